This is an optimization exercise on Yosys and OpenROAD, whose aim is small area, a short achievable clock period and few clock cycles, not a production implementation.
Where RTL was checked, it was by simulation tests only, not by an equivalence proof against the original.
The runs stand in the order in which they began. Some may have run side by side, so a run need not build on the results above it, and the first need not be the original design.
Not every run is shown, and edits may drop behaviour that the tests do not exercise.
Function not checked in runs 2 and 3: the RTL went through the layout flow alone.
No activity file was given, so power comes from the tool's default toggle rates.

**design/flow/config.mk**
```make
export PLATFORM = sky130hd
export DESIGN_NAME = toroidal_life_generation_step_top
export DESIGN_NICKNAME = toroidal_life_generation_step_top
export VERILOG_FILES = /design/flow/design.v
export SDC_FILE = /design/flow/constraint.sdc
export NUM_CORES = 4
export LEC_CHECK = 0
export CAP_MARGIN = 20
export CORE_MARGIN = 2
export CORE_UTILIZATION = 40
export SLEW_MARGIN = 20
```
**design/flow/constraint.sdc**
```tcl
create_clock -name core_clock -period 10.0 [get_ports {i_clk}]
set_input_delay 2.0000 -clock core_clock [delete_from_list [all_inputs] [get_ports {i_clk}]]
set_output_delay 2.0000 -clock core_clock [all_outputs]
set_load 0.01 [all_outputs]
```
**design/flow/design.v**
```verilog
package tlgs_pkg;
    localparam int MAX_W      = 64;
    localparam int MAX_H      = 64;
    localparam int ROW_AW     = $clog2(MAX_H);
    localparam int COL_AW     = $clog2(MAX_W);
    localparam int GW_W       = 7;
    localparam int CS_W       = 6;
    localparam int CS_MAX     = 32;
    localparam int PIX_W      = 12;
    localparam int DIV_CNT_W  = $clog2(PIX_W);
    localparam int NB_CNT_W   = 4;
    typedef enum logic [1:0] {
        REQ_TOGGLE,
        REQ_CLEAR,
        REQ_STEP,
        REQ_READ
    } t_req;
    typedef struct packed {
        logic              clr;
        logic              we;
        logic [ROW_AW-1:0] waddr;
        logic [ROW_AW-1:0] raddr;
        logic [MAX_W-1:0]  wdata;
    } t_mem_cmd;
    typedef struct packed {
        logic             start;
        logic [PIX_W-1:0] dividend;
        logic [CS_W-1:0]  divisor;
    } t_div_req;
endpackage
import tlgs_pkg::*;
module tlgs_div (
    input  logic             i_clk,
    input  logic             i_rst_n,
    input  tlgs_pkg::t_div_req         i_req,
    output logic             o_done,
    output logic [PIX_W-1:0] o_quot
);
    logic                 r_busy;
    logic                 r_done;
    logic [DIV_CNT_W-1:0] r_cnt;
    logic [CS_W-1:0]      r_rem;
    logic [CS_W-1:0]      r_dsr;
    logic [PIX_W-1:0]     r_quo;
    logic [CS_W:0]        rem_sh;
    logic                 q_bit;
    logic [CS_W-1:0]      n_rem;
    always_comb begin
        rem_sh = {r_rem, r_quo[PIX_W-1]};
        q_bit  = rem_sh >= {1'b0, r_dsr};
        if (q_bit) begin
            n_rem = CS_W'(rem_sh - {1'b0, r_dsr});
        end else begin
            n_rem = rem_sh[CS_W-1:0];
        end
    end
    always_ff @(posedge i_clk) begin
        if (!i_rst_n) begin
            r_busy <= 1'b0;
            r_done <= 1'b0;
            r_cnt  <= '0;
            r_rem  <= '0;
            r_dsr  <= '0;
            r_quo  <= '0;
        end else begin
            r_done <= 1'b0;
            if (i_req.start) begin
                r_busy <= 1'b1;
                r_cnt  <= DIV_CNT_W'(PIX_W - 1);
                r_rem  <= '0;
                r_quo  <= i_req.dividend;
                r_dsr  <= i_req.divisor;
            end else if (r_busy) begin
                r_rem <= n_rem;
                r_quo <= {r_quo[PIX_W-2:0], q_bit};
                if (r_cnt == '0) begin
                    r_busy <= 1'b0;
                    r_done <= 1'b1;
                end else begin
                    r_cnt <= r_cnt - DIV_CNT_W'(1);
                end
            end
        end
    end
    assign o_done = r_done;
    assign o_quot = r_quo;
endmodule
import tlgs_pkg::*;
module tlgs_row_mem (
    input  logic             i_clk,
    input  logic             i_rst_n,
    input  tlgs_pkg::t_mem_cmd         i_cmd,
    output logic [MAX_W-1:0] o_rdata
);
    logic [MAX_W-1:0] r_mem [MAX_H];
    logic [MAX_H-1:0] r_vld;
    logic [MAX_W-1:0] r_rdata;
    logic             r_rvld;
    always_ff @(posedge i_clk) begin
        if (i_cmd.we) begin
            r_mem[i_cmd.waddr] <= i_cmd.wdata;
        end
        r_rdata <= r_mem[i_cmd.raddr];
    end
    always_ff @(posedge i_clk) begin
        if (!i_rst_n) begin
            r_vld  <= '0;
            r_rvld <= 1'b0;
        end else begin
            r_rvld <= r_vld[i_cmd.raddr];
            if (i_cmd.clr) begin
                r_vld <= '0;
            end else if (i_cmd.we) begin
                r_vld[i_cmd.waddr] <= 1'b1;
            end
        end
    end
    assign o_rdata = r_rvld ? r_rdata : '0;
endmodule
import tlgs_pkg::*;
module tlgs_row_unit (
    input  logic [MAX_W-1:0] i_prev,
    input  logic [MAX_W-1:0] i_cur,
    input  logic [MAX_W-1:0] i_next,
    input  logic [GW_W-1:0]  i_width,
    output logic [MAX_W-1:0] o_row
);
    logic [COL_AW-1:0]   last_col;
    logic [MAX_W-1:0]    rows  [3];
    logic [MAX_W-1:0]    l_nb  [3];
    logic [MAX_W-1:0]    r_nb  [3];
    logic [NB_CNT_W-1:0] nb_cnt [MAX_W];
    assign last_col = COL_AW'(i_width - GW_W'(1));
    assign rows[0]  = i_prev;
    assign rows[1]  = i_cur;
    assign rows[2]  = i_next;
    always_comb begin
        for (int r = 0; r < 3; r++) begin
            for (int x = 0; x < MAX_W; x++) begin
                if (x == 0) begin
                    l_nb[r][x] = rows[r][last_col];
                end else begin
                    l_nb[r][x] = rows[r][x-1];
                end
                if (COL_AW'(x) == last_col || x == MAX_W - 1) begin
                    r_nb[r][x] = rows[r][0];
                end else begin
                    r_nb[r][x] = rows[r][(x+1) % MAX_W];
                end
            end
        end
    end
    always_comb begin
        for (int x = 0; x < MAX_W; x++) begin
            nb_cnt[x] = NB_CNT_W'(l_nb[0][x]) + NB_CNT_W'(i_prev[x]) + NB_CNT_W'(r_nb[0][x])
                      + NB_CNT_W'(l_nb[1][x]) + NB_CNT_W'(r_nb[1][x])
                      + NB_CNT_W'(l_nb[2][x]) + NB_CNT_W'(i_next[x]) + NB_CNT_W'(r_nb[2][x]);
            if (GW_W'(x) < i_width) begin
                o_row[x] = (nb_cnt[x] == NB_CNT_W'(3))
                         || (i_cur[x] && nb_cnt[x] == NB_CNT_W'(2));
            end else begin
                o_row[x] = i_cur[x];
            end
        end
    end
endmodule
import tlgs_pkg::*;
module toroidal_life_generation_step_top (
    input  logic              i_clk,
    input  logic              i_rst_n,
    input  logic              i_in_valid,
    output logic              o_in_stall,
    input  logic [1:0]        i_req_type,
    input  logic [PIX_W-1:0]  i_pixel_x,
    input  logic [PIX_W-1:0]  i_pixel_y,
    input  logic [COL_AW-1:0] i_cell_x,
    input  logic [ROW_AW-1:0] i_cell_y,
    output logic              o_out_valid,
    input  logic              i_out_stall,
    output logic              o_cell_alive,
    output logic              o_ignored,
    input  logic              psel,
    input  logic              penable,
    input  logic              pwrite,
    input  logic [3:0]        paddr,
    input  logic [31:0]       pwdata,
    output logic [31:0]       prdata,
    output logic              pready
);
    localparam logic [1:0] REG_GRID_W = 2'd0;
    localparam logic [1:0] REG_GRID_H = 2'd1;
    localparam logic [1:0] REG_CELL_SZ = 2'd2;
    typedef enum logic [3:0] {
        S_IDLE,
        S_TOG_CHK,
        S_DIV_X,
        S_DIV_Y,
        S_TOG_RD,
        S_TOG_WR,
        S_RD_ADDR,
        S_RD_DATA,
        S_ST_LAST,
        S_ST_FIRST,
        S_ST_HOLD,
        S_ST_RN,
        S_ST_WR,
        S_DONE
    } t_state;
    t_state            r_state;
    logic [GW_W-1:0]   r_gw;
    logic [GW_W-1:0]   r_gh;
    logic [CS_W-1:0]   r_cs;
    logic [PIX_W-1:0]  r_px;
    logic [PIX_W-1:0]  r_py;
    logic [COL_AW-1:0] r_cx;
    logic [ROW_AW-1:0] r_cy;
    logic [COL_AW-1:0] r_qx;
    logic [ROW_AW-1:0] r_qy;
    logic [ROW_AW-1:0] r_y;
    logic [MAX_W-1:0]  r_prev;
    logic [MAX_W-1:0]  r_cur;
    logic [MAX_W-1:0]  r_row0;
    logic              r_res_alive;
    logic              r_res_ign;
    logic              r_out_valid;
    logic              r_o_alive;
    logic              r_o_ign;
    logic [GW_W-1:0]   w_eff;
    logic [GW_W-1:0]   h_eff;
    logic [CS_W-1:0]   cs_eff;
    logic [PIX_W:0]    lim_x;
    logic [PIX_W:0]    lim_y;
    logic              pix_out;
    logic              in_acc;
    logic              cfg_wr;
    logic              last_row;
    tlgs_pkg::t_mem_cmd          mem_cmd;
    logic [MAX_W-1:0]  mem_rdata;
    logic [MAX_W-1:0]  nxt_row;
    logic [MAX_W-1:0]  new_row;
    tlgs_pkg::t_div_req          div_req;
    logic              div_done;
    logic [PIX_W-1:0]  div_quot;
    assign w_eff  = (r_gw == '0) ? GW_W'(1) : ((r_gw > GW_W'(MAX_W)) ? GW_W'(MAX_W) : r_gw);
    assign h_eff  = (r_gh == '0) ? GW_W'(1) : ((r_gh > GW_W'(MAX_H)) ? GW_W'(MAX_H) : r_gh);
    assign cs_eff = (r_cs == '0) ? CS_W'(1) : ((r_cs > CS_W'(CS_MAX)) ? CS_W'(CS_MAX) : r_cs);
    assign lim_x   = (PIX_W+1)'(w_eff) * (PIX_W+1)'(cs_eff);
    assign lim_y   = (PIX_W+1)'(h_eff) * (PIX_W+1)'(cs_eff);
    assign pix_out = ({1'b0, r_px} >= lim_x) || ({1'b0, r_py} >= lim_y);
    assign in_acc   = i_in_valid && !o_in_stall;
    assign cfg_wr   = psel && penable && pwrite && pready;
    assign last_row = (GW_W'(r_y) + GW_W'(1)) == h_eff;
    assign nxt_row  = last_row ? r_row0 : mem_rdata;
    always_ff @(posedge i_clk) begin
        if (!i_rst_n) begin
            r_gw <= GW_W'(64);
            r_gh <= GW_W'(64);
            r_cs <= CS_W'(10);
        end else if (cfg_wr) begin
            unique case (paddr[3:2])
                REG_GRID_W:  r_gw <= pwdata[GW_W-1:0];
                REG_GRID_H:  r_gh <= pwdata[GW_W-1:0];
                REG_CELL_SZ: r_cs <= pwdata[CS_W-1:0];
                default: ;
            endcase
        end
    end
    always_comb begin
        unique case (paddr[3:2])
            REG_GRID_W:  prdata = 32'(r_gw);
            REG_GRID_H:  prdata = 32'(r_gh);
            REG_CELL_SZ: prdata = 32'(r_cs);
            default:     prdata = '0;
        endcase
    end
    assign pready = 1'b1;
    always_comb begin
        mem_cmd     = '0;
        mem_cmd.clr = in_acc && (i_req_type == REQ_CLEAR);
        unique case (r_state)
            S_TOG_RD:   mem_cmd.raddr = r_qy;
            S_TOG_WR: begin
                mem_cmd.we    = 1'b1;
                mem_cmd.waddr = r_qy;
                mem_cmd.wdata = mem_rdata ^ (MAX_W'(1) << r_qx);
            end
            S_RD_ADDR:  mem_cmd.raddr = r_cy;
            S_ST_LAST:  mem_cmd.raddr = ROW_AW'(h_eff - GW_W'(1));
            S_ST_FIRST: mem_cmd.raddr = '0;
            S_ST_RN:    mem_cmd.raddr = r_y + ROW_AW'(1);
            S_ST_WR: begin
                mem_cmd.we    = 1'b1;
                mem_cmd.waddr = r_y;
                mem_cmd.wdata = new_row;
            end
            default: ;
        endcase
    end
    always_comb begin
        div_req         = '0;
        div_req.divisor = cs_eff;
        if (r_state == S_TOG_CHK && !pix_out) begin
            div_req.start    = 1'b1;
            div_req.dividend = r_px;
        end else if (r_state == S_DIV_X && div_done) begin
            div_req.start    = 1'b1;
            div_req.dividend = r_py;
        end
    end
    tlgs_row_mem u_mem (
        .i_clk   (i_clk),
        .i_rst_n (i_rst_n),
        .i_cmd   (mem_cmd),
        .o_rdata (mem_rdata)
    );
    tlgs_row_unit u_row (
        .i_prev  (r_prev),
        .i_cur   (r_cur),
        .i_next  (nxt_row),
        .i_width (w_eff),
        .o_row   (new_row)
    );
    tlgs_div u_div (
        .i_clk   (i_clk),
        .i_rst_n (i_rst_n),
        .i_req   (div_req),
        .o_done  (div_done),
        .o_quot  (div_quot)
    );
    always_ff @(posedge i_clk) begin
        if (!i_rst_n) begin
            r_state     <= S_IDLE;
            r_out_valid <= 1'b0;
            r_o_alive   <= 1'b0;
            r_o_ign     <= 1'b0;
            r_res_alive <= 1'b0;
            r_res_ign   <= 1'b0;
            r_px        <= '0;
            r_py        <= '0;
            r_cx        <= '0;
            r_cy        <= '0;
            r_qx        <= '0;
            r_qy        <= '0;
            r_y         <= '0;
            r_prev      <= '0;
            r_cur       <= '0;
            r_row0      <= '0;
        end else begin
            if (r_out_valid && !i_out_stall && r_state != S_DONE) begin
                r_out_valid <= 1'b0;
            end
            unique case (r_state)
                S_IDLE: begin
                    if (in_acc) begin
                        r_px        <= i_pixel_x;
                        r_py        <= i_pixel_y;
                        r_cx        <= i_cell_x;
                        r_cy        <= i_cell_y;
                        r_res_alive <= 1'b0;
                        r_res_ign   <= 1'b0;
                        unique case (i_req_type)
                            REQ_TOGGLE: r_state <= S_TOG_CHK;
                            REQ_CLEAR:  r_state <= S_DONE;
                            REQ_STEP:   r_state <= S_ST_LAST;
                            REQ_READ:   r_state <= S_RD_ADDR;
                        endcase
                    end
                end
                S_TOG_CHK: begin
                    if (pix_out) begin
                        r_res_ign <= 1'b1;
                        r_state   <= S_DONE;
                    end else begin
                        r_state <= S_DIV_X;
                    end
                end
                S_DIV_X: begin
                    if (div_done) begin
                        r_qx    <= div_quot[COL_AW-1:0];
                        r_state <= S_DIV_Y;
                    end
                end
                S_DIV_Y: begin
                    if (div_done) begin
                        r_qy    <= div_quot[ROW_AW-1:0];
                        r_state <= S_TOG_RD;
                    end
                end
                S_TOG_RD:  r_state <= S_TOG_WR;
                S_TOG_WR:  r_state <= S_DONE;
                S_RD_ADDR: r_state <= S_RD_DATA;
                S_RD_DATA: begin
                    if (GW_W'(r_cx) < w_eff && GW_W'(r_cy) < h_eff) begin
                        r_res_alive <= mem_rdata[r_cx];
                    end else begin
                        r_res_ign <= 1'b1;
                    end
                    r_state <= S_DONE;
                end
                S_ST_LAST:  r_state <= S_ST_FIRST;
                S_ST_FIRST: begin
                    r_prev  <= mem_rdata;
                    r_state <= S_ST_HOLD;
                end
                S_ST_HOLD: begin
                    r_cur   <= mem_rdata;
                    r_row0  <= mem_rdata;
                    r_y     <= '0;
                    r_state <= S_ST_RN;
                end
                S_ST_RN: r_state <= S_ST_WR;
                S_ST_WR: begin
                    r_prev <= r_cur;
                    r_cur  <= nxt_row;
                    if (last_row) begin
                        r_state <= S_DONE;
                    end else begin
                        r_y     <= r_y + ROW_AW'(1);
                        r_state <= S_ST_RN;
                    end
                end
                S_DONE: begin
                    if (!r_out_valid || !i_out_stall) begin
                        r_out_valid <= 1'b1;
                        r_o_alive   <= r_res_alive;
                        r_o_ign     <= r_res_ign;
                        r_state     <= S_IDLE;
                    end
                end
                default: r_state <= S_IDLE;
            endcase
        end
    end
    assign o_in_stall   = (r_state != S_IDLE);
    assign o_out_valid  = r_out_valid;
    assign o_cell_alive = r_o_alive;
    assign o_ignored    = r_o_ign;
endmodule
```
**design/flow/run.sh**
```bash
#!/bin/bash
# synth_recipe.tcl (not shown) runs the flow's synth.tcl, then flattens the netlist and writes it again
# the make line also repeats each setting of config.mk as NAME=value (left out here)
make -C /OpenROAD-flow-scripts/flow DESIGN_CONFIG=/design/flow/config.mk WORK_HOME=/design/flow/orfs CLKGATE_MAP_FILE= SYNTH_SCRIPT=/design/flow/synth_recipe.tcl finish
```
==> qor.yml, run 1 <==
place:
  placedCellCount: 23100
  globalplace.congestion: 0.989
  port_buffers: 64
  hpwl_um: 356000
clock_tree:
  post_cts_resized: 0
  clock-sinks: 4530
  cts_tree: "done"
  clockBufferDepth: 4
  clock_latency_ns: 1.06
  cts_max_level: 5
  postCtsSetupBuffers: 0
  clk_pin_slew_ns: 0.06
  cts_hold_buf: 0
  cts_made_buffers: 448
  root_buffer: "clkbuf_16"
logic_synthesis:
  syn_inst: 17100
  ys_seq_area_frac: 0.657
  synth_adder_area_share: 0.0477
  synth-edff-count: 4096
  synthArstFlopShare: 0
  synth_area_mm2: 0.200
  yosys.area_share.simple: 0.172
  synth_xor_area_frac: 0.00435
  synth_area_per_cell_um2: 11.7
  synth_seq_cells: 4530
  synth-main-ff-cell: "edfxtp_1"
  yosysWarnings: 8
  ys_types: 82
  synthMuxAreaShare: 0.0166
  synth_comb_area_leader: "simple AND/OR/NAND/NOR gates"
  synth_compound_area_frac: 0.0705
power_and_ir_drop:
  cellLeakagePower_nw: 75.4
  power_mw: 51.2
  irDropWorstVdd_mv: 0.168
  p_per_area_mw_per_mm2: 228
cells_and_area:
  nets: 17600
  drive_above_1_share: 0.0795
  final_common_cell: "nand2_1"
  final_util: 0.452
  layout_common_cells: "nand2_1 (4575), edfxtp_1 (4096), nand3_1 (2163)"
  fin_cells: 23900
  fill_cells: 44800
  area_growth_pct: 12.3
sta:
  setup-violations-final: 0
  final_max_slew_viol_count: 0
  rsz0062_at_grt: "false"
  finClkSkew_ns: 0.102
  final.setup.tns_ns: 0
  period_needed_ns: 8.43
  hold_viol: 0
  worstMarginPinSlew_ns: 1.45
  relSlewSlack: 0.0347
  fmax_mhz: 119
  period_share: 0.843
floorplanning:
  io_pins: 118
  die_w_um: 712
  coreArea_mm2: 0.498
  dieArea_mm2: 0.507
  rows: 259
  die_y_um: 712
  start_util: 0.402
grt:
  grt_remaining_overflow: 0
  grt_max_degree: 186
  grtUsageTotal: 0.257
  grt_pass1_vias: 131000
  grt_pass1_wl_um: 957000
  antenna_found_initial: 20
drt:
  routedWlPerCell_um: 28.2
  via_per_inst: 5.90
  dr.pass1.iters: 6
  vias: 141000
  detail-route-antenna-nets: 0
  drc: 0
  drt-initial-drc-count: 19200
  wirelength_um: 675000
hold_path:
  hold_path_class: "reg -> reg"
status:
  outcome: "complete, no violations"
setup_path:
  end_kind: "register"
  cp.required_ns: 10.73
  startpoint_type: "register"
  cp_max_fo: 64
  r2r_setup_slack_ns: 1.57
  arrival_ns: 9.16
  crit_type: "reg -> reg"
flow_run:
  drv_cap: 0
-- power by group --
| part | total [mW] | internal [mW] | switching, mW |
|---|---|---|---|
| registers | 21.0 | 20.6 | 0.419 |
| clock network | 17.0 | 9.63 | 7.39 |
| logic | 13.1 | 4.00 | 9.14 |
| total | 51.2 | 34.3 | 17.0 |
-- worst max-delay path: stages (launching register included) --
cell,delay (ns)
dfxtp_1,0.30
buf_4,0.18
nor4_2,0.28
buf_4,0.24
a21oi_1,0.16
nor2_2,0.52
clkinv_2,0.77
buf_4,0.46
nor2_1,0.85
nand3_1,0.46
o21ai_0,0.43
fa_1,0.48
inv_1,0.08
fa_1,0.45
fa_1,0.48
fa_1,0.41
nor2_1,0.14
nand3_1,0.10
a21oi_1,0.15
o221ai_1,0.30
o21ai_4,0.15
buf_4,0.50
-- sequential cells by signal, summed over array words and instances (netlist names), 64 cells and up --
signal / flops
r_row0: 64
u_mem.r_mem: 4096
r_prev: 64
u_mem.r_vld: 64
u_mem.r_rdata: 64
r_cur: 64
-- cell type report --
type	instances	area (µm²)	area share
sequential	4530	132000	0.585
tap	6655	8330	0.0370
inverter	345	1300	0.00579
clock buffer	582	12100	0.0536
timing repair buffer	488	5150	0.0229
multi-input combinational	11100	63900	0.284
antenna	5	12.5	0.0000556
clock inverter	255	2600	0.0115
-- per-layer routing --
layer  part of all wire  GRT usage  vias to the layer above
li1                   -          -                    61500
met1               0.40      0.355                    71000
met2               0.45      0.400                     7399
met3               0.10     0.0480                     1310
met4              0.049      0.108                       10
met5            0.00011          0                        -
-- final timing paths --
| path | start | to | cells past startpoint |
|---|---|---|---|
| setup / recovery | r_gw[1]$_SDFFE_PN0P_ | u_mem.r_mem[52][48]$_DFFE_PP_ | 21 |
| hold reg to reg | u_mem.r_vld[34]$_SDFFE_PP0P_ | u_mem.r_vld[34]$_SDFFE_PP0P_ | 2 |
| hold / removal | u_mem.r_vld[34]$_SDFFE_PP0P_ | u_mem.r_vld[34]$_SDFFE_PP0P_ | 2 |
| setup reg to reg | r_gw[1]$_SDFFE_PN0P_ | u_mem.r_mem[52][48]$_DFFE_PP_ | 21 |
-- synthesized netlist by cell type, types with 10 or more instances --
library cell     n  share of area
a211o_1         12        0.00052
a211oi_1       198         0.0074
a21oi_1        554          0.014
a221oi_1        68         0.0030
a22oi_1         11        0.00041
a311oi_1       651          0.028
a31oi_1        146         0.0046
and3_1         293         0.0091
buf_1           84         0.0016
buf_2          229         0.0057
buf_4           30         0.0011
clkbuf_1       863          0.016
dfxtp_1        434          0.043
edfxtp_1      4096           0.61
fa_1           299          0.030
ha_1           285          0.018
inv_1          338         0.0063
mux2_2          51         0.0029
mux2i_1        126         0.0063
mux4_2          66         0.0074
nand2_1       4582          0.086
nand2b_1        73         0.0023
nand3_1       2164          0.054
nor2_1         801          0.015
nor2b_1         54         0.0017
nor3_1          62         0.0015
nor4_1          11        0.00034
o211ai_1        16        0.00060
o21a_1          13        0.00049
o21ai_0        201         0.0050
o21bai_1        12        0.00045
o221ai_1        44         0.0019
o22ai_1         32         0.0010
or2_2           10        0.00031
or3_1           13        0.00041
xnor2_1         72         0.0031
xor2_1          25         0.0011
-- cell families (layout without fill, tap and decap cells) --
group	count (synthesis)	count (layout)
adders and majority gates	584	584
other	2	31
buffers and inverters	1556	1670
DFF	4530	4530
muxes	243	243
AOI/OAI and AO/OA	2023	2023
and+or+nand+nor	8106	8106
xor gates and xnor gates	98	98
-- per-stage QoR --
step | instance area [µm²] | hold slack, ns | setup WS, ns
3_5_place_dp | 210000 | 0.454 | 1.77
4_1_cts | 225000 | 0.467 | 1.66
2_1_floorplan | 200000 | 0.431 | 1.74
3_3_place_gp | 210000 | 0.445 | 1.84
6_report | 225000 | 0.465 | 1.57
5_1_grt | 225000 | 0.489 | 1.46
Testbench counts, summed over its fixed seeds: cycles 41,508.
==> run 2: changes to the inputs <==
==> design/flow/design.v (replaced) <==
package tlgs_pkg;
    localparam int MAX_W      = 64;
    localparam int MAX_H      = 64;
    localparam int ROW_AW     = $clog2(MAX_H);
    localparam int COL_AW     = $clog2(MAX_W);
    localparam int GW_W       = 7;
    localparam int CS_W       = 6;
    localparam int CS_MAX     = 32;
    localparam int PIX_W      = 12;
    localparam int DIV_CNT_W  = $clog2(PIX_W);
    localparam int NB_CNT_W   = 4;
    typedef enum logic [1:0] {
        REQ_TOGGLE,
        REQ_CLEAR,
        REQ_STEP,
        REQ_READ
    } t_req;
    typedef struct packed {
        logic              clr;
        logic              we;
        logic [ROW_AW-1:0] waddr;
        logic [ROW_AW-1:0] raddr;
        logic [MAX_W-1:0]  wdata;
    } t_mem_cmd;
    typedef struct packed {
        logic             start;
        logic [PIX_W-1:0] dividend;
        logic [CS_W-1:0]  divisor;
    } t_div_req;
endpackage
import tlgs_pkg::*;
module tlgs_div (
    input  logic             i_clk,
    input  logic             i_rst_n,
    input  tlgs_pkg::t_div_req         i_req,
    output logic             o_done,
    output logic [PIX_W-1:0] o_quot
);
    logic                 r_busy;
    logic                 r_done;
    logic [DIV_CNT_W-1:0] r_cnt;
    logic [CS_W-1:0]      r_rem;
    logic [CS_W-1:0]      r_dsr;
    logic [PIX_W-1:0]     r_quo;
    logic [CS_W:0]        rem_sh;
    logic                 q_bit;
    logic [CS_W-1:0]      n_rem;
    always_comb begin
        rem_sh = {r_rem, r_quo[PIX_W-1]};
        q_bit  = rem_sh >= {1'b0, r_dsr};
        if (q_bit) begin
            n_rem = CS_W'(rem_sh - {1'b0, r_dsr});
        end else begin
            n_rem = rem_sh[CS_W-1:0];
        end
    end
    always_ff @(posedge i_clk) begin
        if (!i_rst_n) begin
            r_busy <= 1'b0;
            r_done <= 1'b0;
            r_cnt  <= '0;
            r_rem  <= '0;
            r_dsr  <= '0;
            r_quo  <= '0;
        end else begin
            r_done <= 1'b0;
            if (i_req.start) begin
                r_busy <= 1'b1;
                r_cnt  <= DIV_CNT_W'(PIX_W - 1);
                r_rem  <= '0;
                r_quo  <= i_req.dividend;
                r_dsr  <= i_req.divisor;
            end else if (r_busy) begin
                r_rem <= n_rem;
                r_quo <= {r_quo[PIX_W-2:0], q_bit};
                if (r_cnt == '0) begin
                    r_busy <= 1'b0;
                    r_done <= 1'b1;
                end else begin
                    r_cnt <= r_cnt - DIV_CNT_W'(1);
                end
            end
        end
    end
    assign o_done = r_done;
    assign o_quot = r_quo;
endmodule
import tlgs_pkg::*;
module tlgs_row_mem (
    input  logic             i_clk,
    input  logic             i_rst_n,
    input  tlgs_pkg::t_mem_cmd         i_cmd,
    output logic [MAX_W-1:0] o_rdata
);
    logic [MAX_W-1:0] r_mem [MAX_H];
    logic [MAX_H-1:0] r_vld;
    logic [MAX_W-1:0] r_rdata;
    logic             r_rvld;
    always_ff @(posedge i_clk) begin
        if (i_cmd.we) begin
            r_mem[i_cmd.waddr] <= i_cmd.wdata;
        end
        r_rdata <= r_mem[i_cmd.raddr];
    end
    always_ff @(posedge i_clk) begin
        if (!i_rst_n) begin
            r_vld  <= '0;
            r_rvld <= 1'b0;
        end else begin
            r_rvld <= r_vld[i_cmd.raddr];
            if (i_cmd.clr) begin
                r_vld <= '0;
            end else if (i_cmd.we) begin
                r_vld[i_cmd.waddr] <= 1'b1;
            end
        end
    end
    assign o_rdata = r_rvld ? r_rdata : '0;
endmodule
import tlgs_pkg::*;
module tlgs_row_unit (
    input  logic [MAX_W-1:0] i_prev,
    input  logic [MAX_W-1:0] i_cur,
    input  logic [MAX_W-1:0] i_next,
    input  logic [GW_W-1:0]  i_width,
    output logic [MAX_W-1:0] o_row
);
    logic [COL_AW-1:0]   last_col;
    logic [MAX_W-1:0]    rows  [3];
    logic [MAX_W-1:0]    l_nb  [3];
    logic [MAX_W-1:0]    r_nb  [3];
    logic [NB_CNT_W-1:0] nb_cnt [MAX_W];
    assign last_col = COL_AW'(i_width - GW_W'(1));
    assign rows[0]  = i_prev;
    assign rows[1]  = i_cur;
    assign rows[2]  = i_next;
    always_comb begin
        for (int r = 0; r < 3; r++) begin
            for (int x = 0; x < MAX_W; x++) begin
                if (x == 0) begin
                    l_nb[r][x] = rows[r][last_col];
                end else begin
                    l_nb[r][x] = rows[r][x-1];
                end
                if (COL_AW'(x) == last_col || x == MAX_W - 1) begin
                    r_nb[r][x] = rows[r][0];
                end else begin
                    r_nb[r][x] = rows[r][(x+1) % MAX_W];
                end
            end
        end
    end
    always_comb begin
        for (int x = 0; x < MAX_W; x++) begin
            nb_cnt[x] = NB_CNT_W'(l_nb[0][x]) + NB_CNT_W'(i_prev[x]) + NB_CNT_W'(r_nb[0][x])
                      + NB_CNT_W'(l_nb[1][x]) + NB_CNT_W'(r_nb[1][x])
                      + NB_CNT_W'(l_nb[2][x]) + NB_CNT_W'(i_next[x]) + NB_CNT_W'(r_nb[2][x]);
            if (GW_W'(x) < i_width) begin
                o_row[x] = (nb_cnt[x] == NB_CNT_W'(3))
                         || (i_cur[x] && nb_cnt[x] == NB_CNT_W'(2));
            end else begin
                o_row[x] = i_cur[x];
            end
        end
    end
endmodule
import tlgs_pkg::*;
module toroidal_life_generation_step_top (
    input  logic              i_clk,
    input  logic              i_rst_n,
    input  logic              i_in_valid,
    output logic              o_in_stall,
    input  logic [1:0]        i_req_type,
    input  logic [PIX_W-1:0]  i_pixel_x,
    input  logic [PIX_W-1:0]  i_pixel_y,
    input  logic [COL_AW-1:0] i_cell_x,
    input  logic [ROW_AW-1:0] i_cell_y,
    output logic              o_out_valid,
    input  logic              i_out_stall,
    output logic              o_cell_alive,
    output logic              o_ignored,
    input  logic              psel,
    input  logic              penable,
    input  logic              pwrite,
    input  logic [3:0]        paddr,
    input  logic [31:0]       pwdata,
    output logic [31:0]       prdata,
    output logic              pready
);
    localparam int K  = 8;              
    localparam int G  = MAX_H / K;      
    localparam int KW = $clog2(K);
    localparam int GW = $clog2(G);
    localparam int F  = 8;              
    localparam int FW = $clog2(F);
    localparam logic [1:0] REG_GRID_W  = 2'd0;
    localparam logic [1:0] REG_GRID_H  = 2'd1;
    localparam logic [1:0] REG_CELL_SZ = 2'd2;
    logic [GW_W-1:0] r_gw;
    logic [GW_W-1:0] r_gh;
    logic [CS_W-1:0] r_cs;
    logic            cfg_wr;
    assign cfg_wr = psel && penable && pwrite;
    always_ff @(posedge i_clk) begin
        if (!i_rst_n) begin
            r_gw <= GW_W'(64);
            r_gh <= GW_W'(64);
            r_cs <= CS_W'(10);
        end else if (cfg_wr) begin
            case (paddr[3:2])
                REG_GRID_W:  r_gw <= pwdata[GW_W-1:0];
                REG_GRID_H:  r_gh <= pwdata[GW_W-1:0];
                REG_CELL_SZ: r_cs <= pwdata[CS_W-1:0];
                default: ;
            endcase
        end
    end
    always_comb begin
        case (paddr[3:2])
            REG_GRID_W:  prdata = 32'(r_gw);
            REG_GRID_H:  prdata = 32'(r_gh);
            REG_CELL_SZ: prdata = 32'(r_cs);
            default:     prdata = '0;
        endcase
    end
    assign pready = 1'b1;
    logic [GW_W-1:0]  w_eff, h_eff;
    logic [CS_W-1:0]  cs_eff;
    logic [GW_W-1:0]  q_w, q_h;
    logic [CS_W-1:0]  q_cs;
    logic [PIX_W-1:0] q_limx, q_limy;
    logic [MAX_W-1:0] q_colkeep;    
    logic [MAX_W-1:0] q_wlast;      
    logic             q_h64;
    logic [ROW_AW-1:0] q_hm1;
    assign w_eff  = (r_gw == '0) ? GW_W'(1) : ((r_gw > GW_W'(MAX_W)) ? GW_W'(MAX_W) : r_gw);
    assign h_eff  = (r_gh == '0) ? GW_W'(1) : ((r_gh > GW_W'(MAX_H)) ? GW_W'(MAX_H) : r_gh);
    assign cs_eff = (r_cs == '0) ? CS_W'(1) : ((r_cs > CS_W'(CS_MAX)) ? CS_W'(CS_MAX) : r_cs);
    always_ff @(posedge i_clk) begin
        if (!i_rst_n) begin
            q_w       <= GW_W'(64);
            q_h       <= GW_W'(64);
            q_cs      <= CS_W'(10);
            q_limx    <= PIX_W'(640);
            q_limy    <= PIX_W'(640);
            q_colkeep <= '0;
            q_wlast   <= {1'b1, 63'b0};
            q_h64     <= 1'b1;
            q_hm1     <= ROW_AW'(63);
        end else begin
            q_w    <= w_eff;
            q_h    <= h_eff;
            q_cs   <= cs_eff;
            q_limx <= PIX_W'(w_eff * cs_eff);
            q_limy <= PIX_W'(h_eff * cs_eff);
            for (int x = 0; x < MAX_W; x++) begin
                q_colkeep[x] <= GW_W'(x) >= w_eff;
                q_wlast[x]   <= GW_W'(x + 1) == w_eff;
            end
            q_h64 <= h_eff == GW_W'(64);
            q_hm1 <= ROW_AW'(h_eff - GW_W'(1));
        end
    end
    logic              v0, v1, v2;
    logic [1:0]        t0, t1, t2;
    logic [PIX_W-1:0]  px0, py0;
    logic [COL_AW-1:0] cx0;
    logic [ROW_AW-1:0] cy0;
    logic              ign1, ign2;
    logic [2:0]        qxh1, qyh1;
    logic [7:0]        rx1, ry1;
    logic [COL_AW-1:0] cx1;
    logic [ROW_AW-1:0] cy1;
    logic [COL_AW-1:0] ax2;
    logic [ROW_AW-1:0] ay2;
    logic              pre2;
    logic              done_x, adv2, free2, mv1, free1, mv0, free0;
    logic              stall, acc, pop;
    logic [FW:0]       cnt_q;
    logic              ign_n1;
    logic [2:0]        qxh_n, qyh_n;
    logic [PIX_W-1:0]  remx, remy;
    always_comb begin
        if (t0 == REQ_TOGGLE) ign_n1 = (px0 >= q_limx) || (py0 >= q_limy);
        else if (t0 == REQ_READ) ign_n1 = (GW_W'(cx0) >= q_w) || (GW_W'(cy0) >= q_h);
        else ign_n1 = 1'b0;
        remx = px0;
        remy = py0;
        for (int i = 5; i >= 3; i--) begin
            if (remx >= (PIX_W'(q_cs) << i)) begin
                remx = remx - (PIX_W'(q_cs) << i);
                qxh_n[i-3] = 1'b1;
            end else begin
                qxh_n[i-3] = 1'b0;
            end
            if (remy >= (PIX_W'(q_cs) << i)) begin
                remy = remy - (PIX_W'(q_cs) << i);
                qyh_n[i-3] = 1'b1;
            end else begin
                qyh_n[i-3] = 1'b0;
            end
        end
    end
    logic [2:0]        qxl_n, qyl_n;
    logic [8:0]        rx, ry;
    always_comb begin
        rx = {1'b0, rx1};
        ry = {1'b0, ry1};
        for (int i = 2; i >= 0; i--) begin
            if (rx >= (9'(q_cs) << i)) begin
                rx = rx - (9'(q_cs) << i);
                qxl_n[i] = 1'b1;
            end else begin
                qxl_n[i] = 1'b0;
            end
            if (ry >= (9'(q_cs) << i)) begin
                ry = ry - (9'(q_cs) << i);
                qyl_n[i] = 1'b1;
            end else begin
                qyl_n[i] = 1'b0;
            end
        end
    end
    localparam logic [2:0] OP_NOP = 3'd0;
    localparam logic [2:0] OP_RD  = 3'd1;
    localparam logic [2:0] OP_TOG = 3'd2;
    localparam logic [2:0] OP_CLR = 3'd3;
    localparam logic [2:0] OP_PRE = 3'd4;
    localparam logic [2:0] OP_GRP = 3'd5;
    logic [MAX_W-1:0] r_grid [MAX_H];
    logic             r_rst_d, r_rst_d2;
    logic [MAX_W-1:0] r_last;      
    logic [MAX_W-1:0] r_row0;      
    logic [MAX_W-1:0] r_grp [K];   
    logic [MAX_W-1:0] r_nrow;      
    logic              e_v;
    logic [2:0]        e_op;
    logic [GW-1:0]     e_g;
    logic [KW-1:0]     e_rsel;
    logic [COL_AW-1:0] e_ax;
    logic              e_ign;
    logic              e_last;
    logic [GW-1:0]    gsel, nsel;
    logic             drn2;
    logic             is_step;
    logic             e_tog, e_run, clr_all, zf, fwd_g, fwd_n;
    logic [MAX_W-1:0] e_oh;
    assign gsel = ay2[ROW_AW-1:KW];
    assign nsel = gsel + GW'(1);
    assign is_step = v2 && (t2 == REQ_STEP);
    assign e_tog   = e_v && (e_op == OP_TOG) && !e_ign;
    assign e_run   = e_v && (e_op == OP_GRP);
    assign zf      = !r_rst_d || (v2 && t2 == REQ_CLEAR) || (e_v && (e_op == OP_CLR));
    assign clr_all = !r_rst_d2 || (e_v && (e_op == OP_CLR));
    assign e_oh    = MAX_W'(1) << e_ax;
    assign fwd_g   = e_tog && (e_g == gsel);
    assign fwd_n   = e_tog && (e_g == nsel) && (e_rsel == '0);
    always_ff @(posedge i_clk) begin
        for (int j = 0; j < K; j++) begin
            if (zf) r_grp[j] <= '0;
            else         r_grp[j] <= r_grid[{gsel, KW'(j)}]
                                     ^ ((fwd_g && e_rsel == KW'(j)) ? e_oh : '0);
        end
        if (zf) r_nrow <= '0;
        else         r_nrow <= r_grid[{nsel, KW'(0)}] ^ (fwd_n ? e_oh : '0);
    end
    logic [MAX_W-1:0] row0_old, up0, nin;
    logic [MAX_W-1:0] win [K+2];
    logic [1:0]       hs  [K+2][MAX_W];
    logic             s0, k, u0, u1;
    logic [MAX_W-1:0] bus [K];
    logic             keep_r;
    logic             lv;
    logic             l, c, rr;
    always_comb begin
        row0_old = (e_g == '0) ? r_grp[0] : r_row0;
        up0      = (e_g == '0 && q_h64) ? r_grid[MAX_H-1] : r_last;
        win[0]   = up0;
        for (int j = 0; j < K; j++) begin
            if (j != 0 && {1'b0, e_g, KW'(j)} == q_h) win[j+1] = row0_old;
            else                                      win[j+1] = r_grp[j];
        end
        if ({1'b0, GW'(e_g + GW'(1)), KW'(0)} == q_h || (q_h64 && e_g == GW'(G-1)))
            nin = row0_old;
        else
            nin = r_nrow;
        win[K+1] = nin;
        for (int r = 0; r < K + 2; r++) begin
            for (int x = 0; x < MAX_W; x++) begin
                c = win[r][x];
                if (x == 0) begin
                    l = |(win[r] & q_wlast);
                end else begin
                    l = win[r][x-1];
                end
                if (x == MAX_W - 1) rr = win[r][0];
                else                rr = q_wlast[x] ? win[r][0] : win[r][x+1];
                hs[r][x] = {(l & c) | (l & rr) | (c & rr), l ^ c ^ rr};
            end
        end
        for (int j = 0; j < K; j++) begin
            keep_r = !e_run || ({1'b0, e_g, KW'(j)} >= q_h);
            for (int x = 0; x < MAX_W; x++) begin
                s0 = hs[j][x][0] ^ hs[j+1][x][0] ^ hs[j+2][x][0];
                k  = (hs[j][x][0] & hs[j+1][x][0]) | (hs[j][x][0] & hs[j+2][x][0])
                   | (hs[j+1][x][0] & hs[j+2][x][0]);
                u0 = hs[j][x][1] ^ hs[j+1][x][1] ^ hs[j+2][x][1];
                u1 = (hs[j][x][1] & hs[j+1][x][1]) | (hs[j][x][1] & hs[j+2][x][1])
                   | (hs[j+1][x][1] & hs[j+2][x][1]);
                if (s0) lv = !u1 && (u0 ^ k);
                else    lv = r_grp[j][x] && (u1 ? (!u0 && !k) : (u0 && k));
                if (keep_r || q_colkeep[x])   bus[j][x] = r_grp[j][x] ^ (e_tog && e_rsel == KW'(j) && e_ax == COL_AW'(x));
                else                               bus[j][x] = lv;
            end
        end
    end
    always_ff @(posedge i_clk) begin
        r_rst_d  <= i_rst_n;
        r_rst_d2 <= r_rst_d;
        for (int g = 0; g < G; g++) begin
            if (clr_all || ((e_run || e_tog) && e_g == GW'(g))) begin
                for (int j = 0; j < K; j++) r_grid[g*K + j] <= bus[j];
            end
        end
        if (e_v && e_op == OP_PRE) begin
            r_last <= r_grp[e_rsel];
        end else if (e_run) begin
            r_last <= r_grp[K-1];
            if (e_g == '0) r_row0 <= r_grp[0];
        end
    end
    assign done_x = !is_step || drn2;
    assign adv2   = v2 && done_x;
    assign free2  = !v2 || adv2;
    assign mv1    = v1 && free2;
    assign free1  = !v1 || mv1;
    assign mv0    = v0 && free1;
    assign free0  = !v0 || mv0;
    assign stall  = !free0 || (cnt_q == (FW+1)'(F));
    assign acc    = i_in_valid && !stall;
    logic [1:0]    fifo [F];
    logic [FW-1:0] wp, rp;
    logic [FW:0]   fcnt;
    logic          push;
    logic [1:0]    res;
    always_comb begin
        push = 1'b0;
        res  = 2'b00;
        if (e_v) begin
            case (e_op)
                OP_RD: begin
                    push = 1'b1;
                    res  = {r_grp[e_rsel][e_ax] && !e_ign, e_ign};
                end
                OP_TOG: begin
                    push = 1'b1;
                    res  = {1'b0, e_ign};
                end
                OP_CLR: push = 1'b1;
                OP_GRP: push = e_last;
                default: ;
            endcase
        end
    end
    assign pop = (fcnt != '0) && !i_out_stall;
    always_ff @(posedge i_clk) begin
        if (push) fifo[wp] <= res;
        if (!i_rst_n) begin
            v0    <= 1'b0;
            v1    <= 1'b0;
            v2    <= 1'b0;
            cnt_q <= '0;
            wp    <= '0;
            rp    <= '0;
            fcnt  <= '0;
            pre2  <= 1'b0;
            drn2  <= 1'b0;
            e_v   <= 1'b0;
        end else begin
            cnt_q <= cnt_q + (FW+1)'(acc) - (FW+1)'(pop);
            if (push) wp <= wp + FW'(1);
            if (pop)  rp <= rp + FW'(1);
            fcnt <= fcnt + (FW+1)'(push) - (FW+1)'(pop);
            if (acc)      v0 <= 1'b1;
            else if (mv0) v0 <= 1'b0;
            if (mv0)      v1 <= 1'b1;
            else if (mv1) v1 <= 1'b0;
            if (mv1)      v2 <= 1'b1;
            else if (adv2) v2 <= 1'b0;
            if (mv1) begin
                pre2 <= (t1 == REQ_STEP) && !q_h64;
                drn2 <= 1'b0;
            end else if (is_step) begin
                if (pre2) pre2 <= 1'b0;
                else if (gsel == q_hm1[ROW_AW-1:KW]) drn2 <= 1'b1;
            end
            e_v <= v2;
        end
        e_g    <= gsel;
        e_rsel <= ay2[KW-1:0];
        e_ax   <= ax2;
        e_ign  <= ign2;
        e_last <= gsel == q_hm1[ROW_AW-1:KW];
        case (t2)
            REQ_READ:   e_op <= OP_RD;
            REQ_TOGGLE: e_op <= OP_TOG;
            REQ_CLEAR:  e_op <= OP_CLR;
            default:    e_op <= pre2 ? OP_PRE : (drn2 ? OP_NOP : OP_GRP);
        endcase
        if (acc) begin
            t0  <= i_req_type;
            px0 <= i_pixel_x;
            py0 <= i_pixel_y;
            cx0 <= i_cell_x;
            cy0 <= i_cell_y;
        end
        if (mv0) begin
            t1   <= t0;
            ign1 <= ign_n1;
            qxh1 <= qxh_n;
            qyh1 <= qyh_n;
            rx1  <= remx[7:0];
            ry1  <= remy[7:0];
            cx1  <= cx0;
            cy1  <= cy0;
        end
        if (mv1) begin
            t2   <= t1;
            ign2 <= ign1;
            if (t1 == REQ_TOGGLE) begin
                ax2 <= {qxh1, qxl_n};
                ay2 <= {qyh1, qyl_n};
            end else if (t1 == REQ_STEP) begin
                ax2 <= cx1;
                ay2 <= q_h64 ? '0 : q_hm1;
            end else begin
                ax2 <= cx1;
                ay2 <= cy1;
            end
        end else if (is_step) begin
            if (pre2)       ay2 <= '0;
            else if (!drn2) ay2 <= ay2 + ROW_AW'(K);
        end
    end
    assign o_in_stall   = stall;
    assign o_out_valid  = fcnt != '0;
    assign o_cell_alive = fifo[rp][1];
    assign o_ignored    = fifo[rp][0];
endmodule
--- a/design/flow/config.mk
+++ b/design/flow/config.mk
@@ -7,5 +7,6 @@
 export LEC_CHECK = 0
 export CAP_MARGIN = 20
 export CORE_MARGIN = 2
-export CORE_UTILIZATION = 40
+export CORE_UTILIZATION = 35
+export PLACE_DENSITY = 0.4
 export SLEW_MARGIN = 20
==> run 2 against run 1 <==
Maximum frequency decreased by 1.5%. Via count increased by 60%. Wire length increased by 140%. Global-route usage increased by 11 points. Utilization decreased by 5.0 points. Clock power increased by 32%. Cell count increased by 59%. First-iteration DRC count increased by 66%. Worst setup slack got worse by 0.13 ns. Combinational power increased by 100%. Critical path depth decreased by 4. Sequential power increased by 31%. Largest power group unchanged.
==> qor.yml, run 2 <==
drt:
  top_layer: "met5"  # unchanged
  routedWlPerCell_um: 41.9  # was 28.2 µm
  detail-route-antenna-nets: 0  # unchanged
  dr_wl_met2_um: 689000  # was 303000 µm
  drt-initial-drc-count: 32000  # was 19200
  dr.pass1.iters: 10  # was 6
  drc: 0  # unchanged
  wl_met3_um: 148000  # was 68600 µm
  via_per_inst: 5.95  # was 5.90
  met1Wirelength_um: 655000  # was 270000 µm
  vias: 226000  # was 141000
  wirelength_um: 1590000  # was 675000 µm
cells_and_area:
  final_common_cell: "edfxtp_1"  # was nand2_1
  area_growth_pct: 14.6  # was 12.3%
  nets: 29200  # was 17600
  drive_above_1_share: 0.126  # was 0.0795
  fin_cells: 38000  # was 23900
  fill_cells: 80200  # was 44800
  largest_register: "r_grid"  # was u_mem.r_mem
  layout_common_cells: "edfxtp_1 (4330), nand2_1 (3742), nor2_1 (2187)"  # was nand2_1 (4575), edfxtp_1 (4096), nand3_1 (2163)
  reg_top3: "r_grid x4096, r_grp x512"
  largest_reg_flops: 4096  # unchanged
sta:
  fmax_mhz: 117  # was 119 MHz
  period_share: 0.856  # was 0.843
  rsz0062_at_grt: "false"  # unchanged
  setup-violations-final: 0  # unchanged
  hold_viol: 0  # unchanged
  period_needed_ns: 8.56  # was 8.43 ns
  final_max_slew_viol_count: 0  # unchanged
  worstMarginPinSlew_ns: 1.33  # was 1.45 ns
  finClkSkew_ns: 0.0618  # was 0.102 ns
  relSlewSlack: 0.116  # was 0.0347
status:
  outcome: "complete, no violations"  # unchanged
clock_tree:
  root_buffer: "clkbuf_16"  # unchanged
  clock_latency_ns: 1.19  # was 1.06 ns
  cts_tree: "done"  # unchanged
  clock-sinks: 5147  # was 4530
  clockBufferDepth: 4  # unchanged
  cts_max_level: 6  # was 5
  cts_hold_buf: 0  # unchanged
  post_cts_resized: 0  # unchanged
  postCtsSetupBuffers: 0  # unchanged
  clk_pin_slew_ns: 0.06  # about the same
  cts_made_buffers: 611  # was 448
grt:
  grt_max_degree: 121  # was 186
  grt_remaining_overflow: 0  # unchanged
  grt_pass1_vias: 212000  # was 131000
  grt_pass1_wl_um: 2080000  # was 957000 µm
  grtUsageTotal: 0.365  # was 0.257
  antenna_found_initial: 279  # was 20
floorplanning:
  io_pins: 118  # unchanged
  start_util: 0.351  # was 0.402
  dieArea_mm2: 0.844  # was 0.507 mm²
  coreArea_mm2: 0.836  # was 0.498 mm²
  rows: 336  # was 259
  die_w_um: 919  # was 712 µm
  die_y_um: 919  # was 712 µm
power_and_ir_drop:
  cellLeakagePower_nw: 128  # was 75.4 nW
  irDropWorstVdd_mv: 0.191  # was 0.168 mV
  power_mw: 76.3  # was 51.2 mW
  p_per_area_mw_per_mm2: 227  # was 228 mW/mm²
logic_synthesis:
  ys_types: 88  # was 82
  synth_area_leader_cell: "edfxtp_1"  # unchanged
  synth_seq_cells: 5147  # was 4530
  yosysWarnings: 6  # was 8
  synth.top_cells.by_count: "edfxtp_1 (4330), nand2_1 (3754), nor2_1 (2257)"  # was nand2_1 (4582), edfxtp_1 (4096), nand3_1 (2164)
  synth.area.top_cells: "edfxtp_1 (44%), fa_1 (12%), dfxtp_1 (5.6%)"  # was edfxtp_1 (61%), nand2_1 (8.6%), nand3_1 (5.4%)
  synth_area_mm2: 0.293  # was 0.200 mm²
  synth-main-ff-cell: "edfxtp_1"  # unchanged
  synth-edff-count: 4330  # was 4096
  synth_area_per_cell_um2: 11.5  # was 11.7 µm²
  synthArstFlopShare: 0  # unchanged
  syn_inst: 25500  # was 17100
  ys_seq_area_frac: 0.500  # was 0.657
  synth_most_common_cell: "edfxtp_1"  # was nand2_1
  synth_top_area_frac: 0.444  # was 0.614
setup_path:
  worstPathCellList: "ha_1 -> and4b_1 -> nand4_1 -> buf_4 -> a21oi_1 -> buf_4 -> o22a_1 -> o221ai_1 -> nor3_1 -> nand4b_1 -> fa_1 -> fa_1 -> ha_1 -> mux2i_1 -> nor3b_1 -> a31oi_1 -> a21oi_1"  # was buf_4 -> nor4_2 -> buf_4 -> a21oi_1 -> nor2_2 -> clkinv_2 -> buf_4 -> nor2_1 -> nand3_1 -> o21ai_0 -> fa_1 -> inv_1 -> fa_1 -> fa_1 -> fa_1 -> nor2_1 -> nand3_1 -> a21oi_1 -> o221ai_1 -> o21ai_4 -> buf_4
  cpMaxStageDelayCell: "a21oi_1"  # was nor2_1
  crit_type: "reg -> reg"  # unchanged
  startpoint_type: "register"  # unchanged
  end_kind: "register"  # unchanged
  r2r_setup_slack_ns: 1.44  # was 1.57 ns
  cp_max_fo: 32  # was 64
  cpLargestDelayFamily: "compound AO/OA/AOI/OAI gates"  # was simple AND/OR/NAND/NOR gates
  arrival_ns: 9.38  # was 9.16 ns
  cp_num_buf_inv: 2  # was 6
  crit_cells: 17  # was 21
  cp.required_ns: 10.83  # was 10.73 ns
  slowest_delay_ns: 0.99  # was 0.85 ns
  ff2ff_path_depth: 17  # was 21
flow_run:
  drv_cap: 0  # unchanged
place:
  port_buffers: 64  # unchanged
  placedCellCount: 36700  # was 23100
  hpwl_um: 1140000  # was 356000 µm
  globalplace.congestion: 1.05  # was 0.989
hold_path:
  hold_path_class: "reg -> reg"  # unchanged
  hold_path_depth: 0  # was 2
run 2: cell types whose count changed in the layout (fill, tap and decap cells not counted), moves of 566 or more:
cell / previous run / this run
nand3_1: 2163 / 51
nor2_1: 734 / 2187
fa_1: 299 / 1716
inv_1: 338 / 1524
o21ai_0: 155 / 1334
buf_4: 320 / 1264
ha_1: 285 / 1197
nand2_1: 4575 / 3742
o22ai_1: 21 / 793
mux2_2: 51 / 726
a311oi_1: 651 / 1
mux2i_1: 125 / 723
a222oi_1: 1 / 591
xnor2_1: 72 / 638
run 2: final timing paths:
| check | from | end |
|---|---|---|
| worst max-delay path | e_g[2]$_DFF_P_ | r_grid[30][0]$_DFFE_PP_ |
| worst min-delay path | ay2[2]$_DFFE_PP_ | e_rsel[2]$_DFF_P_ |
| worst max register to register | e_g[2]$_DFF_P_ | r_grid[30][0]$_DFFE_PP_ |
| worst min register to register | ay2[2]$_DFFE_PP_ | e_rsel[2]$_DFF_P_ |
run 2: report_power, final:
| part | switching [mW] | internal (mW) |
|---|---|---|
| clock | 9.81 | 12.6 |
| sequential | 1.38 | 26.1 |
| combinational | 17.0 | 9.41 |
run 2: cell type report:
type	count	area, µm²	share of cell area
diodes	160	400	0.00119
flip-flops and latches	5147	146000	0.436
inverters	1563	5870	0.0175
multi-input cells	17400	137000	0.407
well taps	11200	14000	0.0416
clock buffers	840	16700	0.0497
clock inverters	288	3190	0.00951
repair buffers	1468	12700	0.0378
run 2: logic make-up (layout without fill, tap and decap cells):
kind of cell / after synthesis / after routing / synth area share
AO/OA/AOI/OAI: 4835 / 4835 / 0.105
other: 2 / 187 / 0.0000256
AND/OR/NAND/NOR: 6993 / 6993 / 0.0979
adder cells (fa/ha/maj): 2919 / 2919 / 0.169
flip-flops: 5147 / 5147 / 0.500
buffers and inverters: 3003 / 4159 / 0.0393
XOR/XNOR: 1163 / 1163 / 0.0348
multiplexers: 1480 / 1480 / 0.0545
run 2: stage by stage:
step / hold slack (ns) / setup TNS [ns] / setup slack, ns / utilization / instance area, µm²
global placement: 0.324 / 0 / 1.56 / 0.377 / 315000
global route: 0.348 / 0 / 1.65 / 0.401 / 335000
floorplan: 0.323 / -88.01 / -0.172 / - / 293000
CTS: 0.341 / 0 / 1.67 / 0.401 / 335000
finish: 0.342 / 0 / 1.44 / 0.402 / 336000
detailed placement: 0.326 / 0 / 1.66 / 0.377 / 315000
run 2: worst register-to-register path, cell delays in order, from the launching register on:
cell and delay, ns:
dfxtp_1 0.40, ha_1 0.41, and4b_1 0.38, nand4_1 0.60, buf_4 0.54, a21oi_1 1.07, buf_4 0.27, o22a_1 0.43
o221ai_1 0.44, nor3_1 0.57, nand4b_1 0.51, fa_1 0.77, fa_1 0.54, ha_1 0.23, mux2i_1 0.22, nor3b_1 0.08
a31oi_1 0.43, a21oi_1 0.33
run 2: per-layer routing:
layer  global-route usage  vias up
met4                0.192      124
met3               0.0893     3149
met5                    0        -
met2                0.548    12700
li1                     -    92700
met1                0.490   118000
==> run 3: changes to the inputs <==
--- a/design/flow/design.v
+++ b/design/flow/design.v
@@ -267,10 +267,17 @@
     logic [COL_AW-1:0] cx0;
     logic [ROW_AW-1:0] cy0;
     logic              ign1, ign2;
-    logic [2:0]        qxh1, qyh1;
-    logic [7:0]        rx1, ry1;
+    logic [1:0]        qxh1, qyh1;
+    logic [8:0]        rx1, ry1;
     logic [COL_AW-1:0] cx1;
     logic [ROW_AW-1:0] cy1;
+    logic              vm, ignm;
+    logic [1:0]        tm;
+    logic [3:0]        qxm, qym;
+    logic [6:0]        rxm, rym;
+    logic [COL_AW-1:0] cxm;
+    logic [ROW_AW-1:0] cym;
+    logic              mvm, freem;
     logic [COL_AW-1:0] ax2;
     logic [ROW_AW-1:0] ay2;
     logic              pre2;
@@ -278,7 +285,7 @@
     logic              stall, acc, pop;
     logic [FW:0]       cnt_q;
     logic              ign_n1;
-    logic [2:0]        qxh_n, qyh_n;
+    logic [1:0]        qx_a, qy_a;
     logic [PIX_W-1:0]  remx, remy;
     always_comb begin
         if (t0 == REQ_TOGGLE) ign_n1 = (px0 >= q_limx) || (py0 >= q_limy);
@@ -286,38 +293,58 @@
         else ign_n1 = 1'b0;
         remx = px0;
         remy = py0;
-        for (int i = 5; i >= 3; i--) begin
+        for (int i = 5; i >= 4; i--) begin
             if (remx >= (PIX_W'(q_cs) << i)) begin
                 remx = remx - (PIX_W'(q_cs) << i);
-                qxh_n[i-3] = 1'b1;
+                qx_a[i-4] = 1'b1;
             end else begin
-                qxh_n[i-3] = 1'b0;
+                qx_a[i-4] = 1'b0;
             end
             if (remy >= (PIX_W'(q_cs) << i)) begin
                 remy = remy - (PIX_W'(q_cs) << i);
-                qyh_n[i-3] = 1'b1;
+                qy_a[i-4] = 1'b1;
             end else begin
-                qyh_n[i-3] = 1'b0;
+                qy_a[i-4] = 1'b0;
             end
         end
     end
-    logic [2:0]        qxl_n, qyl_n;
-    logic [8:0]        rx, ry;
+    logic [1:0]        qx_b, qy_b;
+    logic [9:0]        rbx, rby;
     always_comb begin
-        rx = {1'b0, rx1};
-        ry = {1'b0, ry1};
-        for (int i = 2; i >= 0; i--) begin
-            if (rx >= (9'(q_cs) << i)) begin
-                rx = rx - (9'(q_cs) << i);
-                qxl_n[i] = 1'b1;
+        rbx = {1'b0, rx1};
+        rby = {1'b0, ry1};
+        for (int i = 3; i >= 2; i--) begin
+            if (rbx >= (10'(q_cs) << i)) begin
+                rbx = rbx - (10'(q_cs) << i);
+                qx_b[i-2] = 1'b1;
             end else begin
-                qxl_n[i] = 1'b0;
+                qx_b[i-2] = 1'b0;
             end
-            if (ry >= (9'(q_cs) << i)) begin
-                ry = ry - (9'(q_cs) << i);
-                qyl_n[i] = 1'b1;
+            if (rby >= (10'(q_cs) << i)) begin
+                rby = rby - (10'(q_cs) << i);
+                qy_b[i-2] = 1'b1;
             end else begin
-                qyl_n[i] = 1'b0;
+                qy_b[i-2] = 1'b0;
+            end
+        end
+    end
+    logic [1:0]        qx_c, qy_c;
+    logic [7:0]        rcx, rcy;
+    always_comb begin
+        rcx = {1'b0, rxm};
+        rcy = {1'b0, rym};
+        for (int i = 1; i >= 0; i--) begin
+            if (rcx >= (8'(q_cs) << i)) begin
+                rcx = rcx - (8'(q_cs) << i);
+                qx_c[i] = 1'b1;
+            end else begin
+                qx_c[i] = 1'b0;
+            end
+            if (rcy >= (8'(q_cs) << i)) begin
+                rcy = rcy - (8'(q_cs) << i);
+                qy_c[i] = 1'b1;
+            end else begin
+                qy_c[i] = 1'b0;
             end
         end
     end
@@ -432,7 +459,9 @@
     assign done_x = !is_step || drn2;
     assign adv2   = v2 && done_x;
     assign free2  = !v2 || adv2;
-    assign mv1    = v1 && free2;
+    assign mvm    = vm && free2;
+    assign freem  = !vm || mvm;
+    assign mv1    = v1 && freem;
     assign free1  = !v1 || mv1;
     assign mv0    = v0 && free1;
     assign free0  = !v0 || mv0;
@@ -468,6 +497,7 @@
         if (!i_rst_n) begin
             v0    <= 1'b0;
             v1    <= 1'b0;
+            vm    <= 1'b0;
             v2    <= 1'b0;
             cnt_q <= '0;
             wp    <= '0;
@@ -485,10 +515,12 @@
             else if (mv0) v0 <= 1'b0;
             if (mv0)      v1 <= 1'b1;
             else if (mv1) v1 <= 1'b0;
-            if (mv1)      v2 <= 1'b1;
+            if (mv1)      vm <= 1'b1;
+            else if (mvm) vm <= 1'b0;
+            if (mvm)      v2 <= 1'b1;
             else if (adv2) v2 <= 1'b0;
-            if (mv1) begin
-                pre2 <= (t1 == REQ_STEP) && !q_h64;
+            if (mvm) begin
+                pre2 <= (tm == REQ_STEP) && !q_h64;
                 drn2 <= 1'b0;
             end else if (is_step) begin
                 if (pre2) pre2 <= 1'b0;
@@ -517,25 +549,35 @@
         if (mv0) begin
             t1   <= t0;
             ign1 <= ign_n1;
-            qxh1 <= qxh_n;
-            qyh1 <= qyh_n;
-            rx1  <= remx[7:0];
-            ry1  <= remy[7:0];
+            qxh1 <= qx_a;
+            qyh1 <= qy_a;
+            rx1  <= remx[8:0];
+            ry1  <= remy[8:0];
             cx1  <= cx0;
             cy1  <= cy0;
         end
         if (mv1) begin
-            t2   <= t1;
-            ign2 <= ign1;
-            if (t1 == REQ_TOGGLE) begin
-                ax2 <= {qxh1, qxl_n};
-                ay2 <= {qyh1, qyl_n};
-            end else if (t1 == REQ_STEP) begin
-                ax2 <= cx1;
+            tm   <= t1;
+            ignm <= ign1;
+            qxm  <= {qxh1, qx_b};
+            qym  <= {qyh1, qy_b};
+            rxm  <= rbx[6:0];
+            rym  <= rby[6:0];
+            cxm  <= cx1;
+            cym  <= cy1;
+        end
+        if (mvm) begin
+            t2   <= tm;
+            ign2 <= ignm;
+            if (tm == REQ_TOGGLE) begin
+                ax2 <= {qxm, qx_c};
+                ay2 <= {qym, qy_c};
+            end else if (tm == REQ_STEP) begin
+                ax2 <= cxm;
                 ay2 <= q_h64 ? '0 : q_hm1;
             end else begin
-                ax2 <= cx1;
-                ay2 <= cy1;
+                ax2 <= cxm;
+                ay2 <= cym;
             end
         end else if (is_step) begin
             if (pre2)       ay2 <= '0;
--- a/design/flow/config.mk
+++ b/design/flow/config.mk
@@ -7,6 +7,7 @@
 export LEC_CHECK = 0
 export CAP_MARGIN = 20
 export CORE_MARGIN = 2
-export CORE_UTILIZATION = 35
-export PLACE_DENSITY = 0.4
+export CORE_UTILIZATION = 30
+export PLACE_DENSITY = 0.35
+export SETUP_SLACK_MARGIN = 3
 export SLEW_MARGIN = 20
==> run 3 against run 2 <==
Still clean on timing, DRC and antenna. Count of clock-buffer cells in the layout rose by 35. Flip-flop and latch count rose by 38. Maximum frequency rose by 19%. Cell count rose by 5.6%. Synthesized area rose by 0.78%. Sequential power fell by 4%. Sequential share of layout area fell by 0.55 points. Synthesized cell count rose by 0.52%. Critical path type unchanged. Highest routed layer unchanged.
==> qor.yml, run 3 <==
status:
  outcome: "complete, no violations"  # unchanged
sta:
  hold_viol: 0  # unchanged
  final.setup.tns_ns: 0  # unchanged
  period_needed_ns: 7.21  # was 8.56 ns
  relSlewSlack: 0.0572  # was 0.116
  finClkSkew_ns: 0.150  # was 0.0618 ns
  worstMarginPinSlew_ns: 1.41  # was 1.33 ns
  setup-violations-final: 0  # unchanged
  period_share: 0.721  # was 0.856
  fmax_mhz: 139  # was 117 MHz
  final_max_slew_viol_count: 0  # unchanged
  rsz0062_at_grt: "true"  # was false
  whs_ns: 0.338  # was 0.342 ns
setup_path:
  cp_max_fo: 12  # was 32
  arrival_ns: 7.99  # was 9.38 ns
  cp.required_ns: 10.78  # was 10.83 ns
  startpoint_type: "register"  # unchanged
  crit_type: "reg -> reg"  # unchanged
  slowest_delay_ns: 0.91  # was 0.99 ns
  cpMaxStageDelayCell: "a21oi_2"  # was a21oi_1
  end_kind: "register"  # unchanged
  worstPathCellList: "ha_2 -> nand3_4 -> buf_12 -> buf_4 -> or4_2 -> nor2_1 -> a21oi_2 -> o22ai_1 -> nor2_1 -> nand4_1 -> nor4_2 -> fa_1 -> fa_1 -> ha_1 -> mux2_2 -> a32oi_4 -> o31ai_4"  # was ha_1 -> and4b_1 -> nand4_1 -> buf_4 -> a21oi_1 -> buf_4 -> o22a_1 -> o221ai_1 -> nor3_1 -> nand4b_1 -> fa_1 -> fa_1 -> ha_1 -> mux2i_1 -> nor3b_1 -> a31oi_1 -> a21oi_1
  cpLargestDelayFamily: "simple AND/OR/NAND/NOR gates"  # was compound AO/OA/AOI/OAI gates
  cp_num_buf_inv: 2  # unchanged
  ff2ff_path_depth: 17  # unchanged
  crit_cells: 17  # unchanged
power_and_ir_drop:
  cellLeakagePower_nw: 130  # was 128 nW
  p_per_area_mw_per_mm2: 196  # was 227 mW/mm²
  irDropWorstVdd_mv: 0.134  # was 0.191 mV
  power_mw: 67.3  # was 76.3 mW
drt:
  via_per_inst: 5.71  # was 5.95
  routedWlPerCell_um: 43.0  # was 41.9 µm
  vias: 229000  # was 226000
  wirelength_um: 1730000  # was 1590000 µm
  dr.pass1.iters: 10  # unchanged
  drc: 0  # unchanged
  drt-initial-drc-count: 32100  # was 32000
  detail-route-antenna-nets: 0  # unchanged
logic_synthesis:
  synth_area_per_cell_um2: 11.5  # about the same
  yosysWarnings: 6  # unchanged
  synthArstFlopShare: 0  # unchanged
  synth_most_common_cell: "edfxtp_1"  # unchanged
  ys_types: 85  # was 88
  synth_area_leader_cell: "edfxtp_1"  # unchanged
  synth.area.top_cells: "edfxtp_1 (44%), fa_1 (12%), dfxtp_1 (5.5%)"  # was edfxtp_1 (44%), fa_1 (12%), dfxtp_1 (5.6%)
  synth-main-ff-cell: "edfxtp_1"  # unchanged
  ys_seq_area_frac: 0.500  # about the same
  synth_area_mm2: 0.295  # was 0.293 mm²
  synth-edff-count: 4367  # was 4330
  synth_seq_cells: 5185  # was 5147
  synth_top_area_frac: 0.444  # about the same
  synth.top_cells.by_count: "edfxtp_1 (4367), nand2_1 (3381), nor2_1 (2459)"  # was edfxtp_1 (4330), nand2_1 (3754), nor2_1 (2257)
  syn_inst: 25700  # was 25500
cells_and_area:
  final_common_cell: "edfxtp_1"  # unchanged
  area_growth_pct: 16.0  # was 14.6%
  drive_above_1_share: 0.131  # was 0.126
  nets: 29500  # was 29200
  reg_top3: "r_grid x4096, r_grp x512"  # unchanged
  largest_reg_flops: 4096  # unchanged
  layout_common_cells: "edfxtp_1 (4367), nand2_1 (3363), nor2_1 (2427)"  # was edfxtp_1 (4330), nand2_1 (3742), nor2_1 (2187)
  largest_register: "r_grid"  # unchanged
clock_tree:
  clk_pin_slew_ns: 0.06  # about the same
  root_buffer: "clkbuf_16"  # unchanged
  clock-sinks: 5185  # was 5147
  cts_max_level: 6  # unchanged
  cts_hold_buf: 0  # unchanged
  cts_made_buffers: 654  # was 611
  clockBufferDepth: 5  # was 4
  cts_tree: "done"  # unchanged
  clock_latency_ns: 1.18  # was 1.19 ns
grt:
  antenna_found_initial: 300  # was 279
  grt_pass1_wl_um: 2230000  # was 2080000 µm
  grtUsageTotal: 0.338  # was 0.365
  grt_pass1_vias: 218000  # was 212000
  grt_remaining_overflow: 0  # unchanged
  grt_max_degree: 117  # was 121
floorplanning:
  dieArea_mm2: 0.992  # was 0.844 mm²
  die_y_um: 996  # was 919 µm
  io_pins: 118  # unchanged
  rows: 364  # was 336
  start_util: 0.301  # was 0.351
  die_w_um: 996  # was 919 µm
  coreArea_mm2: 0.982  # was 0.836 mm²
hold_path:
  hold_path_class: "reg -> reg"  # unchanged
  hold_path_depth: 0  # unchanged
place:
  port_buffers: 64  # unchanged
  hpwl_um: 1250000  # was 1140000 µm
  globalplace.congestion: 1.04  # was 1.05
flow_run:
  drv_cap: 0  # unchanged
## run 3: cell types whose count changed in the layout (fill, tap and decap cells not counted), sizes merged, moves of 91 or more
cell and change:
o22ai -117, nand2 -374, mux2i +109, buf +91, nor2 +202, a21oi -105, a22oi +126, inv +240
## run 3: worst register-to-register path: stages, from the launching register on
cell,delay (ns)
dfxtp_1,0.56
ha_2,0.41
nand3_4,0.19
buf_12,0.16
buf_4,0.21
or4_2,0.69
nor2_1,0.11
a21oi_2,0.91
o22ai_1,0.30
nor2_1,0.28
nand4_1,0.42
nor4_2,0.52
fa_1,0.59
fa_1,0.51
ha_1,0.21
mux2_2,0.29
a32oi_4,0.43
o31ai_4,0.15
## run 3: metrics by stage
step                setup WS (ns)  instances  utilization  cell area (µm²)
floorplan                    3.47      25700            -           295000
global placement             1.71      38700        0.326           320000
detailed placement           1.73      38800        0.326           320000
CTS                          3.00      40000        0.348           342000
global route                 2.98      40000        0.349           342000
finish                       2.79      40200        0.349           343000
## run 3: cell families after synthesis
family	Yosys count	synth area share
buffers and inverters	3249	0.0420
adders and majority gates	2919	0.167
xor gates and xnor gates	1133	0.0336
DFF	5185	0.500
and+or+nand+nor	6851	0.0955
other	2	0.0000254
AOI/OAI and AO/OA	4800	0.106
muxes	1535	0.0565
## run 3: cell type report
class	instances	area, µm²
antenna	184	460
clock buffer	875	17600
clock inverter	307	3210
fill	97300	639000
inverter	1785	6770
multi-input combinational	17300	137000
sequential	5185	148000
tap	13000	16300
timing repair buffer	1558	13500
## run 3: repair_timing
item,CTS,global route
pin swaps,8,1
setup buffers,20,8
endpoints found under the setup margin,972,267
resized for setup,80,56
gates cloned,3,0
## run 3: per-layer routing
metal,global-route usage,vias up,wire [µm]
met3,0.0698,2736,143000
met4,0.160,102,96400
met5,0,-,707
li1,-,93400,-
met2,0.512,12300,750000
met1,0.463,121000,736000
## run 3: power by group
part	total (mW)	internal [mW]	switching (mW)
clock network	23.7	13.5	10.2
logic	17.2	5.89	11.4
registers	26.3	25.4	0.947
total	67.3	44.8	22.5
## run 3: path summary, 6_finish.rpt
path                                       start                 endpoint  slack [ns]
worst max-delay path              e_g[2]$_DFF_P_  r_grid[43][0]$_DFFE_PP_        2.79
worst max register to register    e_g[2]$_DFF_P_  r_grid[43][0]$_DFFE_PP_        2.79
worst min-delay path            ay2[1]$_DFFE_PP_        e_rsel[1]$_DFF_P_        0.34
worst min register to register  ay2[1]$_DFFE_PP_        e_rsel[1]$_DFF_P_        0.34
==> run 4: changes to the inputs <==
--- a/design/flow/design.v
+++ b/design/flow/design.v
@@ -191,8 +191,10 @@
     localparam int G  = MAX_H / K;      
     localparam int KW = $clog2(K);
     localparam int GW = $clog2(G);
-    localparam int F  = 8;              
-    localparam int FW = $clog2(F);
+    localparam int FD = 16;             
+    localparam int FW = $clog2(FD);
+    localparam int F  = 16;             
+    localparam int CW = $clog2(F) + 1;
     localparam logic [1:0] REG_GRID_W  = 2'd0;
     localparam logic [1:0] REG_GRID_H  = 2'd1;
     localparam logic [1:0] REG_CELL_SZ = 2'd2;
@@ -215,24 +217,27 @@
             endcase
         end
     end
-    always_comb begin
+    logic [31:0] r_prdata;
+    always_ff @(posedge i_clk) begin
         case (paddr[3:2])
-            REG_GRID_W:  prdata = 32'(r_gw);
-            REG_GRID_H:  prdata = 32'(r_gh);
-            REG_CELL_SZ: prdata = 32'(r_cs);
-            default:     prdata = '0;
+            REG_GRID_W:  r_prdata <= 32'(r_gw);
+            REG_GRID_H:  r_prdata <= 32'(r_gh);
+            REG_CELL_SZ: r_prdata <= 32'(r_cs);
+            default:     r_prdata <= '0;
         endcase
     end
+    assign prdata = r_prdata;
     assign pready = 1'b1;
     logic [GW_W-1:0]  w_eff, h_eff;
     logic [CS_W-1:0]  cs_eff;
     logic [GW_W-1:0]  q_w, q_h;
     logic [CS_W-1:0]  q_cs;
-    logic [PIX_W-1:0] q_limx, q_limy;
     logic [MAX_W-1:0] q_colkeep;    
     logic [MAX_W-1:0] q_wlast;      
     logic             q_h64;
+    logic             q_w64;
     logic [ROW_AW-1:0] q_hm1;
+    logic [MAX_H/8-1:0] q_sgoh;      
     assign w_eff  = (r_gw == '0) ? GW_W'(1) : ((r_gw > GW_W'(MAX_W)) ? GW_W'(MAX_W) : r_gw);
     assign h_eff  = (r_gh == '0) ? GW_W'(1) : ((r_gh > GW_W'(MAX_H)) ? GW_W'(MAX_H) : r_gh);
     assign cs_eff = (r_cs == '0) ? CS_W'(1) : ((r_cs > CS_W'(CS_MAX)) ? CS_W'(CS_MAX) : r_cs);
@@ -241,24 +246,24 @@
             q_w       <= GW_W'(64);
             q_h       <= GW_W'(64);
             q_cs      <= CS_W'(10);
-            q_limx    <= PIX_W'(640);
-            q_limy    <= PIX_W'(640);
             q_colkeep <= '0;
             q_wlast   <= {1'b1, 63'b0};
             q_h64     <= 1'b1;
+            q_w64     <= 1'b1;
             q_hm1     <= ROW_AW'(63);
+            q_sgoh    <= G'(1);
         end else begin
             q_w    <= w_eff;
             q_h    <= h_eff;
             q_cs   <= cs_eff;
-            q_limx <= PIX_W'(w_eff * cs_eff);
-            q_limy <= PIX_W'(h_eff * cs_eff);
             for (int x = 0; x < MAX_W; x++) begin
-                q_colkeep[x] <= GW_W'(x) >= w_eff;
-                q_wlast[x]   <= GW_W'(x + 1) == w_eff;
+                q_colkeep[x] <= GW_W'(x) >= q_w;
+                q_wlast[x]   <= GW_W'(x + 1) == q_w;
             end
-            q_h64 <= h_eff == GW_W'(64);
-            q_hm1 <= ROW_AW'(h_eff - GW_W'(1));
+            q_h64  <= q_h == GW_W'(64);
+            q_w64  <= q_w == GW_W'(64);
+            q_hm1  <= ROW_AW'(q_h - GW_W'(1));
+            q_sgoh <= (q_h == GW_W'(64)) ? G'(1) : (G'(1) << ((q_h - GW_W'(1)) >> KW));
         end
     end
     logic              v0, v1, v2;
@@ -280,15 +285,20 @@
     logic              mvm, freem;
     logic [COL_AW-1:0] ax2;
     logic [ROW_AW-1:0] ay2;
-    logic              pre2;
-    logic              done_x, adv2, free2, mv1, free1, mv0, free0;
+    logic              adv2, free2, mv1, free1, mv0, free0;
     logic              stall, acc, pop;
-    logic [FW:0]       cnt_q;
+    logic              vb, r_stall;
+    logic [1:0]        tb;
+    logic [PIX_W-1:0]  pxb, pyb;
+    logic [COL_AW-1:0] cxb;
+    logic [ROW_AW-1:0] cyb;
+    logic              v0_n, vb_n;
+    logic [CW-1:0]     cnt_q;
     logic              ign_n1;
     logic [1:0]        qx_a, qy_a;
     logic [PIX_W-1:0]  remx, remy;
     always_comb begin
-        if (t0 == REQ_TOGGLE) ign_n1 = (px0 >= q_limx) || (py0 >= q_limy);
+        if (t0 == REQ_TOGGLE) ign_n1 = (px0 >= {q_cs, 6'b0}) || (py0 >= {q_cs, 6'b0});
         else if (t0 == REQ_READ) ign_n1 = (GW_W'(cx0) >= q_w) || (GW_W'(cy0) >= q_h);
         else ign_n1 = 1'b0;
         remx = px0;
@@ -348,51 +358,179 @@
             end
         end
     end
-    localparam logic [2:0] OP_NOP = 3'd0;
-    localparam logic [2:0] OP_RD  = 3'd1;
-    localparam logic [2:0] OP_TOG = 3'd2;
-    localparam logic [2:0] OP_CLR = 3'd3;
-    localparam logic [2:0] OP_PRE = 3'd4;
-    localparam logic [2:0] OP_GRP = 3'd5;
+    localparam logic [1:0] OP_RD  = 2'd0;
+    localparam logic [1:0] OP_TOG = 2'd1;
+    localparam logic [1:0] OP_CLR = 2'd2;
+    localparam logic [1:0] OP_ACK = 2'd3;
     logic [MAX_W-1:0] r_grid [MAX_H];
     logic             r_rst_d, r_rst_d2;
     logic [MAX_W-1:0] r_last;      
     logic [MAX_W-1:0] r_row0;      
     logic [MAX_W-1:0] r_grp [K];   
     logic [MAX_W-1:0] r_nrow;      
+    logic [K-1:0]     r_grp_l0;
+    logic             r_nrow_l0, r_last_l0, r_row0_l0, r_r63_l0;
     logic              e_v;
-    logic [2:0]        e_op;
+    logic [1:0]        e_op;
     logic [GW-1:0]     e_g;
     logic [KW-1:0]     e_rsel;
     logic [COL_AW-1:0] e_ax;
     logic              e_ign;
-    logic              e_last;
-    logic [GW-1:0]    gsel, nsel;
-    logic             drn2;
-    logic             is_step;
-    logic             e_tog, e_run, clr_all, zf, fwd_g, fwd_n;
-    logic [MAX_W-1:0] e_oh;
-    assign gsel = ay2[ROW_AW-1:KW];
-    assign nsel = gsel + GW'(1);
-    assign is_step = v2 && (t2 == REQ_STEP);
+    logic              e_rdbit;
+    logic              s_busy;     
+    logic              s_ph;       
+    logic              s_pre;      
+    logic              s_act;      
+    logic [ROW_AW-1:0] s_ay;
+    logic [GW:0]       s_prog;     
+    logic              es_v, es_grp, es_last;
+    logic [K-1:0]      es_sub;     
+    logic              es_subn;    
+    logic [K-1:0]      es_keep;    
+    logic              es_g0;      
+    logic              es_up63;    
+    logic [GW-1:0]     es_g;
+    logic [KW-1:0]     es_rsel;
+    logic             go2, rd_ok, idle_ok, rd_now, def_ok, tog_ok, s_start;
+    logic             eng_f, eng_grp, blk_start, blk_busy;
+    logic [ROW_AW-1:0] eng_ay;
+    logic             e_tog, es_run, clr_all, zf, fwd_g, fwd_n;
+    logic [MAX_W-1:0] e_oh, own_oh;
+    logic             own_tog;
+    logic             rb;
+    logic [ROW_AW-1:0] ry;
+    logic [COL_AW-1:0] rx;
+    logic [MAX_W-1:0] rbg [K];
+    logic [MAX_W-1:0] rrw;
+    logic [G-1:0]     fg_oh, fn_oh, rg_oh;
+    logic [K-1:0]     rj_oh;
+    logic [G-1:0]     s_goh, ay2_goh, sv_goh;
+    logic [K-1:0]     ay2_roh, sv_roh;
+    logic [MAX_W-1:0] rx_oh;
+    logic [MAX_W-1:0] m_grp [K];
+    logic [MAX_W-1:0] m_nrow;
+    logic [MAX_W-1:0] m_rbg [K];
+    always_comb begin
+        for (int j = 0; j < K; j++) begin
+            m_grp[j] = '0;
+            m_rbg[j] = '0;
+            for (int g = 0; g < G; g++) begin
+                m_grp[j] = m_grp[j] | (r_grid[g*K + j] & {MAX_W{fg_oh[g]}});
+                m_rbg[j] = m_rbg[j] | (r_grid[g*K + j] & {MAX_W{rg_oh[g]}});
+            end
+        end
+        m_nrow = '0;
+        for (int g = 0; g < G; g++) m_nrow = m_nrow | (r_grid[g*K] & {MAX_W{fn_oh[g]}});
+    end
+    assign fg_oh = s_busy ? s_goh : (v2 && t2 == REQ_STEP) ? q_sgoh : ay2_goh;
+    assign fn_oh = {fg_oh[G-2:0], fg_oh[G-1]};
+    assign rg_oh = sv_v ? sv_goh : ay2_goh;
+    assign rj_oh = sv_v ? sv_roh : ay2_roh;
+    assign rx_oh = MAX_W'(1) << rx;
+    assign eng_f   = (s_start && q_w64) || (s_busy && !blk_busy && (q_w64 || s_ph));
+    assign eng_ay  = s_start ? (q_h64 ? '0 : q_hm1) : s_ay;
+    assign eng_grp = !(s_start && !q_h64) && !(s_busy && s_pre);
+    localparam int ND = 6;
+    logic [ND-1:0]     d_v;
+    logic [FW-1:0]     d_slot [ND];
+    logic [ROW_AW-1:0] d_y    [ND];
+    logic [COL_AW-1:0] d_x    [ND];
+    logic [ND-1:0]     d_rdy;
+    logic [ND-1:0]     d_ok;       
+    logic              d_svc;
+    logic [$clog2(ND)-1:0] d_sel, d_free;
+    logic              sv_v;
+    logic [$clog2(ND)-1:0] sv_idx;
+    logic [ROW_AW-1:0] sv_y;
+    logic [COL_AW-1:0] sv_x;
+    logic [FW-1:0]     sv_slot;
+    logic [3:0]        d_nfree;
+    logic              d_hit;      
+    logic              e_def;
+    logic              rbd;
+    always_comb begin
+        d_svc   = 1'b0;
+        d_sel   = '0;
+        d_free  = '0;
+        d_nfree = '0;
+        d_hit   = e_v && e_def && {e_g, e_rsel} == ay2 && e_ax == ax2;
+        for (int i = ND - 1; i >= 0; i--) begin
+            d_rdy[i] = d_v[i] && (d_ok[i] || !s_act || ({1'b0, d_y[i][ROW_AW-1:KW]} < s_prog));
+            if (d_rdy[i] && !(sv_v && sv_idx == ($clog2(ND))'(i))) begin
+                d_svc = 1'b1;
+                d_sel = ($clog2(ND))'(i);
+            end
+            if (!d_v[i]) begin
+                d_free  = ($clog2(ND))'(i);
+                d_nfree = d_nfree + 4'd1;
+            end
+            if (d_v[i] && d_y[i] == ay2 && d_x[i] == ax2) d_hit = 1'b1;
+        end
+    end
+    assign idle_ok = !s_act && (d_v == '0) && !(e_v && e_def);
+    always_comb begin
+        blk_start = 1'b0;
+        blk_busy  = 1'b0;
+        for (int i = 0; i < ND; i++) begin
+            if (d_rdy[i] && d_y[i][ROW_AW-1:KW] == (q_h64 ? GW'(0) : q_hm1[ROW_AW-1:KW]))
+                blk_start = 1'b1;
+            if (d_rdy[i] && d_y[i][ROW_AW-1:KW] == s_ay[ROW_AW-1:KW])
+                blk_busy = 1'b1;
+        end
+    end
+    assign tog_ok  = (!s_act || (!s_busy && {1'b0, ay2[ROW_AW-1:KW]} < s_prog)) && !d_hit;
+    assign rd_ok   = !s_act || ({1'b0, ay2[ROW_AW-1:KW]} < s_prog);
+    assign rd_now  = ign2 || (rd_ok && !sv_v);
+    assign def_ok  = d_nfree > ((e_v && e_def) ? 4'd1 : 4'd0);
+    assign go2     = v2 && ((t2 == REQ_READ) ? (rd_now || def_ok) :
+                            (t2 == REQ_TOGGLE) ? (ign2 || tog_ok) :
+                            (t2 == REQ_STEP) ? s_start : idle_ok);
+    assign s_start = v2 && t2 == REQ_STEP && !s_act && !(e_v && e_def) && !blk_start;
     assign e_tog   = e_v && (e_op == OP_TOG) && !e_ign;
-    assign e_run   = e_v && (e_op == OP_GRP);
-    assign zf      = !r_rst_d || (v2 && t2 == REQ_CLEAR) || (e_v && (e_op == OP_CLR));
+    assign es_run  = es_v && es_grp;
+    assign zf      = !r_rst_d || (v2 && t2 == REQ_CLEAR && idle_ok) || (e_v && (e_op == OP_CLR));
     assign clr_all = !r_rst_d2 || (e_v && (e_op == OP_CLR));
     assign e_oh    = MAX_W'(1) << e_ax;
-    assign fwd_g   = e_tog && (e_g == gsel);
-    assign fwd_n   = e_tog && (e_g == nsel) && (e_rsel == '0);
+    assign own_tog = v2 && t2 == REQ_TOGGLE && !ign2 && !s_busy;
+    assign own_oh  = MAX_W'(1) << ax2;
+    assign fwd_g   = e_tog && fg_oh[e_g];
+    assign fwd_n   = e_tog && fn_oh[e_g] && (e_rsel == '0);
+    logic [MAX_W-1:0] f_grp [K];
+    logic [MAX_W-1:0] f_nrow;
+    always_comb begin
+        for (int j = 0; j < K; j++) begin
+            f_grp[j] = (zf ? '0 : (m_grp[j] ^ ((fwd_g && e_rsel == KW'(j)) ? e_oh : '0)))
+                       ^ ((own_tog && ay2[KW-1:0] == KW'(j)) ? own_oh : '0);
+        end
+        if (zf) f_nrow = '0;
+        else    f_nrow = m_nrow ^ (fwd_n ? e_oh : '0);
+    end
     always_ff @(posedge i_clk) begin
         for (int j = 0; j < K; j++) begin
-            if (zf) r_grp[j] <= '0;
-            else         r_grp[j] <= r_grid[{gsel, KW'(j)}]
-                                     ^ ((fwd_g && e_rsel == KW'(j)) ? e_oh : '0);
+            r_grp[j]    <= f_grp[j];
+            r_grp_l0[j] <= |(r_grp[j] & q_wlast);
         end
-        if (zf) r_nrow <= '0;
-        else         r_nrow <= r_grid[{nsel, KW'(0)}] ^ (fwd_n ? e_oh : '0);
+        r_nrow    <= f_nrow;
+        r_nrow_l0 <= |(r_nrow & q_wlast);
+        r_row0_l0 <= |(r_row0 & q_wlast);
+        if ((s_start || s_busy) && fg_oh[0]) r_row0 <= f_grp[0];
+        r_r63_l0  <= |(r_grid[MAX_H-1] & q_wlast);
+    end
+    always_comb begin
+        ry = sv_v ? sv_y : ay2;
+        rx = sv_v ? sv_x : ax2;
+        for (int j = 0; j < K; j++) rbg[j] = m_rbg[j];
+        rrw = '0;
+        for (int j = 0; j < K; j++) rrw = rrw | (rbg[j] & {MAX_W{rj_oh[j]}});
+        rbd = |(rrw & rx_oh);
+        rb  = rbd;
+        if (e_v && e_op == OP_CLR) rb = 1'b0;
+        else if (e_tog && {e_g, e_rsel} == ay2 && e_ax == ax2) rb = !rb;
     end
     logic [MAX_W-1:0] row0_old, up0, nin;
+    logic             row0_old_l0;
     logic [MAX_W-1:0] win [K+2];
+    logic [K+1:0]     win_l0;
     logic [1:0]       hs  [K+2][MAX_W];
     logic             s0, k, u0, u1;
     logic [MAX_W-1:0] bus [K];
@@ -400,23 +538,21 @@
     logic             lv;
     logic             l, c, rr;
     always_comb begin
-        row0_old = (e_g == '0) ? r_grp[0] : r_row0;
-        up0      = (e_g == '0 && q_h64) ? r_grid[MAX_H-1] : r_last;
-        win[0]   = up0;
+        row0_old    = r_row0;
+        row0_old_l0 = r_row0_l0;
+        win[0]      = es_up63 ? r_grid[MAX_H-1] : r_last;
+        win_l0[0]   = es_up63 ? r_r63_l0 : r_last_l0;
         for (int j = 0; j < K; j++) begin
-            if (j != 0 && {1'b0, e_g, KW'(j)} == q_h) win[j+1] = row0_old;
-            else                                      win[j+1] = r_grp[j];
+            win[j+1]    = es_sub[j] ? row0_old : r_grp[j];
+            win_l0[j+1] = es_sub[j] ? row0_old_l0 : r_grp_l0[j];
         end
-        if ({1'b0, GW'(e_g + GW'(1)), KW'(0)} == q_h || (q_h64 && e_g == GW'(G-1)))
-            nin = row0_old;
-        else
-            nin = r_nrow;
-        win[K+1] = nin;
+        win[K+1]    = es_subn ? row0_old : r_nrow;
+        win_l0[K+1] = es_subn ? row0_old_l0 : r_nrow_l0;
         for (int r = 0; r < K + 2; r++) begin
             for (int x = 0; x < MAX_W; x++) begin
                 c = win[r][x];
                 if (x == 0) begin
-                    l = |(win[r] & q_wlast);
+                    l = q_w64 ? win[r][MAX_W-1] : win_l0[r];
                 end else begin
                     l = win[r][x-1];
                 end
@@ -426,7 +562,7 @@
             end
         end
         for (int j = 0; j < K; j++) begin
-            keep_r = !e_run || ({1'b0, e_g, KW'(j)} >= q_h);
+            keep_r = !es_run || es_keep[j];
             for (int x = 0; x < MAX_W; x++) begin
                 s0 = hs[j][x][0] ^ hs[j+1][x][0] ^ hs[j+2][x][0];
                 k  = (hs[j][x][0] & hs[j+1][x][0]) | (hs[j][x][0] & hs[j+2][x][0])
@@ -436,8 +572,8 @@
                    | (hs[j+1][x][1] & hs[j+2][x][1]);
                 if (s0) lv = !u1 && (u0 ^ k);
                 else    lv = r_grp[j][x] && (u1 ? (!u0 && !k) : (u0 && k));
-                if (keep_r || q_colkeep[x])   bus[j][x] = r_grp[j][x] ^ (e_tog && e_rsel == KW'(j) && e_ax == COL_AW'(x));
-                else                               bus[j][x] = lv;
+                if (keep_r || q_colkeep[x]) bus[j][x] = r_grp[j][x];
+                else                        bus[j][x] = lv;
             end
         end
     end
@@ -445,19 +581,19 @@
         r_rst_d  <= i_rst_n;
         r_rst_d2 <= r_rst_d;
         for (int g = 0; g < G; g++) begin
-            if (clr_all || ((e_run || e_tog) && e_g == GW'(g))) begin
+            if (clr_all || (e_tog && e_g == GW'(g)) || (es_run && es_g == GW'(g))) begin
                 for (int j = 0; j < K; j++) r_grid[g*K + j] <= bus[j];
             end
         end
-        if (e_v && e_op == OP_PRE) begin
-            r_last <= r_grp[e_rsel];
-        end else if (e_run) begin
-            r_last <= r_grp[K-1];
-            if (e_g == '0) r_row0 <= r_grp[0];
+        if (es_v && !es_grp) begin
+            r_last    <= r_grp[es_rsel];
+            r_last_l0 <= r_grp_l0[es_rsel];
+        end else if (es_run) begin
+            r_last    <= r_grp[K-1];
+            r_last_l0 <= r_grp_l0[K-1];
         end
     end
-    assign done_x = !is_step || drn2;
-    assign adv2   = v2 && done_x;
+    assign adv2   = go2;
     assign free2  = !v2 || adv2;
     assign mvm    = vm && free2;
     assign freem  = !vm || mvm;
@@ -465,87 +601,182 @@
     assign free1  = !v1 || mv1;
     assign mv0    = v0 && free1;
     assign free0  = !v0 || mv0;
-    assign stall  = !free0 || (cnt_q == (FW+1)'(F));
-    assign acc    = i_in_valid && !stall;
-    logic [1:0]    fifo [F];
+    assign stall  = r_stall;
+    assign acc    = i_in_valid && !r_stall;
+    always_comb begin
+        v0_n = v0;
+        vb_n = vb;
+        if (mv0) begin
+            v0_n = vb || acc;
+            vb_n = vb && acc;
+        end else if (acc) begin
+            if (v0) vb_n = 1'b1;
+            else    v0_n = 1'b1;
+        end
+    end
+    logic [1:0]    fifo [FD];
+    logic [FD-1:0] f_rdy;
     logic [FW-1:0] wp, rp;
     logic [FW:0]   fcnt;
     logic          push;
     logic [1:0]    res;
-    always_comb begin
-        push = 1'b0;
-        res  = 2'b00;
-        if (e_v) begin
-            case (e_op)
-                OP_RD: begin
-                    push = 1'b1;
-                    res  = {r_grp[e_rsel][e_ax] && !e_ign, e_ign};
-                end
-                OP_TOG: begin
-                    push = 1'b1;
-                    res  = {1'b0, e_ign};
-                end
-                OP_CLR: push = 1'b1;
-                OP_GRP: push = e_last;
-                default: ;
-            endcase
-        end
-    end
-    assign pop = (fcnt != '0) && !i_out_stall;
+    assign push = e_v;
+    assign res  = (e_op == OP_RD)  ? {e_rdbit && !e_ign, e_ign} :
+                  (e_op == OP_TOG) ? {1'b0, e_ign} : 2'b00;
+    assign pop  = (fcnt != '0) && f_rdy[rp] && !i_out_stall;
     always_ff @(posedge i_clk) begin
-        if (push) fifo[wp] <= res;
+        if (push) begin
+            fifo[wp]  <= res;
+            f_rdy[wp] <= !e_def;
+        end
+        if (sv_v) begin
+            fifo[sv_slot]  <= {rbd, 1'b0};
+            f_rdy[sv_slot] <= 1'b1;
+        end
+        sv_idx  <= d_sel;
+        sv_goh  <= G'(1) << d_y[d_sel][ROW_AW-1:KW];
+        sv_roh  <= K'(1) << d_y[d_sel][KW-1:0];
+        sv_y    <= d_y[d_sel];
+        sv_x    <= d_x[d_sel];
+        sv_slot <= d_slot[d_sel];
+        if (push && e_def) begin
+            d_slot[d_free] <= wp;
+            d_y[d_free]    <= {e_g, e_rsel};
+            d_x[d_free]    <= e_ax;
+        end
         if (!i_rst_n) begin
-            v0    <= 1'b0;
-            v1    <= 1'b0;
-            vm    <= 1'b0;
-            v2    <= 1'b0;
-            cnt_q <= '0;
-            wp    <= '0;
-            rp    <= '0;
-            fcnt  <= '0;
-            pre2  <= 1'b0;
-            drn2  <= 1'b0;
-            e_v   <= 1'b0;
+            v0     <= 1'b0;
+            vb     <= 1'b0;
+            r_stall <= 1'b0;
+            v1     <= 1'b0;
+            vm     <= 1'b0;
+            v2     <= 1'b0;
+            cnt_q  <= '0;
+            wp     <= '0;
+            rp     <= '0;
+            fcnt   <= '0;
+            e_v    <= 1'b0;
+            d_v    <= '0;
+            sv_v   <= 1'b0;
+            s_busy <= 1'b0;
+            s_ph   <= 1'b0;
+            s_pre  <= 1'b0;
+            s_act  <= 1'b0;
+            es_v   <= 1'b0;
         end else begin
-            cnt_q <= cnt_q + (FW+1)'(acc) - (FW+1)'(pop);
+            cnt_q <= cnt_q + (CW)'(acc) - (CW)'(pop);
             if (push) wp <= wp + FW'(1);
             if (pop)  rp <= rp + FW'(1);
             fcnt <= fcnt + (FW+1)'(push) - (FW+1)'(pop);
-            if (acc)      v0 <= 1'b1;
-            else if (mv0) v0 <= 1'b0;
+            v0      <= v0_n;
+            vb      <= vb_n;
+            r_stall <= (v0_n && vb_n) || (cnt_q + (CW)'(acc) - (CW)'(pop) == (CW)'(F));
             if (mv0)      v1 <= 1'b1;
             else if (mv1) v1 <= 1'b0;
             if (mv1)      vm <= 1'b1;
             else if (mvm) vm <= 1'b0;
             if (mvm)      v2 <= 1'b1;
             else if (adv2) v2 <= 1'b0;
-            if (mvm) begin
-                pre2 <= (tm == REQ_STEP) && !q_h64;
-                drn2 <= 1'b0;
-            end else if (is_step) begin
-                if (pre2) pre2 <= 1'b0;
-                else if (gsel == q_hm1[ROW_AW-1:KW]) drn2 <= 1'b1;
-            end
-            e_v <= v2;
-        end
-        e_g    <= gsel;
-        e_rsel <= ay2[KW-1:0];
-        e_ax   <= ax2;
-        e_ign  <= ign2;
-        e_last <= gsel == q_hm1[ROW_AW-1:KW];
+            e_v  <= go2;
+            sv_v <= d_svc;
+            for (int i = 0; i < ND; i++) begin
+                if (push && e_def && d_free == ($clog2(ND))'(i)) d_v[i] <= 1'b1;
+                else if (sv_v && sv_idx == ($clog2(ND))'(i))      d_v[i] <= 1'b0;
+                if (push && e_def && d_free == ($clog2(ND))'(i)) d_ok[i] <= 1'b0;
+                else if (d_rdy[i])                                d_ok[i] <= 1'b1;
+            end
+            if (s_start) begin
+                s_busy <= 1'b1;
+                s_act  <= 1'b1;
+                s_ph   <= !q_w64;
+                s_pre  <= !q_w64 && !q_h64;
+            end else begin
+                if (s_busy && !blk_busy) begin
+                    if (!q_w64 && !s_ph) begin
+                        s_ph <= 1'b1;
+                    end else begin
+                        s_ph  <= 1'b0;
+                        s_pre <= 1'b0;
+                        if (!s_pre && s_ay[ROW_AW-1:KW] == q_hm1[ROW_AW-1:KW]) s_busy <= 1'b0;
+                    end
+                end
+                if (es_run && es_last) s_act <= 1'b0;
+            end
+            es_v <= eng_f;
+        end
+        if (s_start) begin
+            if (q_w64) begin
+                s_ay  <= q_h64 ? ROW_AW'(K) : '0;
+                s_goh <= q_h64 ? G'(2) : G'(1);
+            end else begin
+                s_ay  <= q_h64 ? '0 : q_hm1;
+                s_goh <= q_sgoh;
+            end
+            s_prog <= '0;
+        end else begin
+            if (s_busy && !blk_busy && (q_w64 || s_ph)) begin
+                if (s_pre) begin
+                    s_ay  <= '0;
+                    s_goh <= G'(1);
+                end else begin
+                    s_ay  <= s_ay + ROW_AW'(K);
+                    s_goh <= {s_goh[G-2:0], s_goh[G-1]};
+                end
+            end
+            if (es_run) s_prog <= (GW+1)'(es_g) + (GW+1)'(1);
+        end
+        es_grp  <= eng_grp;
+        es_g    <= eng_ay[ROW_AW-1:KW];
+        es_rsel <= eng_ay[KW-1:0];
+        es_last <= eng_ay[ROW_AW-1:KW] == q_hm1[ROW_AW-1:KW];
+        for (int j = 0; j < K; j++) begin
+            es_sub[j]  <= j != 0 && {1'b0, eng_ay[ROW_AW-1:KW], KW'(j)} == q_h;
+            es_keep[j] <= {1'b0, eng_ay[ROW_AW-1:KW], KW'(j)} >= q_h;
+        end
+        es_subn <= {1'b0, GW'(eng_ay[ROW_AW-1:KW] + GW'(1)), KW'(0)} == q_h
+                   || (q_h64 && eng_ay[ROW_AW-1:KW] == GW'(G-1));
+        es_g0   <= eng_ay[ROW_AW-1:KW] == '0;
+        es_up63 <= eng_ay[ROW_AW-1:KW] == '0 && q_h64;
+        e_g     <= ay2[ROW_AW-1:KW];
+        e_rsel  <= ay2[KW-1:0];
+        e_ax    <= ax2;
+        e_ign   <= ign2;
+        e_rdbit <= rb;
+        e_def   <= t2 == REQ_READ && !rd_now;
         case (t2)
             REQ_READ:   e_op <= OP_RD;
             REQ_TOGGLE: e_op <= OP_TOG;
             REQ_CLEAR:  e_op <= OP_CLR;
-            default:    e_op <= pre2 ? OP_PRE : (drn2 ? OP_NOP : OP_GRP);
+            default:    e_op <= OP_ACK;
         endcase
-        if (acc) begin
+        if (mv0 ? vb : (acc && !v0)) begin
+            if (mv0) begin
+                t0  <= tb;
+                px0 <= pxb;
+                py0 <= pyb;
+                cx0 <= cxb;
+                cy0 <= cyb;
+            end else begin
+                t0  <= i_req_type;
+                px0 <= i_pixel_x;
+                py0 <= i_pixel_y;
+                cx0 <= i_cell_x;
+                cy0 <= i_cell_y;
+            end
+        end else if (mv0 && acc) begin
             t0  <= i_req_type;
             px0 <= i_pixel_x;
             py0 <= i_pixel_y;
             cx0 <= i_cell_x;
             cy0 <= i_cell_y;
         end
+        if (acc && (mv0 ? vb : v0)) begin
+            tb  <= i_req_type;
+            pxb <= i_pixel_x;
+            pyb <= i_pixel_y;
+            cxb <= i_cell_x;
+            cyb <= i_cell_y;
+        end
         if (mv0) begin
             t1   <= t0;
             ign1 <= ign_n1;
@@ -568,24 +799,22 @@
         end
         if (mvm) begin
             t2   <= tm;
-            ign2 <= ignm;
+            ign2 <= ignm || (tm == REQ_TOGGLE && (GW_W'({qxm, qx_c}) >= q_w || GW_W'({qym, qy_c}) >= q_h));
             if (tm == REQ_TOGGLE) begin
-                ax2 <= {qxm, qx_c};
-                ay2 <= {qym, qy_c};
-            end else if (tm == REQ_STEP) begin
-                ax2 <= cxm;
-                ay2 <= q_h64 ? '0 : q_hm1;
+                ax2     <= {qxm, qx_c};
+                ay2     <= {qym, qy_c};
+                ay2_goh <= G'(1) << qym[3:1];
+                ay2_roh <= K'(1) << {qym[0], qy_c};
             end else begin
-                ax2 <= cxm;
-                ay2 <= cym;
+                ax2     <= cxm;
+                ay2     <= cym;
+                ay2_goh <= G'(1) << cym[ROW_AW-1:KW];
+                ay2_roh <= K'(1) << cym[KW-1:0];
             end
-        end else if (is_step) begin
-            if (pre2)       ay2 <= '0;
-            else if (!drn2) ay2 <= ay2 + ROW_AW'(K);
         end
     end
     assign o_in_stall   = stall;
-    assign o_out_valid  = fcnt != '0;
+    assign o_out_valid  = fcnt != '0 && f_rdy[rp];
     assign o_cell_alive = fifo[rp][1];
     assign o_ignored    = fifo[rp][0];
 endmodule
--- a/design/flow/config.mk
+++ b/design/flow/config.mk
@@ -8,6 +8,6 @@
 export CAP_MARGIN = 20
 export CORE_MARGIN = 2
 export CORE_UTILIZATION = 30
-export PLACE_DENSITY = 0.35
-export SETUP_SLACK_MARGIN = 3
+export PLACE_DENSITY = 0.36
+export SETUP_SLACK_MARGIN = 4.5
 export SLEW_MARGIN = 20
==> run 4 against run 3 <==
Now fails the layout checks on antenna rules. Critical path depth grew 2. Via count up 22%. Clock skew decreased by 0.0082 ns. Combinational power grew 16%. Total power is 10% higher. Critical path type unchanged.
==> qor.yml, run 4 <==
sta:
  period_share: 0.599  # was 0.721
  finClkSkew_ns: 0.142  # was 0.150 ns
  final.setup.tns_ns: 0  # unchanged
  hold_viol: 0  # unchanged
  rsz0062_at_grt: "true"  # unchanged
  worstMarginPinSlew_ns: 1.38  # was 1.41 ns
  fmax_mhz: 167  # was 139 MHz
  period_needed_ns: 5.99  # was 7.21 ns
  setup-violations-final: 0  # unchanged
  relSlewSlack: 0.0832  # was 0.0572
  final_max_slew_viol_count: 0  # unchanged
cells_and_area:
  layout_common_cells: "edfxtp_1 (4538), a22oi_1 (3258), inv_1 (2474)"  # was edfxtp_1 (4367), nand2_1 (3363), nor2_1 (2427)
  largest_register: "r_grid"  # unchanged
  reg_top3: "r_grid x4096, r_grp x512"  # unchanged
  nets: 32000  # was 29500
  fill_cells: 107000  # was 97300
  final_common_cell: "edfxtp_1"  # unchanged
  drive_above_1_share: 0.161  # was 0.131
  area_growth_pct: 18.0  # was 16.0%
  largest_reg_flops: 4096  # unchanged
floorplanning:
  rows: 384  # was 364
  die_w_um: 1050  # was 996 µm
  die_y_um: 1050  # was 996 µm
  dieArea_mm2: 1.11  # was 0.992 mm²
  coreArea_mm2: 1.09  # was 0.982 mm²
  io_pins: 118  # unchanged
  start_util: 0.301  # about the same
grt:
  grt_max_degree: 117  # unchanged
  grt_pass1_wl_um: 2680000  # was 2230000 µm
  grt_pass1_vias: 262000  # was 218000
  grtUsageTotal: 0.363  # was 0.338
  grt_remaining_overflow: 0  # unchanged
  antenna_found_initial: 385  # was 300
logic_synthesis:
  synth.area.top_cells: "edfxtp_1 (41%), fa_1 (10%), a22oi_1 (7.4%)"  # was edfxtp_1 (44%), fa_1 (12%), dfxtp_1 (5.5%)
  ys_types: 87  # was 85
  synth_most_common_cell: "edfxtp_1"  # unchanged
  synthArstFlopShare: 0  # unchanged
  synth_seq_cells: 5465  # was 5185
  syn_inst: 28600  # was 25700
  ys_seq_area_frac: 0.471  # was 0.500
  synth.top_cells.by_count: "edfxtp_1 (4538), a22oi_1 (3262), inv_1 (2475)"  # was edfxtp_1 (4367), nand2_1 (3381), nor2_1 (2459)
  synth_area_per_cell_um2: 11.5  # about the same
  synth_area_mm2: 0.329  # was 0.295 mm²
  synth-main-ff-cell: "edfxtp_1"  # unchanged
  yosysWarnings: 10  # was 6
  synth-edff-count: 4538  # was 4367
  synth_top_area_frac: 0.414  # was 0.444
  synth_area_leader_cell: "edfxtp_1"  # unchanged
flow_run:
  drv_cap: 0  # unchanged
setup_path:
  critPathMostFrequentCell: "buf_12"
  end_kind: "register"  # unchanged
  startpoint_type: "register"  # unchanged
  worstPathCellList: "buf_6 -> mux2_8 -> buf_12 -> buf_12 -> buf_16 -> buf_4 -> a22o_1 -> a221oi_1 -> a31oi_1 -> or4_1 -> o21ai_4 -> a21oi_2 -> a2111oi_4 -> o2111ai_4 -> a21boi_4 -> buf_12 -> buf_12 -> buf_16 -> o22ai_2"  # was ha_2 -> nand3_4 -> buf_12 -> buf_4 -> or4_2 -> nor2_1 -> a21oi_2 -> o22ai_1 -> nor2_1 -> nand4_1 -> nor4_2 -> fa_1 -> fa_1 -> ha_1 -> mux2_2 -> a32oi_4 -> o31ai_4
  cp_max_fo: 69  # was 12
  cp_num_buf_inv: 8  # was 2
  cpLargestDelayFamily: "compound AO/OA/AOI/OAI gates"  # was simple AND/OR/NAND/NOR gates
  cp.required_ns: 10.91  # was 10.78 ns
  arrival_ns: 6.90  # was 7.99 ns
  crit_type: "reg -> reg"  # unchanged
  cpMaxStageDelayCell: "or4_1"  # was a21oi_2
  slowest_delay_ns: 0.61  # was 0.91 ns
status:
  checkFailReasons: "antenna rules"
  outcome: "failed layout checks"  # was complete, no violations
drt:
  routedWlPerCell_um: 47.0  # was 43.0 µm
  via_per_inst: 6.28  # was 5.71
  detail-route-antenna-nets: 1  # was 0
  vias: 279000  # was 229000
  drt-initial-drc-count: 42200  # was 32100
  wirelength_um: 2080000  # was 1730000 µm
  dr.pass1.iters: 7  # was 10
  drc: 0  # unchanged
hold_path:
  hold_path_class: "reg -> reg"  # unchanged
clock_tree:
  root_buffer: "clkbuf_16"  # unchanged
  clock-sinks: 5465  # was 5185
  clockBufferDepth: 5  # unchanged
  cts_max_level: 6  # unchanged
  clock_latency_ns: 1.26  # was 1.18 ns
  cts_made_buffers: 687  # was 654
  cts_tree: "done"  # unchanged
  clk_pin_slew_ns: 0.06  # about the same
place:
  port_buffers: 64  # unchanged
  hpwl_um: 1470000  # was 1250000 µm
  globalplace.congestion: 1.04  # about the same
power_and_ir_drop:
  p_per_area_mw_per_mm2: 191  # was 196 mW/mm²
  irDropWorstVdd_mv: 0.157  # was 0.134 mV
  power_mw: 74.3  # was 67.3 mW
  cellLeakagePower_nw: 147  # was 130 nW
[run 4: cell types whose count changed in the layout (fill, tap and decap cells not counted), moves of 614 or more]
cell,delta
nand2_1,-1333
o22ai_1,-650
a22o_1,+684
nor2_1,-661
a22oi_1,+2616
a221oi_1,+614
mux2i_1,-652
o21ai_0,-938
inv_1,+736
[run 4: metal layers]
layer	wire length, µm	GRT usage	vias up
met2	885000	0.534	19300
met5	573	0.00312	-
met1	848000	0.480	147000
met3	208000	0.0961	4190
met4	142000	0.217	82
li1	-	-	108000
[run 4: worst paths after layout]
kind | cells after the start | end | from | slack (ns)
hold / removal | 0 | r_rst_d2$_DFF_P_ | r_rst_d$_DFF_P_ | 0.36
setup reg to reg | 19 | fifo[9][1]$_DFFE_PP_ | sv_v$_SDFF_PN0_ | 4.01
setup / recovery | 19 | fifo[9][1]$_DFFE_PP_ | sv_v$_SDFF_PN0_ | 4.01
hold reg to reg | 0 | r_rst_d2$_DFF_P_ | r_rst_d$_DFF_P_ | 0.36
[run 4: cells by family (layout without fill, tap and decap cells)]
kind of cell	count (synthesis)	count (layout)	synth area share
simple gates	5270	5270	0.0704
compound gates	7872	7872	0.178
fa+ha+maj	2870	2870	0.147
other cells	2	331	0.0000228
mux	1444	1453	0.0496
xor+xnor	1165	1165	0.0310
buf+inv	4499	5477	0.0528
flops	5465	5465	0.471
[run 4: layout make-up]
class                      count  area (µm²)  share of cell area
clock inverter               375        4040              0.0104
multi-input combinational  18700      165000               0.424
timing repair buffer        1731       17800              0.0458
inverter                    2480        9310              0.0240
tap                        14500       18100              0.0467
clock buffer                 891       18500              0.0478
antenna                      305         763             0.00197
sequential                  5465      155000               0.399
[run 4: timing repair]
item / 4_1_cts / 5_1_grt
gates resized for setup: 396 / 88
pin swaps: 61 / 47
gates cloned: 48 / 6
setup buffers: 118 / 50
hold buffers: 0 / 0
setup endpoints to repair: 1841 / 680
[run 4: through the flow]
stage	instance area [µm²]	instances	hold WS, ns	setup WS [ns]	utilization
floorplan	329000	28600	0.331	2.22	-
global placement	358000	42600	0.339	1.02	0.328
detailed placement	359000	42600	0.343	1.97	0.328
CTS	386000	44000	0.357	4.46	0.353
global route	387000	44100	0.369	4.27	0.354
finish	388000	44400	0.357	4.01	0.355
[run 4: power breakdown]
group	internal [mW]	total, mW	switching [mW]
Clock	14.6	25.6	11.0
Combinational	7.16	20.0	12.8
Sequential	26.8	28.6	1.82
Testbench counts for the RTL of run 4, summed over its fixed seeds: cycles 2,060.
==> run 5: changes to the inputs <==
--- a/design/flow/design.v
+++ b/design/flow/design.v
@@ -376,7 +376,6 @@
     logic [KW-1:0]     e_rsel;
     logic [COL_AW-1:0] e_ax;
     logic              e_ign;
-    logic              e_rdbit;
     logic              s_busy;     
     logic              s_ph;       
     logic              s_pre;      
@@ -424,8 +423,8 @@
     end
     assign fg_oh = s_busy ? s_goh : (v2 && t2 == REQ_STEP) ? q_sgoh : ay2_goh;
     assign fn_oh = {fg_oh[G-2:0], fg_oh[G-1]};
-    assign rg_oh = sv_v ? sv_goh : ay2_goh;
-    assign rj_oh = sv_v ? sv_roh : ay2_roh;
+    assign rg_oh = sv_goh;
+    assign rj_oh = sv_roh;
     assign rx_oh = MAX_W'(1) << rx;
     assign eng_f   = (s_start && q_w64) || (s_busy && !blk_busy && (q_w64 || s_ph));
     assign eng_ay  = s_start ? (q_h64 ? '0 : q_hm1) : s_ay;
@@ -440,6 +439,8 @@
     logic              d_svc;
     logic [$clog2(ND)-1:0] d_sel, d_free;
     logic              sv_v;
+    logic              sv_dir;     
+    logic              claim, svc_go;
     logic [$clog2(ND)-1:0] sv_idx;
     logic [ROW_AW-1:0] sv_y;
     logic [COL_AW-1:0] sv_x;
@@ -456,7 +457,7 @@
         d_hit   = e_v && e_def && {e_g, e_rsel} == ay2 && e_ax == ax2;
         for (int i = ND - 1; i >= 0; i--) begin
             d_rdy[i] = d_v[i] && (d_ok[i] || !s_act || ({1'b0, d_y[i][ROW_AW-1:KW]} < s_prog));
-            if (d_rdy[i] && !(sv_v && sv_idx == ($clog2(ND))'(i))) begin
+            if (d_rdy[i] && !(sv_v && !sv_dir && sv_idx == ($clog2(ND))'(i))) begin
                 d_svc = 1'b1;
                 d_sel = ($clog2(ND))'(i);
             end
@@ -480,7 +481,9 @@
     end
     assign tog_ok  = (!s_act || (!s_busy && {1'b0, ay2[ROW_AW-1:KW]} < s_prog)) && !d_hit;
     assign rd_ok   = !s_act || ({1'b0, ay2[ROW_AW-1:KW]} < s_prog);
-    assign rd_now  = ign2 || (rd_ok && !sv_v);
+    assign rd_now  = ign2 || rd_ok;
+    assign claim   = v2 && t2 == REQ_READ && !ign2 && rd_ok;
+    assign svc_go  = d_svc && !claim;
     assign def_ok  = d_nfree > ((e_v && e_def) ? 4'd1 : 4'd0);
     assign go2     = v2 && ((t2 == REQ_READ) ? (rd_now || def_ok) :
                             (t2 == REQ_TOGGLE) ? (ign2 || tog_ok) :
@@ -517,15 +520,13 @@
         r_r63_l0  <= |(r_grid[MAX_H-1] & q_wlast);
     end
     always_comb begin
-        ry = sv_v ? sv_y : ay2;
-        rx = sv_v ? sv_x : ax2;
+        ry = sv_y;
+        rx = sv_x;
         for (int j = 0; j < K; j++) rbg[j] = m_rbg[j];
         rrw = '0;
         for (int j = 0; j < K; j++) rrw = rrw | (rbg[j] & {MAX_W{rj_oh[j]}});
         rbd = |(rrw & rx_oh);
         rb  = rbd;
-        if (e_v && e_op == OP_CLR) rb = 1'b0;
-        else if (e_tog && {e_g, e_rsel} == ay2 && e_ax == ax2) rb = !rb;
     end
     logic [MAX_W-1:0] row0_old, up0, nin;
     logic             row0_old_l0;
@@ -621,7 +622,7 @@
     logic          push;
     logic [1:0]    res;
     assign push = e_v;
-    assign res  = (e_op == OP_RD)  ? {e_rdbit && !e_ign, e_ign} :
+    assign res  = (e_op == OP_RD)  ? {rbd && !e_ign, e_ign} :
                   (e_op == OP_TOG) ? {1'b0, e_ign} : 2'b00;
     assign pop  = (fcnt != '0) && f_rdy[rp] && !i_out_stall;
     always_ff @(posedge i_clk) begin
@@ -629,15 +630,16 @@
             fifo[wp]  <= res;
             f_rdy[wp] <= !e_def;
         end
-        if (sv_v) begin
+        if (sv_v && !sv_dir) begin
             fifo[sv_slot]  <= {rbd, 1'b0};
             f_rdy[sv_slot] <= 1'b1;
         end
         sv_idx  <= d_sel;
-        sv_goh  <= G'(1) << d_y[d_sel][ROW_AW-1:KW];
-        sv_roh  <= K'(1) << d_y[d_sel][KW-1:0];
-        sv_y    <= d_y[d_sel];
-        sv_x    <= d_x[d_sel];
+        sv_dir  <= claim;
+        sv_goh  <= claim ? ay2_goh : G'(1) << d_y[d_sel][ROW_AW-1:KW];
+        sv_roh  <= claim ? ay2_roh : K'(1) << d_y[d_sel][KW-1:0];
+        sv_y    <= claim ? ay2 : d_y[d_sel];
+        sv_x    <= claim ? ax2 : d_x[d_sel];
         sv_slot <= d_slot[d_sel];
         if (push && e_def) begin
             d_slot[d_free] <= wp;
@@ -678,10 +680,10 @@
             if (mvm)      v2 <= 1'b1;
             else if (adv2) v2 <= 1'b0;
             e_v  <= go2;
-            sv_v <= d_svc;
+            sv_v <= claim || svc_go;
             for (int i = 0; i < ND; i++) begin
                 if (push && e_def && d_free == ($clog2(ND))'(i)) d_v[i] <= 1'b1;
-                else if (sv_v && sv_idx == ($clog2(ND))'(i))      d_v[i] <= 1'b0;
+                else if (sv_v && !sv_dir && sv_idx == ($clog2(ND))'(i)) d_v[i] <= 1'b0;
                 if (push && e_def && d_free == ($clog2(ND))'(i)) d_ok[i] <= 1'b0;
                 else if (d_rdy[i])                                d_ok[i] <= 1'b1;
             end
@@ -741,7 +743,6 @@
         e_rsel  <= ay2[KW-1:0];
         e_ax    <= ax2;
         e_ign   <= ign2;
-        e_rdbit <= rb;
         e_def   <= t2 == REQ_READ && !rd_now;
         case (t2)
             REQ_READ:   e_op <= OP_RD;
--- a/design/flow/config.mk
+++ b/design/flow/config.mk
@@ -9,5 +9,5 @@
 export CORE_MARGIN = 2
 export CORE_UTILIZATION = 30
 export PLACE_DENSITY = 0.36
-export SETUP_SLACK_MARGIN = 4.5
+export SETUP_SLACK_MARGIN = 5
 export SLEW_MARGIN = 20
==> run 5 against run 4 <==
Now clean on timing, DRC and antenna. Flip-flop and latch count did not move. Clock power about the same. First-iteration DRC count decreased by 3.5%. Worst setup slack improved by 0.79 ns. Critical path depth decreased by 7. Global-route usage decreased by 0.20 points. Clock skew fell by 0.035 ns. Synthesized cell count is 0.69% higher. Via count up 0.34%. Highest routed layer unchanged. Worst hold slack got worse by 0.0066 ns. Non-clock buffer count decreased by 56. Critical endpoint is now fifo[15][1]$_DFFE_PP_. Largest cell class unchanged.
==> qor.yml, run 5 <==
sta:
  relSlewSlack: 0.0749  # was 0.0832
  worstMarginPinSlew_ns: 1.38  # about the same
  hold_viol: 0  # unchanged
  final_max_slew_viol_count: 0  # unchanged
  period_needed_ns: 5.20  # was 5.99 ns
  final.setup.tns_ns: 0  # unchanged
  rsz0062_at_grt: "true"  # unchanged
  finClkSkew_ns: 0.107  # was 0.142 ns
  period_share: 0.520  # was 0.599
  setup-violations-final: 0  # unchanged
  fmax_mhz: 192  # was 167 MHz
place:
  port_buffers: 64  # unchanged
  placedCellCount: 42800  # was 42600
  globalplace.congestion: 1.04  # about the same
  hpwl_um: 1520000  # was 1470000 µm
setup_path:
  cp_max_fo: 59  # was 69
  r2r_setup_slack_ns: 4.80  # was 4.01 ns
  end_kind: "register"  # unchanged
  crit_type: "reg -> reg"  # unchanged
  arrival_ns: 6.11  # was 6.90 ns
  cp.required_ns: 10.91  # about the same
  startpoint_type: "register"  # unchanged
floorplanning:
  rows: 385  # was 384
  coreArea_mm2: 1.10  # was 1.09 mm²
  start_util: 0.301  # about the same
  die_w_um: 1050  # about the same
  die_y_um: 1050  # about the same
  dieArea_mm2: 1.11  # about the same
  io_pins: 118  # unchanged
drt:
  drt-initial-drc-count: 40700  # was 42200
  detail-route-antenna-nets: 0  # was 1
  drc: 0  # unchanged
  dr.pass1.iters: 6  # was 7
  wirelength_um: 2080000  # about the same
  via_per_inst: 6.29  # was 6.28
  routedWlPerCell_um: 46.8  # was 47.0 µm
  vias: 280000  # was 279000
cells_and_area:
  final_common_cell: "edfxtp_1"  # unchanged
  reg_top3: "r_grid x4096, r_grp x512"  # unchanged
  layout_common_cells: "edfxtp_1 (4538), a22oi_1 (4272), inv_1 (2480)"  # was edfxtp_1 (4538), a22oi_1 (3258), inv_1 (2474)
  fin_cells: 44500  # was 44400
  largest_register: "r_grid"  # unchanged
  drive_above_1_share: 0.159  # was 0.161
  area_growth_pct: 17.0  # was 18.0%
  nets: 32100  # was 32000
  largest_reg_flops: 4096  # unchanged
power_and_ir_drop:
  p_per_area_mw_per_mm2: 189  # was 191 mW/mm²
  power_mw: 73.0  # was 74.3 mW
  cellLeakagePower_nw: 143  # was 147 nW
  irDropWorstVdd_mv: 0.180  # was 0.157 mV
clock_tree:
  cts_max_level: 6  # unchanged
  cts_hold_buf: 0  # unchanged
  clock_latency_ns: 1.21  # was 1.26 ns
  cts_made_buffers: 691  # was 687
  cts_tree: "done"  # unchanged
  root_buffer: "clkbuf_16"  # unchanged
  clk_pin_slew_ns: 0.06  # about the same
  clock-sinks: 5465  # unchanged
  clockBufferDepth: 5  # unchanged
logic_synthesis:
  syn_inst: 28800  # was 28600
  synth-edff-count: 4538  # unchanged
  yosysWarnings: 10  # unchanged
  synth_area_mm2: 0.330  # was 0.329 mm²
  ys_seq_area_frac: 0.469  # was 0.471
  synthMuxAreaShare: 0.0497  # was 0.0496
  synth_adder_area_share: 0.147  # about the same
  synth_comb_area_leader: "compound AO/OA/AOI/OAI gates"  # unchanged
  synth.top_cells.by_count: "edfxtp_1 (4538), a22oi_1 (4272), inv_1 (2485)"  # was edfxtp_1 (4538), a22oi_1 (3262), inv_1 (2475)
  synth_xor_area_frac: 0.0208  # was 0.0310
  synth-main-ff-cell: "edfxtp_1"  # unchanged
  synth.area.top_cells: "edfxtp_1 (41%), fa_1 (10%), a22oi_1 (9.7%)"  # was edfxtp_1 (41%), fa_1 (10%), a22oi_1 (7.4%)
  synth_top_area_frac: 0.413  # was 0.414
  ys_types: 83  # was 87
  synth_area_per_cell_um2: 11.5  # about the same
  synth_seq_cells: 5465  # unchanged
  yosys.area_share.simple: 0.0747  # was 0.0704
  synth_most_common_cell: "edfxtp_1"  # unchanged
  synth_compound_area_frac: 0.186  # was 0.178
  synth_area_leader_cell: "edfxtp_1"  # unchanged
  synthArstFlopShare: 0  # unchanged
grt:
  antenna_found_initial: 389  # was 385
  grtUsageTotal: 0.361  # was 0.363
  grt_pass1_vias: 263000  # was 262000
  grt_pass1_wl_um: 2670000  # was 2680000 µm
  grt_remaining_overflow: 0  # unchanged
  grt_max_degree: 96  # was 117
flow_run:
  drv_cap: 0  # unchanged
hold_path:
  hold_path_class: "reg -> reg"  # unchanged
status:
  outcome: "complete, no violations"  # was failed layout checks
## run 5: through the flow
step	worst slack (ns)	hold WS [ns]	utilization	instance area, µm²
floorplan	2.31	0.331	-	330000
global placement	3.11	0.345	0.328	360000
detailed placement	3.28	0.343	0.328	360000
CTS	4.78	0.359	0.350	384000
global route	4.83	0.363	0.351	385000
finish	4.80	0.350	0.352	386000
## run 5: metal layers
layer / global-route usage / share of wire / vias to the layer above
li1: - / - / 110000
met1: 0.477 / 0.41 / 148000
met2: 0.548 / 0.44 / 18100
met3: 0.0793 / 0.090 / 3853
met4: 0.206 / 0.067 / 84
met5: 0 / 0.00078 / -
## run 5: logic make-up (layout without fill, tap and decap cells)
family	Yosys count	after routing
adders and majority gates	2869	2869
DFF	5465	5465
and+or+nand+nor	5248	5249
other	2	336
xor gates and xnor gates	780	780
buffers and inverters	4559	5436
AOI/OAI and AO/OA	8426	8426
muxes	1434	1434
## run 5: where the power goes
group / switching [mW] / leakage [nW] / internal [mW]
logic: 12.3 / 79.2 / 6.72
registers: 1.71 / 52.5 / 26.8
clock network: 11.0 / 10.9 / 14.5
## run 5: timing repair
action	CTS	global route
resized for setup	196	85
gates cloned	4	4
setup buffers	69	30
pin swaps	36	24
setup endpoints to repair	3292	897
## run 5: cell type report
class                           instances  area (µm²)
Antenna cell                          310         776
Clock buffer                          853       18300
Clock inverter                        409        4130
Fill cell                          108000      711000
Inverter                             2499        9430
Multi-Input combinational cell      18800      165000
Sequential cell                      5465      155000
Tap cell                            14500       18200
Timing Repair Buffer                 1675       15400
## run 5: path summary, 6_finish.rpt
path	startpoint	end	depth (start not counted)
max	sv_goh[0]$_DFF_P_	fifo[15][1]$_DFFE_PP_	12
min	r_rst_d$_DFF_P_	r_rst_d2$_DFF_P_	0
max reg2reg	sv_goh[0]$_DFF_P_	fifo[15][1]$_DFFE_PP_	12
min reg2reg	r_rst_d$_DFF_P_	r_rst_d2$_DFF_P_	0
## run 5: critical path: stages, from the launching register on
cell and delay (ns):
dfxtp_4 0.54, buf_4 0.36, buf_12 0.25, buf_4 0.40, a22oi_1 0.26, a41oi_1 0.16
nor4_1 0.63, nand2_1 0.75, a21oi_1 0.33, nand4_1 0.21, o22ai_4 0.26, buf_12 0.21
a21oi_1 0.09
Testbench counts for the RTL of run 5, summed over its fixed seeds: cycles 2,048.
==> run 6: changes to the inputs <==
--- a/design/flow/design.v
+++ b/design/flow/design.v
@@ -358,6 +358,13 @@
             end
         end
     end
+    logic qx_ge, qy_ge;
+    always_comb begin
+        qx_ge = ({1'b0, qxm} > q_w[GW_W-1:2])
+             || ({1'b0, qxm} == q_w[GW_W-1:2] && qx_c >= q_w[1:0]);
+        qy_ge = ({1'b0, qym} > q_h[GW_W-1:2])
+             || ({1'b0, qym} == q_h[GW_W-1:2] && qy_c >= q_h[1:0]);
+    end
     localparam logic [1:0] OP_RD  = 2'd0;
     localparam logic [1:0] OP_TOG = 2'd1;
     localparam logic [1:0] OP_CLR = 2'd2;
@@ -800,7 +807,7 @@
         end
         if (mvm) begin
             t2   <= tm;
-            ign2 <= ignm || (tm == REQ_TOGGLE && (GW_W'({qxm, qx_c}) >= q_w || GW_W'({qym, qy_c}) >= q_h));
+            ign2 <= ignm || (tm == REQ_TOGGLE && (qx_ge || qy_ge));
             if (tm == REQ_TOGGLE) begin
                 ax2     <= {qxm, qx_c};
                 ay2     <= {qym, qy_c};
==> run 6 against run 5 <==
Still clean on timing, DRC and antenna. Cell area decreased by 0.37%. Wire length fell by 1.5%. Utilization about the same. Synthesized cell count up 0.35%. Non-clock buffer count down 42. Combinational power down 7%. Critical path depth grew 1. Die area shrank 0.17%. Critical path type unchanged. Largest power group unchanged.
==> qor.yml, run 6 <==
hold_path:
  hold_start: "r_rst_d$_DFF_P_"  # unchanged
  hold_path_end: "r_rst_d2$_DFF_P_"  # unchanged
  hold_path_class: "reg -> reg"  # unchanged
  hold_path_depth: 0  # unchanged
cells_and_area:
  layout_common_cells: "edfxtp_1 (4538), a22oi_1 (4503), inv_1 (2500)"  # was edfxtp_1 (4538), a22oi_1 (4272), inv_1 (2480)
  nets: 32100  # about the same
  final_common_cell: "edfxtp_1"  # unchanged
  area_growth_pct: 16.8  # was 17.0%
  reg_top3: "r_grid x4096, r_grp x512"  # unchanged
  final_cell_area_mm2: 0.385  # was 0.386 mm²
  largest_register: "r_grid"  # unchanged
  largest_reg_flops: 4096  # unchanged
  final_util: 0.352  # about the same
  drive_above_1_share: 0.150  # was 0.159
sta:
  period_needed_ns: 5.47  # was 5.20 ns
  relSlewSlack: 0.0762  # was 0.0749
  setup-violations-final: 0  # unchanged
  hold_viol: 0  # unchanged
  whs_ns: 0.353  # was 0.350 ns
  finClkSkew_ns: 0.118  # was 0.107 ns
  worstMarginPinSlew_ns: 1.39  # was 1.38 ns
  period_share: 0.547  # was 0.520
  rsz0062_at_grt: "true"  # unchanged
  final.setup.tns_ns: 0  # unchanged
  fmax_mhz: 183  # was 192 MHz
  final_max_slew_viol_count: 0  # unchanged
  setup_slack_ns: 4.53  # was 4.80 ns
setup_path:
  r2r-start: "sv_goh[5]$_DFF_P_"  # was sv_goh[0]$_DFF_P_
  ff2ff_path_depth: 13  # was 12
  startpoint_type: "register"  # unchanged
  arrival_ns: 6.37  # was 6.11 ns
  cp_max_fo: 47  # was 59
  cp.required_ns: 10.90  # was 10.91 ns
  r2r_setup_slack_ns: 4.53  # was 4.80 ns
  end_kind: "register"  # unchanged
  r2r-end: "fifo[4][1]$_DFFE_PP_"  # was fifo[15][1]$_DFFE_PP_
  crit_type: "reg -> reg"  # unchanged
grt:
  grt_pass1_vias: 261000  # was 263000
  grt_remaining_overflow: 0  # unchanged
  grtUsageTotal: 0.357  # was 0.361
  antenna_found_initial: 385  # was 389
  grt_max_degree: 97  # was 96
  grt_pass1_wl_um: 2650000  # was 2670000 µm
place:
  dpl-instance-area_mm2: 0.358  # was 0.360 mm²
  globalplace.congestion: 1.03  # was 1.04
  pre_cts_slack_ns: 3.54  # was 3.28 ns
  port_buffers: 64  # unchanged
  hpwl_um: 1450000  # was 1520000 µm
logic_synthesis:
  synth-edff-count: 4538  # unchanged
  synth_area_mm2: 0.329  # was 0.330 mm²
  syn_inst: 28900  # was 28800
  synth.area.top_cells: "edfxtp_1 (41%), a22oi_1 (10%), fa_1 (10%)"  # was edfxtp_1 (41%), fa_1 (10%), a22oi_1 (9.7%)
  ys_types: 88  # was 83
  synth_most_common_cell: "edfxtp_1"  # unchanged
  synthArstFlopShare: 0  # unchanged
  synth_top_area_frac: 0.414  # was 0.413
  synth_seq_cells: 5465  # unchanged
  yosysWarnings: 10  # unchanged
  ys_seq_area_frac: 0.470  # was 0.469
  synth_area_leader_cell: "edfxtp_1"  # unchanged
  synth_area_per_cell_um2: 11.4  # was 11.5 µm²
  synth-main-ff-cell: "edfxtp_1"  # unchanged
  synth.top_cells.by_count: "edfxtp_1 (4538), a22oi_1 (4521), inv_1 (2502)"  # was edfxtp_1 (4538), a22oi_1 (4272), inv_1 (2485)
clock_tree:
  root_buffer: "clkbuf_16"  # unchanged
  clock_latency_ns: 1.23  # was 1.21 ns
  cts_max_level: 6  # unchanged
  cts_tree: "done"  # unchanged
  cts_made_buffers: 690  # was 691
  clockBufferDepth: 5  # unchanged
  clk_pin_slew_ns: 0.06  # about the same
  clock-sinks: 5465  # unchanged
power_and_ir_drop:
  irDropWorstVdd_mv: 0.159  # was 0.180 mV
  p_per_area_mw_per_mm2: 185  # was 189 mW/mm²
  cellLeakagePower_nw: 143  # about the same
drt:
  dr.pass1.iters: 7  # was 6
  drc: 0  # unchanged
  via_per_inst: 6.28  # was 6.29
  drt-initial-drc-count: 40700  # about the same
  vias: 280000  # about the same
  wirelength_um: 2050000  # was 2080000 µm
  detail-route-antenna-nets: 0  # unchanged
  routedWlPerCell_um: 46.1  # was 46.8 µm
flow_run:
  drv_cap: 0  # unchanged
floorplanning:
  io_pins: 118  # unchanged
  die_w_um: 1050  # about the same
  start_util: 0.301  # about the same
  die_y_um: 1050  # about the same
  rows: 384  # was 385
  dieArea_mm2: 1.11  # about the same
  coreArea_mm2: 1.09  # was 1.10 mm²
status:
  outcome: "complete, no violations"  # unchanged
[run 6: changes by cell type in the layout (fill, tap and decap cells not counted), sizes merged, moves of 55 or more]
cell | previous run | this run
a41oi | 515 | 5
nor2 | 1167 | 1106
nor4 | 166 | 25
nand4 | 595 | 1166
xor2 | 202 | 110
a22oi | 4272 | 4521
clkinv | 312 | 257
xnor2 | 577 | 632
[run 6: per-layer routing]
layer | track usage | share of wire
met5 | 0.0000855 | 0.00043
met4 | 0.203 | 0.065
met3 | 0.0983 | 0.099
met1 | 0.471 | 0.41
met2 | 0.528 | 0.43
[run 6: per-stage QoR]
step | instances | total power, mW
floorplan | 28900 | 38.1
global placement | 42800 | 45.4
detailed placement | 42800 | 45.7
CTS | 44100 | 71.2
global route | 44200 | 74.1
finish | 44500 | 71.2
[run 6: timing repair]
action,CTS,global route
setup buffers,77,33
endpoints found under the setup margin,4077,515
hold endpoints to repair,0,0
hold buffers,0,0
gates cloned,10,2
pin swaps,57,33
resized for setup,205,82
[run 6: worst max-delay path by stage]
stage / from / endpoint / slack (ns) / depth (start not counted)
3_5_place_dp: q_cs[1]$_SDFF_PN1_ / ign2$_DFFE_PP_ / 3.54 / 23
3_3_place_gp: t2[0]$_DFFE_PP_ / r_row0[21]$_DFFE_PP_ / 3.20 / 12
6_report: sv_goh[5]$_DFF_P_ / fifo[4][1]$_DFFE_PP_ / 4.53 / 13
2_1_floorplan: q_cs[1]$_SDFF_PN1_ / ign2$_DFFE_PP_ / 4.67 / 24
5_1_grt: sv_goh[3]$_DFF_P_ / fifo[11][1]$_DFFE_PP_ / 4.71 / 13
4_1_cts: q_cs[1]$_SDFF_PN1_ / ign2$_DFFE_PP_ / 4.61 / 22
[run 6: report_power, final]
part	switching, mW	leakage, nW	internal, mW	total (mW)
clock	11.0	10.7	14.3	25.3
sequential	1.56	52.4	26.7	28.2
combinational	11.4	80.3	6.30	17.7
total	23.9	143	47.3	71.2
[run 6: cell families after synthesis]
| logic type | after synthesis | share of synthesized area |
|---|---|---|
| fa+ha+maj | 2869 | 0.147 |
| simple gates | 5585 | 0.0813 |
| buf+inv | 4586 | 0.0530 |
| other cells | 2 | 0.0000228 |
| flops | 5465 | 0.470 |
| mux | 1422 | 0.0491 |
| xor+xnor | 743 | 0.0198 |
| compound gates | 8211 | 0.179 |
[run 6: worst max-delay path: stages (launching register included)]
cell	delay (ns)
dfxtp_4	0.35
buf_12	0.17
buf_12	0.22
buf_12	0.32
a22oi_2	0.33
nand4_1	0.20
a22oi_1	0.26
nand4_1	0.82
a32o_2	0.58
nor4_2	0.32
nand4_1	0.35
a221oi_4	0.41
buf_12	0.21
a21oi_1	0.07
[run 6: area by class of cell]
class	instances	area [µm²]
Antenna cell	334	836
Clock buffer	891	18400
Clock inverter	354	3840
Fill cell	107000	709000
Inverter	2506	9420
Multi-Input combinational cell	18900	163000
Sequential cell	5465	155000
Tap cell	14500	18100
Timing Repair Buffer	1633	15600
Testbench counts for the RTL of run 6, summed over its fixed seeds: cycles 2,048.

[static timing again, ports no longer ideal]
In the flow no input, the clock included, has a driving cell. The finished layouts below were timed again as built, in two steps.
Step 1: set_driving_cell puts a clkbuf_16 on i_clk and a buf_2 on each other input, an assumption about the parent block.
Step 2 adds t to the input delays and takes it off the output delays; t is the mean of the earliest and latest rising clock arrival at the registers after step 1. Input paths then give back, and output paths get back, about the clock's delay inside the block.
Slacks: no drivers / after step 1 / after step 2; pairs: no drivers / after step 1.
| run | t (ns) | setup WS [ns] | pins driven straight from the clock port |
|---|---|---|---|
| run 1 | 1.129 | 1.568 / 1.568 / 1.568 | 1 |
| run 2 | 1.328 | 1.442 / 1.442 / 1.442 | 1 |
| run 3 | 1.273 | 2.791 / 2.791 / 2.791 | 1 |
| run 4 | 1.368 | 4.013 / 4.013 / 4.013 | 1 |
| run 5 | 1.342 | 4.799 / 4.799 / 4.799 | 1 |
| run 6 | 1.358 | 4.535 / 4.535 / 4.303 | 1 |
The setup slack of run 6, which loses most, moves by 0.000 ns with the drivers and by -0.232 ns with both steps.
